What follows belongs to an exercise in optimizing a design on an open flow for small area, a short achievable clock period and few clock cycles per item; a production flow would make more cautious choices.
At most, simulation tests tie the RTL to the original design; equivalence was not proved.
Runs are listed by start time; runs that overlapped did not see each other's results, and the first one shown may already differ from the original design.
Not every run is shown, and edits may drop behaviour that the tests do not exercise.
No functional check of the RTL was part of runs 3 and 4.
No activity file was given, so power comes from the tool's default toggle rates.

==> design/flow/design.v <==
package idb_pkg;
  localparam int CAPACITY   = 16;
  localparam int WORD_WIDTH = 32;
  localparam int IDX_W      = (CAPACITY > 1) ? $clog2(CAPACITY) : 1;
  localparam int CNT_W      = $clog2(CAPACITY + 1);
  localparam int IN_DATA_W  = 40;
  localparam int IN_USER_W  = 8;
  localparam int OUT_DATA_W = 40;
  typedef logic [WORD_WIDTH-1:0] word_t;
  typedef logic [IDX_W-1:0]      idx_t;
  typedef logic [CNT_W-1:0]      cnt_t;
  typedef enum logic [2:0] {
    OP_PUSH_BACK  = 3'd0,
    OP_PUSH_FRONT = 3'd1,
    OP_POP_BACK   = 3'd2,
    OP_POP_FRONT  = 3'd3,
    OP_READ       = 3'd4,
    OP_WRITE      = 3'd5,
    OP_REMOVE     = 3'd6,
    OP_INSERT     = 3'd7
  } op_t;
  typedef enum logic [1:0] {
    ST_OK     = 2'd0,
    ST_EMPTY  = 2'd1,
    ST_FULL   = 2'd2,
    ST_BADIDX = 2'd3
  } status_t;
  typedef enum logic [1:0] {
    CMD_NONE   = 2'd0,
    CMD_WRITE  = 2'd1,    
    CMD_INSERT = 2'd2,    
    CMD_DELETE = 2'd3     
  } cmd_mode_t;
  typedef struct packed {
    cmd_mode_t mode;
    idx_t      pos;
    word_t     word;
  } cell_cmd_t;
endpackage
module idb_cell (
  input  logic               clk,
  input  idb_pkg::idx_t      my_pos,
  input  idb_pkg::cell_cmd_t cmd,
  input  idb_pkg::word_t     left_word,
  input  idb_pkg::word_t     right_word,
  output idb_pkg::word_t     word
);
  idb_pkg::word_t word_next;
  always_comb begin
    word_next = word;
    case (cmd.mode)
      idb_pkg::CMD_WRITE: begin
        if (my_pos == cmd.pos) word_next = cmd.word;
      end
      idb_pkg::CMD_INSERT: begin
        if (my_pos == cmd.pos)     word_next = cmd.word;
        else if (my_pos > cmd.pos) word_next = left_word;
      end
      idb_pkg::CMD_DELETE: begin
        if (my_pos >= cmd.pos) word_next = right_word;
      end
      default: word_next = word;
    endcase
  end
  always_ff @(posedge clk) begin
    word <= word_next;
  end
endmodule
module indexed_deque_buffer (
  input  logic                           clk,
  input  logic                           rst,
  input  logic                           s_tvalid,
  output logic                           s_tready,
  input  logic [idb_pkg::IN_DATA_W-1:0]  s_tdata,
  input  logic [idb_pkg::IN_USER_W-1:0]  s_tuser,
  output logic                           m_tvalid,
  input  logic                           m_tready,
  output logic [idb_pkg::OUT_DATA_W-1:0] m_tdata
);
  typedef enum logic [1:0] {
    S_IDLE  = 2'b01,
    S_SHIFT = 2'b10
  } state_t;
  state_t         state, state_next;
  idb_pkg::cnt_t  count, count_next;
  idb_pkg::cnt_t  shift_left, shift_left_next;    
  idb_pkg::idx_t  shift_pos, shift_pos_next;
  logic                           skid_valid;
  logic [idb_pkg::OUT_DATA_W-1:0] skid_data;
  logic [idb_pkg::OUT_DATA_W-1:0] res_data;
  idb_pkg::cell_cmd_t cmd;
  idb_pkg::word_t     cell_word [idb_pkg::CAPACITY];
  idb_pkg::op_t   op;
  logic [31:0]    in_value;
  logic [3:0]     in_index;
  logic [3:0]     in_end;
  assign op       = idb_pkg::op_t'(s_tuser[2:0]);
  assign in_value = s_tdata[31:0];
  assign in_index = s_tdata[35:32];
  assign in_end   = s_tdata[39:36];
  logic accept, take;
  assign s_tready = (state == S_IDLE) && !skid_valid;
  assign accept   = s_tvalid && s_tready;
  assign take     = m_tvalid && m_tready;
  logic              full, empty, idx_in_range, end_past;
  idb_pkg::status_t  status;
  logic              rd_en;
  idb_pkg::idx_t     rd_addr;
  idb_pkg::word_t    rd_word;
  idb_pkg::cell_cmd_t op_cmd;
  idb_pkg::cnt_t     op_count;
  idb_pkg::cnt_t     span;
  logic [31:0]       value_out;
  assign full         = (count == idb_pkg::CAPACITY[idb_pkg::CNT_W-1:0]);
  assign empty        = (count == '0);
  assign idx_in_range = (32'(in_index) < 32'(count));
  assign end_past     = (32'(in_end) >= 32'(count));
  assign span         = idb_pkg::CNT_W'(32'(in_end) - 32'(in_index) + 32'd1);
  always_comb begin
    status      = idb_pkg::ST_OK;
    rd_en       = 1'b0;
    rd_addr     = '0;
    op_cmd.mode = idb_pkg::CMD_NONE;
    op_cmd.pos  = '0;
    op_cmd.word = idb_pkg::word_t'(in_value);
    op_count    = count;
    case (op)
      idb_pkg::OP_PUSH_BACK, idb_pkg::OP_PUSH_FRONT, idb_pkg::OP_INSERT: begin
        if (full) begin
          status = idb_pkg::ST_FULL;
        end else begin
          op_count = count + 1'b1;
          if (op == idb_pkg::OP_PUSH_FRONT) begin
            op_cmd.mode = idb_pkg::CMD_INSERT;
            op_cmd.pos  = '0;
          end else if (op == idb_pkg::OP_INSERT && idx_in_range) begin
            op_cmd.mode = idb_pkg::CMD_INSERT;
            op_cmd.pos  = idb_pkg::IDX_W'(in_index);
          end else begin
            op_cmd.mode = idb_pkg::CMD_WRITE;
            op_cmd.pos  = count[idb_pkg::IDX_W-1:0];
          end
        end
      end
      idb_pkg::OP_POP_BACK: begin
        if (empty) begin
          status = idb_pkg::ST_EMPTY;
        end else begin
          op_count = count - 1'b1;
          rd_en    = 1'b1;
          rd_addr  = op_count[idb_pkg::IDX_W-1:0];
        end
      end
      idb_pkg::OP_POP_FRONT: begin
        if (empty) begin
          status = idb_pkg::ST_EMPTY;
        end else begin
          op_count    = count - 1'b1;
          rd_en       = 1'b1;
          rd_addr     = '0;
          op_cmd.mode = idb_pkg::CMD_DELETE;
          op_cmd.pos  = '0;
        end
      end
      idb_pkg::OP_READ: begin
        if (!idx_in_range) begin
          status = idb_pkg::ST_BADIDX;
        end else begin
          rd_en   = 1'b1;
          rd_addr = idb_pkg::IDX_W'(in_index);
        end
      end
      idb_pkg::OP_WRITE: begin
        if (!idx_in_range) begin
          status = idb_pkg::ST_BADIDX;
        end else begin
          op_cmd.mode = idb_pkg::CMD_WRITE;
          op_cmd.pos  = idb_pkg::IDX_W'(in_index);
        end
      end
      idb_pkg::OP_REMOVE: begin
        if (in_end >= in_index) begin
          if (end_past) begin
            status = idb_pkg::ST_BADIDX;
          end else begin
            op_count    = count - span;
            op_cmd.mode = idb_pkg::CMD_DELETE;
            op_cmd.pos  = idb_pkg::IDX_W'(in_index);
          end
        end
      end
      default: status = idb_pkg::ST_OK;
    endcase
  end
  assign rd_word   = cell_word[rd_addr];
  assign value_out = rd_en ? 32'(rd_word) : 32'd0;
  assign res_data  = {1'b0, status, op_count, value_out};
  always_comb begin
    state_next      = state;
    count_next      = count;
    shift_left_next = shift_left;
    shift_pos_next  = shift_pos;
    cmd.mode        = idb_pkg::CMD_NONE;
    cmd.pos         = '0;
    cmd.word        = op_cmd.word;
    case (state)
      S_IDLE: begin
        if (accept) begin
          cmd        = op_cmd;
          count_next = op_count;
          if (op == idb_pkg::OP_REMOVE && op_cmd.mode == idb_pkg::CMD_DELETE &&
              span > idb_pkg::CNT_W'(1)) begin
            shift_left_next = span - 1'b1;
            shift_pos_next  = op_cmd.pos;
            state_next      = S_SHIFT;
          end
        end
      end
      S_SHIFT: begin
        cmd.mode        = idb_pkg::CMD_DELETE;
        cmd.pos         = shift_pos;
        shift_left_next = shift_left - 1'b1;
        if (shift_left == idb_pkg::CNT_W'(1)) state_next = S_IDLE;
      end
      default: state_next = S_IDLE;
    endcase
  end
  always_ff @(posedge clk) begin
    if (rst) begin
      state      <= S_IDLE;
      count      <= '0;
      shift_left <= '0;
    end else begin
      state      <= state_next;
      count      <= count_next;
      shift_left <= shift_left_next;
    end
    shift_pos <= shift_pos_next;
  end
  for (genvar i = 0; i < idb_pkg::CAPACITY; i++) begin : g_cell
    idb_pkg::word_t left_w, right_w;
    if (i == 0) begin : g_first
      assign left_w = '0;
    end else begin : g_mid_l
      assign left_w = cell_word[i-1];
    end
    if (i == idb_pkg::CAPACITY - 1) begin : g_last
      assign right_w = '0;
    end else begin : g_mid_r
      assign right_w = cell_word[i+1];
    end
    idb_cell u_cell (
      .clk        (clk),
      .my_pos     (idb_pkg::IDX_W'(i)),
      .cmd        (cmd),
      .left_word  (left_w),
      .right_word (right_w),
      .word       (cell_word[i])
    );
  end
  always_ff @(posedge clk) begin
    if (rst) begin
      m_tvalid   <= 1'b0;
      skid_valid <= 1'b0;
    end else begin
      if (take) begin
        if (skid_valid) begin
          m_tdata    <= skid_data;
          skid_valid <= 1'b0;
        end else if (accept) begin
          m_tdata <= res_data;
        end else begin
          m_tvalid <= 1'b0;
        end
      end else if (accept) begin
        if (m_tvalid) begin
          skid_data  <= res_data;
          skid_valid <= 1'b1;
        end else begin
          m_tdata  <= res_data;
          m_tvalid <= 1'b1;
        end
      end
    end
  end
endmodule
==> design/flow/run.sh <==
#!/bin/bash
# synth_recipe.tcl (not shown) runs the flow's synth.tcl, then flattens the netlist and writes it again
# the make line also repeats each setting of config.mk as NAME=value (left out here)
make -C /OpenROAD-flow-scripts/flow DESIGN_CONFIG=/design/flow/config.mk WORK_HOME=/design/flow/orfs CLKGATE_MAP_FILE= SYNTH_SCRIPT=/design/flow/synth_recipe.tcl finish
==> design/flow/config.mk <==
export PLATFORM = sky130hd
export DESIGN_NAME = indexed_deque_buffer
export DESIGN_NICKNAME = indexed_deque_buffer
export VERILOG_FILES = /design/flow/design.v
export SDC_FILE = /design/flow/constraint.sdc
export NUM_CORES = 4
export LEC_CHECK = 0
export CAP_MARGIN = 20
export CORE_MARGIN = 2
export CORE_UTILIZATION = 40
export SLEW_MARGIN = 20
==> design/flow/constraint.sdc <==
create_clock -name core_clock -period 6.0 [get_ports {clk}]
set_input_delay 1.2000 -clock core_clock [delete_from_list [all_inputs] [get_ports {clk}]]
set_output_delay 1.2000 -clock core_clock [all_outputs]
set_load 0.01 [all_outputs]
==> impl_metrics.json, run 1 <==
{
  "status": "no timing/DRC/antenna violations",
  "maxCapViolations": 0,
  "totalWireLength_um": 158000,
  "clockBufferDepth": 3,
  "synthFlopType": "edfxtp_1",
  "grt_pass1_wl_um": 223000,
  "pwr_density_cell_mw_per_mm2": 337,
  "final_cell_mix": "594 x edfxtp_1, 294 x o22ai_1, 226 x a2bb2oi_1, 173 x buf_4, 140 x a21oi_1",
  "final_cells": 4247,
  "max_slew_margin_pct": 13.6,
  "final.period_utilization_pct": 88.5,
  "crit_buf_inv": 3,
  "cpMaxStageDelayCell": "and3_2",
  "die_area_mm2": 0.0886,
  "regArea_mm2": 0.0181,
  "initial_core_util_pct": 40.5,
  "synth_warnings": 3,
  "peakVddDrop_v": 0.000203,
  "arrival_ns": 5.68,
  "ctsHoldBuffers": 0,
  "syn2layout_area_growth_pct": 18.1,
  "wire_per_inst_um": 37.2,
  "switching_share_pct": 33.9,
  "final_max_slew_viol_count": 0,
  "utilization_pct": 47.8,
  "first_iter_violations": 5242,
  "place_inst": 4111,
  "post_cts_resized": 0,
  "clkLatencyLatePin_ns": 0.65,
  "period_minus_slack_ns": 5.31,
  "reg2regPathDepth": 16,
  "cp_max_fo": 32,
  "io_buffers": 87,
  "die_height_um": 298,
  "synth_area_leader_cell": "edfxtp_1",
  "drive_gt1_share_pct": 19.7,
  "io_pins": 94,
  "dpl-instance-area_mm2": 0.0384,
  "route.detailed.drc": 0,
  "synth_cells": 2971,
  "synth.top_cell.area_share_pct": 51.7,
  "fillers": 7657,
  "worstSetupEndpoint": "g_cell[15].u_cell.word[16]$_DFFE_PP_",
  "startpoint": "s_tdata[34]",
  "max_stage_delay_ns": 0.71,
  "max_freq_ghz": 0.188,
  "grt_max_degree": 143,
  "crit_family": "compound AO/OA/AOI/OAI gates",
  "synth_seq_cells": 608,
  "postCtsSetupBuffers": 0,
  "cts_root_buffer": "clkbuf_16",
  "clk_pin_slew_ns": 0.06,
  "worstSetupStartpointType": "input pin",
  "fin_nets": 3123,
  "viasPerCell": 7.56,
  "syn_area_per_cell_um2": 11.6,
  "die_w_um": 298,
  "antenna_found_initial": 8,
  "yosysSeqAreaShare_pct": 52.5,
  "postRouteAntennaNets": 0,
  "synthArstFlopShare_pct": 0,
  "final-hold-violation-count": 0,
  "dr.pass1.iters": 10,
  "dp_hpwl_um": 94200,
  "p_int_uw": 9080,
  "reg2reg_to": "m_tdata[28]$_DFFE_PP_",
  "htreeDepth": 3,
  "first_global_vias": 31000,
  "r2r_start": "count[1]$_SDFFE_PP0P_",
  "cts_sinks": 608,
  "combPwrFrac_pct": 27.1,
  "layout_commonest_cell": "edfxtp_1",
  "rsz0062_at_grt": "no",
  "cts_inserted_buffers": 70,
  "rrSetupSlack_ns": 0.84,
  "leakagePower_uw": 0.0139,
  "worstPathRequired_ns": 6.37,
  "cts_tree": "built",
  "p_seq_share_pct": 41.0,
  "crit_top_cell": "inv_1",
  "hold_path.class": "reg2reg",
  "net-switching-power_uw": 4650,
  "vias": 32100,
  "syn_nets": 3055,
  "end_kind": "flip-flop",
  "synth_area_mm2": 0.0345,
  "crit_type": "in2reg",
  "p_clk_share_pct": 31.9,
  "skew_ns": 0.0415,
  "finalSetupViolCount": 0,
  "multiInputGateArea_mm2": 0.0152,
  "yosys-top-cells-area": "edfxtp_1 52%, a2bb2oi_1 5.7%, o22ai_1 5.3%",
  "track_usage_pct": 34.5,
  "gr-total-overflow": 0,
  "synth_cell_type_count": 109,
  "row_count": 107,
  "worst-path-stages": 12,
  "place_congestion": 0.952,
  "synth_edf_count": 594,
  "core_area_mm2": 0.0853,
  "stdcell_area_mm2": 0.0407,
  "crit_chain": "clkdlybuf4s50_1 > inv_1 > ha_1 > inv_1 > fa_1 > o21a_1 > a211oi_2 > a221oi_4 > a21boi_2 > nand4_1 > and3_2 > a22o_1",
  "tightest_slew_ns": 1.29
}
[state kept, by name, indices dropped and copies added, names as in the netlist]
name	cells
skid_data	39
state	2
m_tdata	39
m_tvalid	1
shift_left	5
skid_valid	1
count	5
shift_pos	4
g_cell.u_cell.word	512
[synth_stat cells (12+ instances only)]
cell	count
edfxtp_1	594
o22ai_1	294
a2bb2oi_1	226
clkbuf_1	169
a21oi_1	150
buf_2	135
and3_1	125
a221o_1	101
nand2_1	87
a22o_1	82
inv_1	68
nor2_1	67
or2_2	64
o21ai_0	60
o221a_2	55
nand3_1	50
mux2_2	42
a22oi_1	37
a31oi_1	33
a221oi_1	31
ha_1	29
nor3_1	29
a32o_1	26
a32oi_1	26
mux2i_1	26
a211oi_1	20
o211ai_1	17
o2bb2ai_1	17
a2111oi_0	16
dfxtp_1	14
nand4_1	13
buf_1	12
[per-stage QoR]
step                hold WS, ns  worst slack (ns)  power (uW)  setup TNS [ns]
finish                    0.493             0.691       13700               0
global route              0.506             0.563       14000               0
CTS                       0.490             0.863       13500               0
detailed placement        0.483             0.204        9220               0
global placement          0.471             0.207        9120               0
floorplan                 0.449           -0.0406        7570           -2.59
[power by group through the flow]
stage               logic (uW)  registers [uW]  clock network [uW]
floorplan                 1960            5600                   0
finish                    3720            5630                4380
global placement          3450            5680                   0
detailed placement        3520            5690                   0
global route              3770            5670                4570
CTS                       3530            5610                4390
[logic make-up after synthesis]
family | count (synthesis) | share of synthesized area, %
AO/OA/AOI/OAI | 1345 | 30.7
flip-flops | 608 | 52.5
AND/OR/NAND/NOR | 509 | 8.18
buffers and inverters | 396 | 4.91
multiplexers | 70 | 2.19
adder cells (fa/ha/maj) | 32 | 1.23
XOR/XNOR | 10 | 0.254
other | 1 | 0.0109
[worst min-delay path by stage]
stage,from,to,slack [ns],depth (start not counted)
2_1_floorplan,shift_left[4]$_SDFFE_PP0P_,shift_left[4]$_SDFFE_PP0P_,0.45,2
3_3_place_gp,shift_left[4]$_SDFFE_PP0P_,shift_left[4]$_SDFFE_PP0P_,0.47,2
3_5_place_dp,shift_left[4]$_SDFFE_PP0P_,shift_left[4]$_SDFFE_PP0P_,0.48,2
4_1_cts,shift_left[4]$_SDFFE_PP0P_,shift_left[4]$_SDFFE_PP0P_,0.49,2
5_1_grt,shift_left[4]$_SDFFE_PP0P_,shift_left[4]$_SDFFE_PP0P_,0.51,2
6_report,shift_left[4]$_SDFFE_PP0P_,shift_left[4]$_SDFFE_PP0P_,0.49,2
[area by class of cell]
type / instances / area share, %
Inverter: 70 / 0.645
Antenna cell: 8 / 0.0491
Clock inverter: 45 / 1.14
Tap cell: 1144 / 3.51
Clock buffer: 83 / 4.44
Multi-Input combinational cell: 1967 / 37.4
Timing Repair Buffer: 322 / 8.33
Sequential cell: 608 / 44.5
[worst register-to-register path, stage by stage (launching register included)]
cell       delay, ns
dfxtp_1         0.30
buf_4           0.19
inv_1           0.28
ha_1            0.43
nor4b_2         0.26
buf_4           0.25
inv_1           0.10
ha_1            0.23
a22oi_1         0.36
and2_2          0.51
nor2_4          0.20
buf_12          0.25
a32o_1          0.31
a2111oi_0       0.54
a31oi_1         0.20
buf_4           0.23
mux2_2          0.27
[routing by layer]
layer	up-vias	track usage (%)	part of all wire, %
li1	12600	-	-
met1	15700	42.5	35
met2	3101	51.1	42
met3	767	13.1	16
met4	6	21.3	7.4
met5	-	0.487	0.047
Testbench counts, summed over its fixed seeds: cycles 12,812, ops 12,000.
==> run 2: changes to the inputs <==
==> design/flow/design.v (replaced) <==
package idb_pkg;
  localparam int CAPACITY   = 16;
  localparam int WORD_WIDTH = 32;
  localparam int IDX_W      = (CAPACITY > 1) ? $clog2(CAPACITY) : 1;
  localparam int CNT_W      = $clog2(CAPACITY + 1);
  localparam int IN_DATA_W  = 40;
  localparam int IN_USER_W  = 8;
  localparam int OUT_DATA_W = 40;
  typedef logic [WORD_WIDTH-1:0] word_t;
  typedef logic [IDX_W-1:0]      idx_t;
  typedef logic [CNT_W-1:0]      cnt_t;
  typedef enum logic [2:0] {
    OP_PUSH_BACK  = 3'd0,
    OP_PUSH_FRONT = 3'd1,
    OP_POP_BACK   = 3'd2,
    OP_POP_FRONT  = 3'd3,
    OP_READ       = 3'd4,
    OP_WRITE      = 3'd5,
    OP_REMOVE     = 3'd6,
    OP_INSERT     = 3'd7
  } op_t;
  typedef enum logic [1:0] {
    ST_OK     = 2'd0,
    ST_EMPTY  = 2'd1,
    ST_FULL   = 2'd2,
    ST_BADIDX = 2'd3
  } status_t;
  typedef enum logic [1:0] {
    CMD_NONE   = 2'd0,
    CMD_WRITE  = 2'd1,    
    CMD_INSERT = 2'd2,    
    CMD_DELETE = 2'd3     
  } cmd_mode_t;
  typedef struct packed {
    cmd_mode_t mode;
    idx_t      pos;
    word_t     word;
  } cell_cmd_t;
endpackage
module idb_cell (
  input  logic           clk,
  input  logic           we,
  input  idb_pkg::word_t wdata,
  output idb_pkg::word_t word
);
  always_ff @(posedge clk) begin
    if (we) word <= wdata;
  end
endmodule
module indexed_deque_buffer (
  input  logic                           clk,
  input  logic                           rst,
  input  logic                           s_tvalid,
  output logic                           s_tready,
  input  logic [idb_pkg::IN_DATA_W-1:0]  s_tdata,
  input  logic [idb_pkg::IN_USER_W-1:0]  s_tuser,
  output logic                           m_tvalid,
  input  logic                           m_tready,
  output logic [idb_pkg::OUT_DATA_W-1:0] m_tdata
);
  localparam int N = idb_pkg::CAPACITY;
  idb_pkg::cnt_t  count;
  idb_pkg::idx_t  perm [N];
  idb_pkg::idx_t  step;                
  idb_pkg::word_t slot_word [N];
  logic             r_rd;
  idb_pkg::idx_t    r_slot;
  idb_pkg::status_t r_status;
  idb_pkg::cnt_t    r_count;
  idb_pkg::op_t   op;
  idb_pkg::word_t in_value;
  idb_pkg::idx_t  in_index, in_end;
  assign op       = idb_pkg::op_t'(s_tuser[2:0]);
  assign in_value = s_tdata[31:0];
  assign in_index = s_tdata[35:32];
  assign in_end   = s_tdata[39:36];
  logic full, empty, idx_in_range, end_past, rev, rm_do, last_step, out_free;
  idb_pkg::idx_t rm_len;               
  assign full         = count[idb_pkg::CNT_W-1];
  assign empty        = (count == '0);
  assign idx_in_range = ({1'b0, in_index} < count);
  assign end_past     = ({1'b0, in_end} >= count);
  assign rev          = (in_end < in_index);
  assign rm_len       = in_end - in_index;
  assign rm_do        = (op == idb_pkg::OP_REMOVE) && !rev && !end_past;
  assign last_step    = (step == rm_len);
  assign out_free     = !m_tvalid || m_tready;
  logic accept, rm_step;
  assign s_tready = out_free && !(rm_do && !last_step);
  assign accept   = s_tvalid && s_tready;
  assign rm_step  = s_tvalid && rm_do && (!last_step || out_free);
  idb_pkg::idx_t addr, aslot;
  always_comb begin
    case (op)
      idb_pkg::OP_POP_BACK:  addr = idb_pkg::IDX_W'(count - 1'b1);
      idb_pkg::OP_POP_FRONT: addr = '0;
      default:               addr = in_index;
    endcase
  end
  assign aslot = perm[addr];
  idb_pkg::status_t status;
  idb_pkg::cnt_t    count_next;
  logic             ins, del, wr, rd;
  idb_pkg::idx_t    ins_pos;
  always_comb begin
    status     = idb_pkg::ST_OK;
    count_next = count;
    ins        = 1'b0;
    del        = 1'b0;
    wr         = 1'b0;
    rd         = 1'b0;
    ins_pos    = count[idb_pkg::IDX_W-1:0];
    case (op)
      idb_pkg::OP_PUSH_BACK, idb_pkg::OP_PUSH_FRONT, idb_pkg::OP_INSERT: begin
        if (full) status = idb_pkg::ST_FULL;
        else begin
          ins        = 1'b1;
          count_next = count + 1'b1;
          if (op == idb_pkg::OP_PUSH_FRONT) ins_pos = '0;
          else if (op == idb_pkg::OP_INSERT && idx_in_range) ins_pos = in_index;
        end
      end
      idb_pkg::OP_POP_BACK, idb_pkg::OP_POP_FRONT: begin
        if (empty) status = idb_pkg::ST_EMPTY;
        else begin
          rd         = 1'b1;
          del        = (op == idb_pkg::OP_POP_FRONT);
          count_next = count - 1'b1;
        end
      end
      idb_pkg::OP_READ: begin
        if (!idx_in_range) status = idb_pkg::ST_BADIDX;
        else rd = 1'b1;
      end
      idb_pkg::OP_WRITE: begin
        if (!idx_in_range) status = idb_pkg::ST_BADIDX;
        else wr = 1'b1;
      end
      default: begin
        if (!rev) begin
          if (end_past) status = idb_pkg::ST_BADIDX;
          else count_next = count - idb_pkg::CNT_W'(rm_len) - 1'b1;
        end
      end
    endcase
  end
  logic do_ins, do_del;
  assign do_ins = accept && ins;
  assign do_del = (accept && del) || rm_step;
  always_ff @(posedge clk) begin
    for (int p = 0; p < N; p++) begin
      if (rst) perm[p] <= idb_pkg::IDX_W'(p);
      else if (do_ins) begin
        if (idb_pkg::IDX_W'(p) == ins_pos) perm[p] <= perm[N-1];
        else if (idb_pkg::IDX_W'(p) > ins_pos) perm[p] <= perm[(p+N-1)%N];
      end else if (do_del) begin
        if (p == N-1) perm[p] <= aslot;
        else if (idb_pkg::IDX_W'(p) >= addr) perm[p] <= perm[(p+1)%N];
      end
    end
  end
  always_ff @(posedge clk) begin
    if (rst) begin
      count <= '0;
      step  <= '0;
    end else begin
      if (accept) count <= count_next;
      if (rm_step) step <= last_step ? '0 : step + 1'b1;
    end
  end
  idb_pkg::idx_t wslot;
  logic          wen;
  assign wslot = wr ? aslot : perm[N-1];
  assign wen   = accept && (wr || ins);
  for (genvar i = 0; i < N; i++) begin : g_slot
    idb_cell u_cell (
      .clk   (clk),
      .we    (wen && (wslot == idb_pkg::IDX_W'(i))),
      .wdata (in_value),
      .word  (slot_word[i])
    );
  end
  always_ff @(posedge clk) begin
    if (rst) m_tvalid <= 1'b0;
    else if (accept) m_tvalid <= 1'b1;
    else if (m_tready) m_tvalid <= 1'b0;
    if (accept) begin
      r_rd     <= rd;
      r_slot   <= aslot;
      r_status <= status;
      r_count  <= count_next;
    end
  end
  assign m_tdata = {1'b0, r_status, r_count, r_rd ? slot_word[r_slot] : idb_pkg::word_t'(0)};
endmodule
==> impl_metrics.json, run 2 <==
{
  "status": "no timing/DRC/antenna violations",
  "switching_share_pct": 25.0,
  "synth_warnings": 5,
  "p_seq_share_pct": 49.8,
  "wire_per_inst_um": 27.1,
  "grt_max_degree": 55,
  "final.period_utilization_pct": 88.1,
  "synth_area_mm2": 0.0253,
  "yosys-top-cells-area": "edfxtp_1 62%, a22oi_1 5.9%, dfxtp_1 5.9%",
  "leakagePower_uw": 0.00959,
  "p_int_uw": 7050,
  "initial_core_util_pct": 40.3,
  "fin_nets": 2032,
  "clk_pin_slew_ns": 0.05,
  "regArea_mm2": 0.0172,
  "cpMaxStageDelayCell": "a2111oi_1",
  "synthArstFlopShare_pct": 0,
  "ctsHoldBuffers": 0,
  "final_cell_mix": "524 x edfxtp_1, 200 x a22oi_1, 111 x nand2_1, 91 x nor2_1, 90 x a21oi_1",
  "fin_ws_ns": 0.712,
  "net-switching-power_uw": 2350,
  "first_global_vias": 17000,
  "layout_commonest_cell": "edfxtp_1",
  "maxCapViolations": 0,
  "p_clk_share_pct": 38.4,
  "core_area_mm2": 0.0627,
  "io_buffers": 87,
  "final-hold-violation-count": 0,
  "drive_gt1_share_pct": 13.7,
  "stdcell_area_mm2": 0.0297,
  "top_regs": "g_slot.u_cell.word (512), perm (64)",
  "post_cts_resized": 0,
  "finalSetupViolCount": 0,
  "die_area_mm2": 0.0652,
  "combPwrFrac_pct": 11.8,
  "regMostFlops": "g_slot.u_cell.word",
  "postCtsSetupBuffers": 0,
  "max_slew_margin_pct": 16.0,
  "place_congestion": 0.904,
  "antenna_found_initial": 5,
  "synthFlopType": "edfxtp_1",
  "fillers": 5434,
  "syn2layout_area_growth_pct": 17.8,
  "track_usage_pct": 23.1,
  "cts_inserted_buffers": 60,
  "clkLatencyLatePin_ns": 0.65,
  "crit_type": "in2out",
  "hold_depth": 2,
  "totalWireLength_um": 77400,
  "period_minus_slack_ns": 5.29,
  "cts_tree": "built",
  "skew_ns": 0.0601,
  "min-delay-start": "perm[0][1]$_SDFFE_PP0P_",
  "rsz0062_at_grt": "no",
  "tightest_slew_ns": 1.24,
  "viasPerCell": 6.22,
  "synth_area_leader_cell": "edfxtp_1",
  "dr.pass1.iters": 7,
  "min_to": "perm[0][1]$_SDFFE_PP0P_",
  "gr-total-overflow": 0,
  "cts_sinks": 598,
  "largest_reg_flops": 512,
  "htreeDepth": 2,
  "ys_top_cells_by_count": "524 x edfxtp_1, 200 x a22oi_1, 111 x nand2_1, 102 x clkbuf_1, 101 x nor2_1",
  "max_freq_ghz": 0.189,
  "io_pins": 94,
  "cts_root_buffer": "clkbuf_16",
  "max_stage_delay_ns": 0.77,
  "clockBufferDepth": 3,
  "dpl-instance-area_mm2": 0.0278,
  "crit_top_cell": "clkdlybuf4s50_1",
  "syn_area_per_cell_um2": 13.7,
  "synth_cell_type_count": 85,
  "peakVddDrop_v": 0.000273,
  "synth_most_common_cell": "edfxtp_1",
  "crit_chain": "clkdlybuf4s50_1 > inv_1 > ha_1 > nand2b_1 > a2111oi_1 > o31ai_2 > a21oi_1 > buf_4 > nor2_1 > clkdlybuf4s50_1",
  "synth.top_cell.area_share_pct": 62.3,
  "final_max_slew_viol_count": 0,
  "worstPathRequired_ns": 4.80,
  "die_w_um": 255,
  "worstSetupStartpointType": "input pin",
  "dp_hpwl_um": 46000,
  "die_height_um": 255,
  "syn_nets": 1915,
  "synth_seq_cells": 598,
  "arrival_ns": 4.09,
  "rrSetupSlack_ns": 1.09,
  "route.detailed.drc": 0,
  "grt_pass1_wl_um": 113000,
  "yosysSeqAreaShare_pct": 68.1,
  "row_count": 92,
  "vias": 17800,
  "end_kind": "output port",
  "r2r_start": "count[1]$_SDFFE_PP0P_",
  "hold_path.class": "reg2reg",
  "multiInputGateArea_mm2": 0.00773,
  "reg2regPathDepth": 13,
  "reg2reg_to": "g_slot[0].u_cell.word[30]$_DFFE_PP_",
  "synth_edf_count": 524,
  "synth_cells": 1843,
  "first_iter_violations": 2062,
  "dpl_worst_slack_ns": 0.556,
  "postRouteAntennaNets": 0,
  "cp_max_fo": 8,
  "startpoint": "s_tdata[36]",
  "pwr_density_cell_mw_per_mm2": 316
}
==> run 2: worst max-delay path, delay by kind of cell <==
kind / cells / cell delay (ns)
AO/OA/AOI/OAI: 3 / 1.21
buffers and inverters: 4 / 1.19
adder cells (fa/ha/maj): 1 / 0.28
AND/OR/NAND/NOR: 2 / 0.20
==> run 2: how the worst max path moves through the flow <==
stage / to / slack [ns] / cells past startpoint
after CTS: s_tready / 0.78 / 10
after floorplan: g_slot[10].u_cell.word[0]$_DFFE_PP_ / -0.86 / 12
after detailed placement: g_slot[0].u_cell.word[20]$_DFFE_PP_ / 0.56 / 11
after global placement: g_slot[11].u_cell.word[20]$_DFFE_PP_ / 0.58 / 11
final: s_tready / 0.71 / 10
after global routing: s_tready / 0.54 / 10
==> run 2: power groups by stage <==
stage | registers (uW) | clock network [uW] | logic [uW]
3_3_place_gp | 4770 | 0 | 1080
5_1_grt | 4690 | 3810 | 1190
3_5_place_dp | 4770 | 0 | 1090
6_report | 4680 | 3610 | 1110
2_1_floorplan | 4730 | 0 | 617
4_1_cts | 4680 | 3660 | 1100
==> run 2: per-layer routing <==
metal,vias to the layer above,wire length [um],track usage [%]
met5,-,39,0
met4,6,2260,7.40
met3,153,6640,4.24
met2,855,35100,35.5
met1,9010,33400,33.3
li1,7737,-,-
==> run 2: logic make-up (layout without fill, tap and decap cells) <==
| logic type | count (synthesis) | after routing | synth area share, % |
|---|---|---|---|
| buffers and inverters | 145 | 311 | 2.26 |
| DFF | 598 | 598 | 68.1 |
| xor gates and xnor gates | 9 | 9 | 0.371 |
| adders and majority gates | 20 | 20 | 1.05 |
| AOI/OAI and AO/OA | 591 | 591 | 17.5 |
| muxes | 66 | 66 | 2.66 |
| other | 1 | 3 | 0.0148 |
| and+or+nand+nor | 413 | 413 | 7.96 |
==> run 2: per-stage QoR <==
| step | power [uW] | std cells | setup TNS, ns | utilization [%] | hold WS (ns) |
|---|---|---|---|---|---|
| detailed placement | 5860 | 2744 | 0 | 44.3 | 0.473 |
| finish | 9400 | 2857 | 0 | 47.4 | 0.476 |
| global placement | 5850 | 2744 | 0 | 44.3 | 0.466 |
| CTS | 9440 | 2855 | 0 | 47.4 | 0.481 |
| global route | 9680 | 2857 | 0 | 47.4 | 0.502 |
| floorplan | 5340 | 1843 | -172.18 | - | 0.445 |
==> run 2: layout make-up <==
cell class | count | area share [%]
inverters | 23 | 0.290
clock inverters | 29 | 0.875
multi-input cells | 1100 | 26.0
flip-flops and latches | 598 | 57.9
diodes | 2 | 0.0168
clock buffers | 82 | 5.59
repair buffers | 177 | 5.81
well taps | 846 | 3.56
Testbench counts for the RTL of run 2, summed over its fixed seeds: cycles 12,812, ops 12,000.
==> run 3: changes to the inputs <==
--- a/design/flow/design.v
+++ b/design/flow/design.v
@@ -61,12 +61,16 @@
   localparam int N = idb_pkg::CAPACITY;
   idb_pkg::cnt_t  count;
   idb_pkg::idx_t  perm [N];
-  idb_pkg::idx_t  step;                
   idb_pkg::word_t slot_word [N];
-  logic             r_rd;
+  logic           busy;
+  idb_pkg::idx_t  shift_pos;
+  idb_pkg::idx_t  shift_left;          
+  logic             r_valid, r_rd;
   idb_pkg::idx_t    r_slot;
   idb_pkg::status_t r_status;
   idb_pkg::cnt_t    r_count;
+  logic                           k_valid;
+  logic [idb_pkg::OUT_DATA_W-2:0] k_data;
   idb_pkg::op_t   op;
   idb_pkg::word_t in_value;
   idb_pkg::idx_t  in_index, in_end;
@@ -74,7 +78,9 @@
   assign in_value = s_tdata[31:0];
   assign in_index = s_tdata[35:32];
   assign in_end   = s_tdata[39:36];
-  logic full, empty, idx_in_range, end_past, rev, rm_do, last_step, out_free;
+  logic accept, out_free, k_valid_next;
+  assign accept = s_tvalid && s_tready;
+  logic full, empty, idx_in_range, end_past, rev;
   idb_pkg::idx_t rm_len;               
   assign full         = count[idb_pkg::CNT_W-1];
   assign empty        = (count == '0);
@@ -82,25 +88,21 @@
   assign end_past     = ({1'b0, in_end} >= count);
   assign rev          = (in_end < in_index);
   assign rm_len       = in_end - in_index;
-  assign rm_do        = (op == idb_pkg::OP_REMOVE) && !rev && !end_past;
-  assign last_step    = (step == rm_len);
-  assign out_free     = !m_tvalid || m_tready;
-  logic accept, rm_step;
-  assign s_tready = out_free && !(rm_do && !last_step);
-  assign accept   = s_tvalid && s_tready;
-  assign rm_step  = s_tvalid && rm_do && (!last_step || out_free);
   idb_pkg::idx_t addr, aslot;
   always_comb begin
-    case (op)
-      idb_pkg::OP_POP_BACK:  addr = idb_pkg::IDX_W'(count - 1'b1);
-      idb_pkg::OP_POP_FRONT: addr = '0;
-      default:               addr = in_index;
-    endcase
+    if (busy) addr = shift_pos;
+    else begin
+      case (op)
+        idb_pkg::OP_POP_BACK:  addr = idb_pkg::IDX_W'(count - 1'b1);
+        idb_pkg::OP_POP_FRONT: addr = '0;
+        default:               addr = in_index;
+      endcase
+    end
   end
   assign aslot = perm[addr];
   idb_pkg::status_t status;
   idb_pkg::cnt_t    count_next;
-  logic             ins, del, wr, rd;
+  logic             ins, del, wr, rd, multi;
   idb_pkg::idx_t    ins_pos;
   always_comb begin
     status     = idb_pkg::ST_OK;
@@ -109,6 +111,7 @@
     del        = 1'b0;
     wr         = 1'b0;
     rd         = 1'b0;
+    multi      = 1'b0;
     ins_pos    = count[idb_pkg::IDX_W-1:0];
     case (op)
       idb_pkg::OP_PUSH_BACK, idb_pkg::OP_PUSH_FRONT, idb_pkg::OP_INSERT: begin
@@ -139,14 +142,18 @@
       default: begin
         if (!rev) begin
           if (end_past) status = idb_pkg::ST_BADIDX;
-          else count_next = count - idb_pkg::CNT_W'(rm_len) - 1'b1;
+          else begin
+            del        = 1'b1;
+            multi      = (rm_len != '0);
+            count_next = count - idb_pkg::CNT_W'(rm_len) - 1'b1;
+          end
         end
       end
     endcase
   end
   logic do_ins, do_del;
   assign do_ins = accept && ins;
-  assign do_del = (accept && del) || rm_step;
+  assign do_del = (accept && del) || busy;
   always_ff @(posedge clk) begin
     for (int p = 0; p < N; p++) begin
       if (rst) perm[p] <= idb_pkg::IDX_W'(p);
@@ -162,10 +169,17 @@
   always_ff @(posedge clk) begin
     if (rst) begin
       count <= '0;
-      step  <= '0;
+      busy  <= 1'b0;
     end else begin
       if (accept) count <= count_next;
-      if (rm_step) step <= last_step ? '0 : step + 1'b1;
+      if (busy) begin
+        if (shift_left == idb_pkg::IDX_W'(1)) busy <= 1'b0;
+      end else if (accept && multi) busy <= 1'b1;
+    end
+    if (busy) shift_left <= shift_left - 1'b1;
+    else begin
+      shift_left <= rm_len;
+      shift_pos  <= in_index;
     end
   end
   idb_pkg::idx_t wslot;
@@ -181,9 +195,8 @@
     );
   end
   always_ff @(posedge clk) begin
-    if (rst) m_tvalid <= 1'b0;
-    else if (accept) m_tvalid <= 1'b1;
-    else if (m_tready) m_tvalid <= 1'b0;
+    if (rst) r_valid <= 1'b0;
+    else     r_valid <= accept || (r_valid && !out_free && k_valid);
     if (accept) begin
       r_rd     <= rd;
       r_slot   <= aslot;
@@ -191,5 +204,29 @@
       r_count  <= count_next;
     end
   end
-  assign m_tdata = {1'b0, r_status, r_count, r_rd ? slot_word[r_slot] : idb_pkg::word_t'(0)};
+  logic [idb_pkg::OUT_DATA_W-2:0] q_data;
+  assign q_data = {r_status, r_count, r_rd ? slot_word[r_slot] : idb_pkg::word_t'(0)};
+  assign out_free     = !m_tvalid || m_tready;
+  assign k_valid_next = out_free ? (k_valid && r_valid) : (k_valid || r_valid);
+  always_ff @(posedge clk) begin
+    if (rst) begin
+      m_tvalid <= 1'b0;
+      k_valid  <= 1'b0;
+      s_tready <= 1'b1;
+    end else begin
+      if (out_free) begin
+        m_tvalid <= k_valid || r_valid;
+        k_valid  <= k_valid && r_valid;
+      end else begin
+        k_valid  <= k_valid || r_valid;
+      end
+      s_tready <= !k_valid_next &&
+                  !(busy ? (shift_left != idb_pkg::IDX_W'(1)) : (accept && multi));
+    end
+    if (out_free) begin
+      if (k_valid) m_tdata <= {1'b0, k_data};
+      else if (r_valid) m_tdata <= {1'b0, q_data};
+    end
+    if (r_valid && (out_free ? k_valid : !k_valid)) k_data <= q_data;
+  end
 endmodule
--- a/design/flow/config.mk
+++ b/design/flow/config.mk
@@ -8,4 +8,5 @@
 export CAP_MARGIN = 20
 export CORE_MARGIN = 2
 export CORE_UTILIZATION = 40
+export SETUP_SLACK_MARGIN = 3.0
 export SLEW_MARGIN = 20
==> impl_metrics.json, run 3 <==
{
  "fin_ws_ns": 1.97,
  "net-switching-power_uw": 3130,
  "synth_seq_cells": 684,
  "worstPathRequired_ns": 6.32,
  "reg2reg_to": "g_slot[0].u_cell.word[23]$_DFFE_PP_",
  "cts_tree": "built",
  "first_iter_violations": 2693,
  "rrSetupSlack_ns": 2.02,
  "peakVddDrop_v": 0.000226,
  "layout_commonest_cell": "edfxtp_1",
  "totalWireLength_um": 98800,
  "synthArstFlopShare_pct": 0,
  "p_clk_share_pct": 38.2,
  "drive_gt1_share_pct": 29.6,
  "final.period_utilization_pct": 67.2,
  "fin_nets": 2482,
  "crit_type": "in2reg",
  "viasPerCell": 6.20,
  "final_max_slew_viol_count": 0,
  "synth_most_common_cell": "edfxtp_1",
  "finalSetupViolCount": 0,
  "postRouteAntennaNets": 0,
  "place_congestion": 0.917,
  "cts_sinks": 684,
  "cts_inserted_buffers": 73,
  "max_freq_ghz": 0.248,
  "regMostFlops": "g_slot.u_cell.word",
  "setup_tns_ns": 0,
  "tightest_slew_ns": 1.02,
  "ctsHoldBuffers": 0,
  "leakagePower_uw": 0.0129,
  "grt_pass1_wl_um": 137000,
  "hold_depth": 0,
  "dp_hpwl_um": 46000,
  "arrival_ns": 4.35,
  "die_height_um": 271,
  "hold_path.class": "reg2reg",
  "syn_area_per_cell_um2": 14.0,
  "yosys-top-cells-area": "edfxtp_1 64%, dfxtp_1 5.5%, a22oi_1 5.1%",
  "regArea_mm2": 0.0198,
  "reg2regPathDepth": 15,
  "syn2layout_area_growth_pct": 35.6,
  "io_pins": 94,
  "maxCapViolations": 0,
  "end_kind": "flip-flop",
  "min_to": "k_data[34]$_DFFE_PP_",
  "min-delay-start": "r_count[2]$_DFFE_PP_",
  "pwr_density_cell_mw_per_mm2": 304,
  "cts_root_buffer": "clkbuf_16",
  "die_area_mm2": 0.0736,
  "clkLatencyLatePin_ns": 0.64,
  "combPwrFrac_pct": 15.5,
  "synth_cells": 2041,
  "syn_nets": 2115,
  "row_count": 97,
  "rsz0062_at_grt": "yes",
  "synth.top_cell.area_share_pct": 63.7,
  "status": "no timing/DRC/antenna violations",
  "grt_max_degree": 70,
  "vias": 21100,
  "dr.pass1.iters": 6,
  "period_minus_slack_ns": 4.03,
  "fillers": 5497,
  "ys_top_cells_by_count": "606 x edfxtp_1, 195 x a22oi_1, 152 x nor2_1, 100 x nand2_1, 99 x clkbuf_1",
  "track_usage_pct": 25.0,
  "skew_ns": 0.0394,
  "route.detailed.drc": 0,
  "wire_per_inst_um": 29.0,
  "synth_warnings": 5,
  "initial_core_util_pct": 40.6,
  "synth_area_mm2": 0.0286,
  "synth_area_leader_cell": "edfxtp_1",
  "multiInputGateArea_mm2": 0.00998,
  "synthFlopType": "edfxtp_1",
  "p_int_uw": 8640,
  "clockBufferDepth": 3,
  "first_global_vias": 20600,
  "final_cell_mix": "606 x edfxtp_1, 184 x a22oi_1, 131 x nor2_1, 128 x buf_4, 107 x buf_6",
  "synth_cell_type_count": 95,
  "p_seq_share_pct": 46.3,
  "io_buffers": 87,
  "switching_share_pct": 26.6,
  "synth_edf_count": 606,
  "hold_slack_ns": 0.445,
  "top_regs": "g_slot.u_cell.word (512), perm (64)",
  "dpl_worst_slack_ns": 0.477,
  "core_area_mm2": 0.0704,
  "final-hold-violation-count": 0,
  "die_w_um": 271,
  "cp_max_fo": 8,
  "max_slew_margin_pct": 31.9,
  "gr-total-overflow": 0,
  "clk_pin_slew_ns": 0.06,
  "worstSetupStartpointType": "input pin",
  "yosysSeqAreaShare_pct": 69.2,
  "largest_reg_flops": 512,
  "antenna_found_initial": 5,
  "r2r_start": "count[1]$_SDFFE_PP0P_",
  "htreeDepth": 3
}
## run 3: cell count changes after synthesis, sizes merged, moves of 14 or more
| cell | before | now |
|---|---|---|
| edfxtp | 524 | 606 |
| nor2 | 101 | 152 |
| o31ai | 5 | 37 |
| o221a | 35 | 8 |
| o21ai | 54 | 73 |
| buf | 19 | 34 |
| mux2 | 10 | 25 |
| nor4 | 7 | 21 |
## run 3: per-stage QoR
step	area [um^2]	std cells	util, %	power (uW)
after floorplan	28900	2041	-	6330
after global placement	31300	3013	44.5	6860
after detailed placement	31300	3013	44.5	6880
after CTS	37200	3340	52.8	11600
after global routing	38700	3404	55.0	12100
final	38700	3404	55.0	11800
## run 3: cell families after synthesis
| family | count (synthesis) | synth area share [%] |
|---|---|---|
| compound gates | 620 | 16.2 |
| xor+xnor | 9 | 0.276 |
| fa+ha+maj | 22 | 1.02 |
| buf+inv | 158 | 2.23 |
| flops | 684 | 69.2 |
| mux | 86 | 3.14 |
| other cells | 1 | 0.0131 |
| simple gates | 461 | 7.94 |
## run 3: cell type report
type | instances | area share, %
Sequential cell | 684 | 51.0
Multi-Input combinational cell | 1202 | 25.8
Timing Repair Buffer | 422 | 13.7
Clock buffer | 87 | 4.85
Tap cell | 940 | 3.04
Clock inverter | 43 | 1.32
Inverter | 25 | 0.274
Antenna cell | 1 | 0.00646
## run 3: worst max-delay path, stage by stage
cell	delay [ns]
buf_12	0.12
or3b_4	0.43
or3_4	0.42
and3_1	0.23
a32o_2	0.25
a2111oi_4	0.30
a311oi_4	0.13
o31a_4	0.38
buf_6	0.14
nor4_4	0.22
buf_6	0.20
buf_6	0.12
clkbuf_16	0.18
## run 3: power groups by stage
stage                     sequential (uW)  combinational (uW)  clock (uW)
after floorplan                      5500                 836           0
after global placement               5530                1320           0
after detailed placement             5540                1350           0
after CTS                            5440                1670        4530
after global routing                 5450                1930        4740
final                                5450                1830        4490
## run 3: how the worst max path moves through the flow
stage / cells after the start / slack [ns] / startpoint / end
floorplan: 11 / 1.12 / s_tuser[2] / g_slot[10].u_cell.word[0]$_DFFE_PP_
global placement: 10 / 0.57 / s_tuser[1] / g_slot[1].u_cell.word[21]$_DFFE_PP_
detailed placement: 11 / 0.48 / s_tuser[1] / g_slot[1].u_cell.word[22]$_DFFE_PP_
CTS: 11 / 2.11 / s_tuser[2] / g_slot[8].u_cell.word[11]$_DFFE_PP_
global route: 12 / 1.96 / s_tuser[2] / g_slot[14].u_cell.word[29]$_DFFE_PP_
finish: 13 / 1.97 / s_tuser[2] / g_slot[0].u_cell.word[23]$_DFFE_PP_
## run 3: metal layers
| metal | vias to the layer above | GRT usage (%) | wire length, um |
|---|---|---|---|
| met5 | - | 0 | 47 |
| met2 | 1191 | 42.4 | 47800 |
| li1 | 9007 | - | - |
| met4 | 8 | 9.73 | 4560 |
| met1 | 10600 | 31.9 | 37100 |
| met3 | 295 | 4.74 | 9270 |
## run 3: what timing repair did
| action | in CTS | in global routing |
|---|---|---|
| pin swaps | 99 | 102 |
| endpoints found under the setup margin | 610 | 587 |
| cloned | 29 | 22 |
| setup buffers | 168 | 41 |
| gates resized for setup | 340 | 160 |
==> run 4: changes to the inputs <==
--- a/design/flow/design.v
+++ b/design/flow/design.v
@@ -62,6 +62,10 @@
   idb_pkg::cnt_t  count;
   idb_pkg::idx_t  perm [N];
   idb_pkg::word_t slot_word [N];
+  logic           i_valid;
+  idb_pkg::op_t   op;
+  idb_pkg::word_t in_value;
+  idb_pkg::idx_t  in_index, in_end;
   logic           busy;
   idb_pkg::idx_t  shift_pos;
   idb_pkg::idx_t  shift_left;          
@@ -71,15 +75,19 @@
   idb_pkg::cnt_t    r_count;
   logic                           k_valid;
   logic [idb_pkg::OUT_DATA_W-2:0] k_data;
-  idb_pkg::op_t   op;
-  idb_pkg::word_t in_value;
-  idb_pkg::idx_t  in_index, in_end;
-  assign op       = idb_pkg::op_t'(s_tuser[2:0]);
-  assign in_value = s_tdata[31:0];
-  assign in_index = s_tdata[35:32];
-  assign in_end   = s_tdata[39:36];
-  logic accept, out_free, k_valid_next;
-  assign accept = s_tvalid && s_tready;
+  logic take_in, exec, out_free, r_moves;
+  assign take_in  = s_tvalid && s_tready;
+  assign out_free = !m_tvalid || m_tready;
+  assign r_moves  = out_free || !k_valid;
+  assign exec     = i_valid && !busy && (!r_valid || !k_valid);
+  always_ff @(posedge clk) begin
+    if (s_tready) begin
+      op       <= idb_pkg::op_t'(s_tuser[2:0]);
+      in_value <= s_tdata[31:0];
+      in_index <= s_tdata[35:32];
+      in_end   <= s_tdata[39:36];
+    end
+  end
   logic full, empty, idx_in_range, end_past, rev;
   idb_pkg::idx_t rm_len;               
   assign full         = count[idb_pkg::CNT_W-1];
@@ -88,7 +96,7 @@
   assign end_past     = ({1'b0, in_end} >= count);
   assign rev          = (in_end < in_index);
   assign rm_len       = in_end - in_index;
-  idb_pkg::idx_t addr, aslot;
+  idb_pkg::idx_t addr, aslot, wlook;
   always_comb begin
     if (busy) addr = shift_pos;
     else begin
@@ -100,6 +108,7 @@
     end
   end
   assign aslot = perm[addr];
+  assign wlook = perm[in_index];
   idb_pkg::status_t status;
   idb_pkg::cnt_t    count_next;
   logic             ins, del, wr, rd, multi;
@@ -152,8 +161,8 @@
     endcase
   end
   logic do_ins, do_del;
-  assign do_ins = accept && ins;
-  assign do_del = (accept && del) || busy;
+  assign do_ins = exec && ins;
+  assign do_del = (exec && del) || busy;
   always_ff @(posedge clk) begin
     for (int p = 0; p < N; p++) begin
       if (rst) perm[p] <= idb_pkg::IDX_W'(p);
@@ -166,15 +175,28 @@
       end
     end
   end
+  logic busy_next, i_valid_next, r_valid_next, k_valid_next;
+  assign busy_next    = busy ? (shift_left != idb_pkg::IDX_W'(1)) : (exec && multi);
+  assign i_valid_next = take_in || (i_valid && !exec);
+  assign r_valid_next = exec || (r_valid && !r_moves);
+  assign k_valid_next = out_free ? (k_valid && r_valid) : (k_valid || r_valid);
   always_ff @(posedge clk) begin
     if (rst) begin
-      count <= '0;
-      busy  <= 1'b0;
+      count    <= '0;
+      busy     <= 1'b0;
+      i_valid  <= 1'b0;
+      r_valid  <= 1'b0;
+      k_valid  <= 1'b0;
+      m_tvalid <= 1'b0;
+      s_tready <= 1'b1;
     end else begin
-      if (accept) count <= count_next;
-      if (busy) begin
-        if (shift_left == idb_pkg::IDX_W'(1)) busy <= 1'b0;
-      end else if (accept && multi) busy <= 1'b1;
+      if (exec) count <= count_next;
+      busy     <= busy_next;
+      i_valid  <= i_valid_next;
+      r_valid  <= r_valid_next;
+      k_valid  <= k_valid_next;
+      if (out_free) m_tvalid <= k_valid || r_valid;
+      s_tready <= !i_valid_next || (!busy_next && !(r_valid_next && k_valid_next));
     end
     if (busy) shift_left <= shift_left - 1'b1;
     else begin
@@ -182,22 +204,20 @@
       shift_pos  <= in_index;
     end
   end
-  idb_pkg::idx_t wslot;
-  logic          wen;
-  assign wslot = wr ? aslot : perm[N-1];
-  assign wen   = accept && (wr || ins);
+  logic wen_ins, wen_wr;
+  assign wen_ins = exec && ins;
+  assign wen_wr  = exec && wr;
   for (genvar i = 0; i < N; i++) begin : g_slot
     idb_cell u_cell (
       .clk   (clk),
-      .we    (wen && (wslot == idb_pkg::IDX_W'(i))),
+      .we    ((wen_ins && (perm[N-1] == idb_pkg::IDX_W'(i))) ||
+              (wen_wr  && (wlook     == idb_pkg::IDX_W'(i)))),
       .wdata (in_value),
       .word  (slot_word[i])
     );
   end
   always_ff @(posedge clk) begin
-    if (rst) r_valid <= 1'b0;
-    else     r_valid <= accept || (r_valid && !out_free && k_valid);
-    if (accept) begin
+    if (exec) begin
       r_rd     <= rd;
       r_slot   <= aslot;
       r_status <= status;
@@ -206,23 +226,7 @@
   end
   logic [idb_pkg::OUT_DATA_W-2:0] q_data;
   assign q_data = {r_status, r_count, r_rd ? slot_word[r_slot] : idb_pkg::word_t'(0)};
-  assign out_free     = !m_tvalid || m_tready;
-  assign k_valid_next = out_free ? (k_valid && r_valid) : (k_valid || r_valid);
-  always_ff @(posedge clk) begin
-    if (rst) begin
-      m_tvalid <= 1'b0;
-      k_valid  <= 1'b0;
-      s_tready <= 1'b1;
-    end else begin
-      if (out_free) begin
-        m_tvalid <= k_valid || r_valid;
-        k_valid  <= k_valid && r_valid;
-      end else begin
-        k_valid  <= k_valid || r_valid;
-      end
-      s_tready <= !k_valid_next &&
-                  !(busy ? (shift_left != idb_pkg::IDX_W'(1)) : (accept && multi));
-    end
+  always_ff @(posedge clk) begin
     if (out_free) begin
       if (k_valid) m_tdata <= {1'b0, k_data};
       else if (r_valid) m_tdata <= {1'b0, q_data};
--- a/design/flow/config.mk
+++ b/design/flow/config.mk
@@ -8,5 +8,5 @@
 export CAP_MARGIN = 20
 export CORE_MARGIN = 2
 export CORE_UTILIZATION = 40
-export SETUP_SLACK_MARGIN = 3.0
+export SETUP_SLACK_MARGIN = 3.4
 export SLEW_MARGIN = 20
==> impl_metrics.json, run 4 <==
{
  "status": "no timing/DRC/antenna violations",
  "antenna_found_initial": 2,
  "vias": 22900,
  "synth_cell_type_count": 87,
  "grt_pass1_wl_um": 156000,
  "cts_tree": "built",
  "synth.top_cell.area_share_pct": 64.2,
  "diodes": 0,
  "layout_commonest_cell": "edfxtp_1",
  "wire_per_inst_um": 31.5,
  "fin_nets": 2653,
  "synth_edf_count": 649,
  "final_max_slew_viol_count": 0,
  "synth_warnings": 5,
  "yosysSeqAreaShare_pct": 69.5,
  "crit_top_cell": "buf_6",
  "maxCapViolations": 0,
  "p_int_uw": 8970,
  "grt_max_degree": 79,
  "core_area_mm2": 0.0748,
  "clk_pin_slew_ns": 0.06,
  "finalSetupViolCount": 0,
  "drive_gt1_share_pct": 29.5,
  "p_clk_share_pct": 39.1,
  "initial_core_util_pct": 40.5,
  "worstPathRequired_ns": 6.56,
  "synth_area_mm2": 0.0303,
  "crit_family": "compound AO/OA/AOI/OAI gates",
  "fillers": 5846,
  "die_area_mm2": 0.0781,
  "synth_area_leader_cell": "edfxtp_1",
  "setup_tns_ns": 0,
  "final.period_utilization_pct": 56.0,
  "final-hold-violation-count": 0,
  "dr.pass1.iters": 6,
  "max_freq_ghz": 0.297,
  "crit_buf_inv": 6,
  "track_usage_pct": 27.6,
  "max_stage_delay_ns": 0.44,
  "dp_hpwl_um": 54700,
  "syn_nets": 2252,
  "leakagePower_uw": 0.0138,
  "worstSetupStartpointType": "flip-flop",
  "hold_path.class": "reg2reg",
  "clkLatencyLatePin_ns": 0.65,
  "arrival_ns": 3.92,
  "cts_sinks": 728,
  "syn_area_per_cell_um2": 13.9,
  "viasPerCell": 6.35,
  "cpMaxStageDelayCell": "edfxtp_1",
  "row_count": 100,
  "largest_reg_flops": 512,
  "max_slew_margin_pct": 30.0,
  "rsz0062_at_grt": "yes",
  "tightest_slew_ns": 1.05,
  "first_global_vias": 21700,
  "die_w_um": 279,
  "synthFlopType": "edfxtp_1",
  "io_buffers": 87,
  "end_kind": "flip-flop",
  "io_pins": 94,
  "switching_share_pct": 25.6,
  "net-switching-power_uw": 3090,
  "pwr_density_cell_mw_per_mm2": 293,
  "top_regs": "g_slot.u_cell.word (512), perm (64)",
  "ys_top_cells_by_count": "649 x edfxtp_1, 190 x a22oi_1, 167 x nor2_1, 132 x nand2_1, 99 x clkbuf_1",
  "final_cell_mix": "649 x edfxtp_1, 189 x a22oi_1, 169 x buf_4, 139 x nor2_1, 118 x nand2_1",
  "first_iter_violations": 2995,
  "synth_seq_cells": 728,
  "crit_type": "reg2reg",
  "period_minus_slack_ns": 3.36,
  "utilization_pct": 55.0,
  "peakVddDrop_v": 0.000200,
  "place_congestion": 0.978,
  "route.detailed.drc": 0,
  "combPwrFrac_pct": 12.9,
  "synth_cells": 2178,
  "regMostFlops": "g_slot.u_cell.word",
  "totalWireLength_um": 114000,
  "yosys-top-cells-area": "edfxtp_1 64%, dfxtp_1 5.2%, a22oi_1 4.7%",
  "htreeDepth": 3,
  "postRouteAntennaNets": 0,
  "skew_ns": 0.0417,
  "clockBufferDepth": 3,
  "p_seq_share_pct": 48.0,
  "crit_chain": "buf_12 > ha_4 > a2111o_1 > buf_4 > buf_6 > buf_6 > a21o_4 > mux2i_4 > buf_6 > nor3_4 > buf_4 > mux2i_1 > a211o_1 > a21oi_2",
  "cts_inserted_buffers": 78,
  "synthArstFlopShare_pct": 0,
  "cts_root_buffer": "clkbuf_16",
  "cp_max_fo": 6,
  "syn2layout_area_growth_pct": 35.7,
  "synth_most_common_cell": "edfxtp_1",
  "die_height_um": 279,
  "gr-total-overflow": 0
}
-- run 4: cell types whose count changed in the layout (fill, tap and decap cells not counted), moves of 14 or more --
cell / change
a21oi_1: +14
buf_12: +16
buf_6: -39
nand2_1: +23
mux2i_1: +17
o22ai_4: +16
dlygate4sd2_1: +38
clkdlybuf4s50_1: -31
buf_4: +41
nor4_4: -18
edfxtp_1: +43
-- run 4: power by group through the flow --
stage | logic, uW | registers, uW | clock network, uW
2_1_floorplan | 710 | 5830 | 0
3_3_place_gp | 1080 | 5900 | 0
3_5_place_dp | 1090 | 5900 | 0
4_1_cts | 1400 | 5780 | 4730
5_1_grt | 1630 | 5800 | 4940
6_report | 1560 | 5790 | 4710
-- run 4: layer usage --
layer	part of all wire [%]	global-route usage (%)	vias to the layer above
met5	0.026	0	-
met4	5.8	12.6	4
met3	11	5.11	376
met2	45	43.2	1492
met1	39	37.4	11500
li1	-	-	9571
-- run 4: worst paths after layout --
path	startpoint	to	slack (ns)	cells past startpoint
worst max register to register	in_index[1]$_DFFE_PP_	perm[1][2]$_SDFFE_PP0P_	2.64	14
worst max-delay path	in_index[1]$_DFFE_PP_	perm[1][2]$_SDFFE_PP0P_	2.64	14
worst min register to register	r_count[1]$_DFFE_PP_	k_data[33]$_DFFE_PP_	0.45	0
worst min-delay path	r_count[1]$_DFFE_PP_	k_data[33]$_DFFE_PP_	0.45	0
-- run 4: kinds of logic after synthesis --
kind of cell | synth area share (%)
buffers and inverters | 2.21
xor gates and xnor gates | 0.202
DFF | 69.5
and+or+nand+nor | 7.83
other | 0.0124
muxes | 3.79
adders and majority gates | 0.957
AOI/OAI and AO/OA | 15.5
-- run 4: worst reg2reg max path, stage by stage (launching register included) --
cell and delay, ns:
edfxtp_1 0.44, buf_12 0.17, ha_4 0.20, a2111o_1 0.41
buf_4 0.16, buf_6 0.12, buf_6 0.13, a21o_4 0.30
mux2i_4 0.29, buf_6 0.17, nor3_4 0.27, buf_4 0.17
mux2i_1 0.07, a211o_1 0.29, a21oi_2 0.12
-- run 4: cell type report --
type	count	area (um^2)	area share (%)
Sequential cell	728	21100	51.2
Multi-Input combinational cell	1293	10600	25.6
Tap cell	969	1210	2.94
Clock buffer	101	2050	4.97
Timing Repair Buffer	453	5720	13.9
Inverter	25	131	0.319
Clock inverter	41	415	1.01
-- run 4: metrics by stage --
| stage | instances | cell area (um^2) | hold slack [ns] | total power [uW] | worst slack, ns |
|---|---|---|---|---|---|
| global placement | 3153 | 33000 | 0.430 | 6980 | 1.59 |
| floorplan | 2178 | 31000 | 0.422 | 6540 | 2.73 |
| global route | 3610 | 41200 | 0.462 | 12400 | 2.59 |
| CTS | 3533 | 39600 | 0.442 | 11900 | 2.73 |
| finish | 3610 | 41200 | 0.454 | 12100 | 2.64 |
| detailed placement | 3153 | 33000 | 0.436 | 6990 | 1.55 |
-- run 4: what timing repair did --
item                                    4_1_cts  5_1_grt
hold buffers                                  0        0
gates resized for setup                     396      122
setup buffers                               196       59
pin swaps                                    90       71
endpoints found under the setup margin      765      624
cloned                                       42       18
==> run 5: changes to the inputs <==
==> design/flow/design.v (replaced) <==
package idb_pkg;
  localparam int CAPACITY   = 16;
  localparam int WORD_WIDTH = 32;
  localparam int IDX_W      = (CAPACITY > 1) ? $clog2(CAPACITY) : 1;
  localparam int CNT_W      = $clog2(CAPACITY + 1);
  localparam int IN_DATA_W  = 40;
  localparam int IN_USER_W  = 8;
  localparam int OUT_DATA_W = 40;
  typedef logic [WORD_WIDTH-1:0] word_t;
  typedef logic [IDX_W-1:0]      idx_t;
  typedef logic [CNT_W-1:0]      cnt_t;
  typedef enum logic [2:0] {
    OP_PUSH_BACK  = 3'd0,
    OP_PUSH_FRONT = 3'd1,
    OP_POP_BACK   = 3'd2,
    OP_POP_FRONT  = 3'd3,
    OP_READ       = 3'd4,
    OP_WRITE      = 3'd5,
    OP_REMOVE     = 3'd6,
    OP_INSERT     = 3'd7
  } op_t;
  typedef enum logic [1:0] {
    ST_OK     = 2'd0,
    ST_EMPTY  = 2'd1,
    ST_FULL   = 2'd2,
    ST_BADIDX = 2'd3
  } status_t;
  typedef enum logic [1:0] {
    CMD_NONE   = 2'd0,
    CMD_WRITE  = 2'd1,    
    CMD_INSERT = 2'd2,    
    CMD_DELETE = 2'd3     
  } cmd_mode_t;
  typedef struct packed {
    cmd_mode_t mode;
    idx_t      pos;
    word_t     word;
  } cell_cmd_t;
endpackage
module idb_cell (
  input  logic           clk,
  input  logic           we,
  input  idb_pkg::word_t wdata,
  output idb_pkg::word_t word
);
  always_ff @(posedge clk) begin
    if (we) word <= wdata;
  end
endmodule
module indexed_deque_buffer (
  input  logic                           clk,
  input  logic                           rst,
  input  logic                           s_tvalid,
  output logic                           s_tready,
  input  logic [idb_pkg::IN_DATA_W-1:0]  s_tdata,
  input  logic [idb_pkg::IN_USER_W-1:0]  s_tuser,
  output logic                           m_tvalid,
  input  logic                           m_tready,
  output logic [idb_pkg::OUT_DATA_W-1:0] m_tdata
);
  localparam int N = idb_pkg::CAPACITY;
  idb_pkg::cnt_t  count;
  idb_pkg::idx_t  perm [N];
  idb_pkg::word_t slot_word [N];
  logic             d_valid, d_ins, d_del, d_wr, d_rd;
  logic [N-1:0]     d_mask;              
  idb_pkg::idx_t    d_left;              
  idb_pkg::status_t d_status;
  idb_pkg::word_t   d_value;
  logic             r_valid;
  logic [N-1:0]     r_rsel, r_wsel;
  idb_pkg::status_t r_status;
  idb_pkg::cnt_t    r_count;
  idb_pkg::word_t   r_value;
  logic                           k_valid;
  logic [idb_pkg::OUT_DATA_W-2:0] k_data;
  idb_pkg::op_t   op;
  idb_pkg::word_t in_value;
  idb_pkg::idx_t  in_index, in_end, rm_len;
  assign op       = idb_pkg::op_t'(s_tuser[2:0]);
  assign in_value = s_tdata[31:0];
  assign in_index = s_tdata[35:32];
  assign in_end   = s_tdata[39:36];
  assign rm_len   = in_end - in_index;
  logic full, empty, idx_in_range, end_past, rev;
  assign full         = count[idb_pkg::CNT_W-1];
  assign empty        = (count == '0);
  assign idx_in_range = ({1'b0, in_index} < count);
  assign end_past     = ({1'b0, in_end} >= count);
  assign rev          = (in_end < in_index);
  logic [N-1:0] ge_idx, ge_cnt;
  always_comb begin
    for (int p = 0; p < N; p++) begin
      ge_idx[p] = (idb_pkg::IDX_W'(p) >= in_index);
      ge_cnt[p] = (idb_pkg::CNT_W'(p) >= count);
    end
  end
  idb_pkg::status_t status;
  idb_pkg::cnt_t    count_next;
  logic             ins, del, wr, rd;
  idb_pkg::idx_t    left;
  logic [N-1:0]     mask;
  always_comb begin
    status     = idb_pkg::ST_OK;
    count_next = count;
    ins        = 1'b0;
    del        = 1'b0;
    wr         = 1'b0;
    rd         = 1'b0;
    left       = '0;
    mask       = ge_idx;
    case (op)
      idb_pkg::OP_PUSH_BACK, idb_pkg::OP_PUSH_FRONT, idb_pkg::OP_INSERT: begin
        if (op == idb_pkg::OP_PUSH_FRONT) mask = '1;
        else if (op == idb_pkg::OP_INSERT) mask = ge_idx | ge_cnt;
        else mask = ge_cnt;
        if (full) status = idb_pkg::ST_FULL;
        else begin
          ins        = 1'b1;
          count_next = count + 1'b1;
        end
      end
      idb_pkg::OP_POP_BACK: begin
        mask = {1'b1, ge_cnt[N-1:1]};      
        if (empty) status = idb_pkg::ST_EMPTY;
        else begin
          rd         = 1'b1;
          count_next = count - 1'b1;
        end
      end
      idb_pkg::OP_POP_FRONT: begin
        mask = '1;
        if (empty) status = idb_pkg::ST_EMPTY;
        else begin
          rd         = 1'b1;
          del        = 1'b1;
          count_next = count - 1'b1;
        end
      end
      idb_pkg::OP_READ: begin
        if (!idx_in_range) status = idb_pkg::ST_BADIDX;
        else rd = 1'b1;
      end
      idb_pkg::OP_WRITE: begin
        if (!idx_in_range) status = idb_pkg::ST_BADIDX;
        else wr = 1'b1;
      end
      default: begin
        if (!rev) begin
          if (end_past) status = idb_pkg::ST_BADIDX;
          else begin
            del        = 1'b1;
            left       = rm_len;
            count_next = (rm_len != '0) ? count - 2'd2 : count - 1'b1;
          end
        end
      end
    endcase
  end
  logic accept;
  assign accept = s_tvalid && s_tready;
  always_ff @(posedge clk) begin
    if (accept) begin
      d_ins    <= ins;
      d_del    <= del;
      d_wr     <= wr;
      d_rd     <= rd;
      d_mask   <= mask;
      d_status <= status;
      d_value  <= in_value;
    end
  end
  logic out_free, r_moves, go, d_done;
  assign out_free = !m_tvalid || m_tready;
  assign r_moves  = out_free || !k_valid;
  assign go       = d_valid && !(r_valid && k_valid);
  logic two;
  assign two      = (d_left != '0);
  assign d_done   = go && (d_left[idb_pkg::IDX_W-1:1] == '0);
  logic [N-1:0]  d_first;
  idb_pkg::idx_t aslot, mslot, mslot2;
  assign d_first = d_mask & ~(d_mask << 1);
  always_comb begin
    mslot  = '0;
    mslot2 = '0;
    for (int p = 0; p < N; p++) mslot |= perm[p] & {idb_pkg::IDX_W{d_first[p]}};
    for (int p = 0; p < N-1; p++) mslot2 |= perm[p+1] & {idb_pkg::IDX_W{d_first[p]}};
  end
  assign aslot = d_ins ? perm[N-1] : mslot;
  always_ff @(posedge clk) begin
    for (int p = 0; p < N; p++) begin
      if (rst) perm[p] <= idb_pkg::IDX_W'(p);
      else if (go && d_ins) begin
        if (d_mask[p]) perm[p] <= (p > 0 && d_mask[(p+N-1)%N]) ? perm[(p+N-1)%N] : perm[N-1];
      end else if (go && d_del && two) begin
        if (p == N-1) perm[p] <= mslot2;
        else if (p == N-2) perm[p] <= mslot;
        else if (d_mask[p]) perm[p] <= perm[(p+2)%N];
      end else if (go && d_del) begin
        if (p == N-1) perm[p] <= mslot;
        else if (d_mask[p]) perm[p] <= perm[(p+1)%N];
      end
    end
  end
  logic [N-1:0] asel;
  always_comb begin
    for (int i = 0; i < N; i++) asel[i] = (aslot == idb_pkg::IDX_W'(i));
  end
  always_ff @(posedge clk) begin
    if (d_done) begin
      r_rsel   <= asel & {N{d_rd}};
      r_status <= d_status;
      r_count  <= count;
    end
    r_wsel  <= asel & {N{d_done && (d_ins || d_wr)}};
    r_value <= d_value;
  end
  for (genvar i = 0; i < N; i++) begin : g_slot
    idb_cell u_cell (
      .clk   (clk),
      .we    (r_wsel[i]),
      .wdata (r_value),
      .word  (slot_word[i])
    );
  end
  logic [idb_pkg::OUT_DATA_W-2:0] q_data;
  idb_pkg::word_t                 q_word;
  always_comb begin
    q_word = '0;
    for (int i = 0; i < N; i++) q_word |= slot_word[i] & {idb_pkg::WORD_WIDTH{r_rsel[i]}};
  end
  assign q_data = {r_status, r_count, q_word};
  always_ff @(posedge clk) begin
    if (out_free) begin
      if (k_valid) m_tdata <= {1'b0, k_data};
      else if (r_valid) m_tdata <= {1'b0, q_data};
    end
    if (r_valid && (out_free ? k_valid : !k_valid)) k_data <= q_data;
  end
  logic d_valid_next, r_valid_next, k_valid_next;
  idb_pkg::idx_t d_left_next;
  assign d_valid_next = accept || (d_valid && !d_done);
  assign d_left_next  = accept ? left : ((go && !d_done) ? d_left - 2'd2 : d_left);
  assign r_valid_next = d_done || (r_valid && !r_moves);
  assign k_valid_next = out_free ? (k_valid && r_valid) : (k_valid || r_valid);
  always_ff @(posedge clk) begin
    if (rst) begin
      count    <= '0;
      d_valid  <= 1'b0;
      r_valid  <= 1'b0;
      k_valid  <= 1'b0;
      m_tvalid <= 1'b0;
      s_tready <= 1'b1;
    end else begin
      if (accept) count <= count_next;
      else if (go && !d_done) count <= (d_left >= idb_pkg::IDX_W'(3)) ? count - 2'd2 : count - 1'b1;
      d_valid  <= d_valid_next;
      r_valid  <= r_valid_next;
      k_valid  <= k_valid_next;
      if (out_free) m_tvalid <= k_valid || r_valid;
      s_tready <= !d_valid_next ||
                  (d_left_next[idb_pkg::IDX_W-1:1] == '0 && !(r_valid_next && k_valid_next));
    end
    d_left <= d_left_next;
  end
endmodule
--- a/design/flow/config.mk
+++ b/design/flow/config.mk
@@ -7,6 +7,8 @@
 export LEC_CHECK = 0
 export CAP_MARGIN = 20
 export CORE_MARGIN = 2
-export CORE_UTILIZATION = 40
-export SETUP_SLACK_MARGIN = 3.4
+export CORE_UTILIZATION = 70
+export CTS_CLUSTER_DIAMETER = 50
+export CTS_CLUSTER_SIZE = 25
+export SETUP_SLACK_MARGIN = 3.5
 export SLEW_MARGIN = 20
==> impl_metrics.json, run 5 <==
{
  "status": "no timing/DRC/antenna violations",
  "synth_area_mm2": 0.0314,
  "clk_pin_slew_ns": 0.09,
  "clockBufferDepth": 3,
  "max_slew_margin_pct": 40.1,
  "synth_seq_cells": 793,
  "dpl_worst_slack_ns": 2.03,
  "top_regs": "g_slot.u_cell.word (512), perm (64)",
  "cpMaxStageDelayCell": "fa_2",
  "crit_chain": "buf_8 > inv_12 > ha_4 > inv_2 > fa_2 > xnor2_2 > nand4_1 > mux2i_4 > buf_4 > buf_4 > mux2i_1 > o211ai_1 > a221oi_1",
  "synthArstFlopShare_pct": 0,
  "worstPathRequired_ns": 6.49,
  "pwr_density_cell_mw_per_mm2": 399,
  "cts_sinks": 793,
  "hold_depth": 0,
  "place_congestion": 0.936,
  "ys_top_cells_by_count": "668 x edfxtp_1, 138 x a221oi_1, 135 x nand2_1, 128 x a22o_1, 125 x dfxtp_1",
  "totalWireLength_um": 90300,
  "dp_hpwl_um": 46800,
  "cts_root_buffer": "clkbuf_16",
  "place_inst": 2729,
  "die_w_um": 216,
  "syn_nets": 2228,
  "viasPerCell": 7.47,
  "io_pins": 94,
  "p_int_uw": 9570,
  "syn2layout_area_growth_pct": 13.0,
  "synth_comb_area_leader": "compound AO/OA/AOI/OAI gates",
  "grt_max_degree": 75,
  "fin_ws_ns": 3.10,
  "htreeDepth": 2,
  "die_area_mm2": 0.0466,
  "leakagePower_uw": 0.0115,
  "period_minus_slack_ns": 2.90,
  "synthSimpleGateAreaFrac_pct": 7.24,
  "syn_area_per_cell_um2": 14.6,
  "die_height_um": 216,
  "gr-total-overflow": 0,
  "crit_type": "in2reg",
  "peakVddDrop_v": 0.000297,
  "rsz0062_at_grt": "yes",
  "reg2reg_to": "count[2]$_SDFFE_PP0P_",
  "setup_tns_ns": 0,
  "synth.top_cell.area_share_pct": 63.9,
  "synthMuxAreaShare_pct": 2.28,
  "worstSetupStartpointType": "input pin",
  "track_usage_pct": 38.3,
  "r2r_start": "count[0]$_SDFFE_PP0P_",
  "p_clk_share_pct": 27.5,
  "crit_top_cell": "buf_4",
  "synth_cells": 2151,
  "synthAdderAreaFrac_pct": 1.02,
  "synth_area_leader_cell": "edfxtp_1",
  "fin_nets": 2324,
  "hold_path.class": "reg2reg",
  "antenna_found_initial": 0,
  "core_area_mm2": 0.0442,
  "reg2regPathDepth": 8,
  "final-hold-violation-count": 0,
  "end_kind": "flip-flop",
  "io_buffers": 87,
  "ctsHoldBuffers": 0,
  "max_freq_ghz": 0.345,
  "final_cells": 2880,
  "regMostFlops": "g_slot.u_cell.word",
  "final.period_utilization_pct": 48.3,
  "min-delay-start": "d_value[7]$_DFFE_PP_",
  "max_stage_delay_ns": 0.36,
  "first_iter_violations": 2951,
  "final_max_slew_viol_count": 0,
  "p_seq_share_pct": 49.7,
  "postRouteAntennaNets": 0,
  "drive_gt1_share_pct": 14.6,
  "synth_most_common_cell": "edfxtp_1",
  "synth_edf_count": 668,
  "net-switching-power_uw": 4600,
  "initial_core_util_pct": 71.0,
  "finalSetupViolCount": 0,
  "diodes": 0,
  "cts_inserted_buffers": 50,
  "route.detailed.drc": 0,
  "final_cell_mix": "668 x edfxtp_1, 137 x a221oi_1, 130 x nand2_1, 128 x a22o_1, 104 x dfxtp_1",
  "tightest_slew_ns": 0.898,
  "synthFlopType": "edfxtp_1",
  "row_count": 77,
  "rrSetupSlack_ns": 3.46,
  "skew_ns": 0.0374,
  "largest_reg_flops": 512,
  "combPwrFrac_pct": 22.9,
  "synth_cell_type_count": 69,
  "yosys-top-cells-area": "edfxtp_1 64%, dfxtp_1 8.0%, a221oi_1 3.8%",
  "layout_commonest_cell": "edfxtp_1",
  "first_global_vias": 21000,
  "synth_compound_area_share_pct": 15.2,
  "yosysSeqAreaShare_pct": 71.8,
  "wire_per_inst_um": 31.4,
  "switching_share_pct": 32.5,
  "min_to": "r_value[7]$_DFF_P_",
  "dr.pass1.iters": 9,
  "cts_tree": "built",
  "synth_warnings": 5,
  "clkLatencyLatePin_ns": 0.63,
  "cp_max_fo": 3,
  "synth-xor-area-share_pct": 0.223,
  "vias": 21500,
  "maxCapViolations": 0,
  "arrival_ns": 3.39,
  "grt_pass1_wl_um": 131000
}
==> run 5: power by group through the flow <==
| stage | sequential, uW | combinational (uW) | clock, uW |
|---|---|---|---|
| global placement | 7210 | 2660 | 0 |
| floorplan | 6900 | 1960 | 0 |
| detailed placement | 7240 | 2730 | 0 |
| global route | 7070 | 3390 | 4080 |
| CTS | 7070 | 2960 | 3900 |
| finish | 7040 | 3240 | 3890 |
==> run 5: cells by family after synthesis <==
logic type      Yosys count
simple gates            454
flops                   793
mux                      66
fa+ha+maj                25
xor+xnor                  8
other cells               1
buf+inv                 170
compound gates          634
==> run 5: how the worst max path moves through the flow <==
stage / startpoint / end / slack (ns)
floorplan: s_tdata[36] / count[3]$_SDFFE_PP0P_ / 2.99
global placement: s_tdata[35] / count[3]$_SDFFE_PP0P_ / 2.02
detailed placement: s_tdata[32] / count[3]$_SDFFE_PP0P_ / 2.03
CTS: s_tdata[36] / count[3]$_SDFFE_PP0P_ / 3.37
global route: s_tdata[36] / count[2]$_SDFFE_PP0P_ / 3.07
finish: s_tdata[36] / count[2]$_SDFFE_PP0P_ / 3.10
==> run 5: repair_timing <==
action                     in CTS  in global routing
hold endpoints to repair        0                  0
gates resized for setup       154                 46
pin swaps                      10                 12
cloned                          3                  1
setup buffers                  30                 24
setup endpoints to repair     252                 93
==> run 5: final cells by class <==
type	instances	area (um^2)
Clock inverter	38	542
Fill cell	2280	8740
Sequential cell	793	22600
Inverter	25	131
Tap cell	592	741
Timing Repair Buffer	185	1640
Multi-Input combinational cell	1192	8520
Clock buffer	55	1300
==> run 5: worst max-delay path: cells and delay by family <==
family / cells / cell delay, ns
fa+ha+maj: 2 / 0.48
buf+inv: 5 / 0.46
compound gates: 2 / 0.42
mux: 2 / 0.40
xor+xnor: 1 / 0.23
simple gates: 1 / 0.20
==> run 5: layer usage <==
metal / global-route usage [%] / vias up / part of all wire (%)
met2: 62.6 / 1771 / 48
li1: - / 8909 / -
met5: 0 / - / 0
met3: 8.05 / 349 / 12
met4: 16.9 / 0 / 5.0
met1: 50.2 / 10500 / 35
==> run 5: stage by stage <==
stage / power (uW) / hold slack, ns / utilization, % / instance area, um^2
after global routing: 14600 / 0.359 / 80.2 / 35500
after global placement: 9880 / 0.326 / 74.4 / 32900
after CTS: 13900 / 0.338 / 79.5 / 35200
after detailed placement: 9970 / 0.327 / 74.4 / 32900
after floorplan: 8870 / 0.323 / - / 31600
final: 14200 / 0.338 / 80.2 / 35500
Testbench counts for the RTL of run 5, summed over its fixed seeds: cycles 12,310, ops 12,000.
==> run 6: changes to the inputs <==
==> design/flow/flow/run.sh (new file) <==
#!/bin/bash
export BUFFER_PORTS_ARGS="-buffer_cell sky130_fd_sc_hd__buf_4"
bash standard.sh > standard.log 2>&1
==> design/flow/standard.sh (new file) <==
#!/bin/bash
# synth_recipe.tcl (not shown) runs the flow's synth.tcl, then flattens the netlist and writes it again
# the make line also repeats each setting of config.mk as NAME=value (left out here)
make -C /OpenROAD-flow-scripts/flow DESIGN_CONFIG=/design/flow/config.mk WORK_HOME=/design/flow/orfs CLKGATE_MAP_FILE= SYNTH_SCRIPT=/design/flow/synth_recipe.tcl "${@:-finish}"
removed: design/flow/run.sh
==> impl_metrics.json, run 6 <==
{
  "grt_pass1_wl_um": 127000,
  "max_stage_delay_ns": 0.38,
  "crit_chain": "buf_8 > inv_12 > ha_4 > inv_2 > fa_2 > xnor2_2 > nand4_1 > mux2i_4 > mux2_4 > a31oi_1 > o22ai_1",
  "route.detailed.drc": 0,
  "ctsHoldBuffers": 0,
  "syn_nets": 2228,
  "hold_slack_ns": 0.348,
  "wire_per_inst_um": 30.5,
  "syn2layout_area_growth_pct": 11.6,
  "htreeDepth": 2,
  "power_uw": 14100,
  "synth_seq_cells": 793,
  "io_pins": 94,
  "leakagePower_uw": 0.0114,
  "yosysSeqAreaShare_pct": 71.8,
  "initial_core_util_pct": 71.0,
  "row_count": 77,
  "postRouteAntennaNets": 0,
  "dp_hpwl_um": 46000,
  "max_slew_margin_pct": 23.2,
  "max_freq_ghz": 0.369,
  "largest_reg_flops": 512,
  "die_area_mm2": 0.0466,
  "end_kind": "flip-flop",
  "final_max_slew_viol_count": 0,
  "first_global_vias": 20400,
  "dr.pass1.iters": 9,
  "track_usage_pct": 36.9,
  "regMostFlops": "g_slot.u_cell.word",
  "worstSetupStartpointType": "input pin",
  "skew_ns": 0.0375,
  "synth_cell_type_count": 69,
  "synthFlopType": "edfxtp_1",
  "io_buffers": 87,
  "top_regs": "g_slot.u_cell.word (512), perm (64)",
  "final-hold-violation-count": 0,
  "grt_max_degree": 80,
  "synth_warnings": 5,
  "clkLatencyLatePin_ns": 0.64,
  "final.period_utilization_pct": 45.1,
  "worstPathRequired_ns": 6.46,
  "viasPerCell": 7.42,
  "first_iter_violations": 3032,
  "clockBufferDepth": 3,
  "finalSetupViolCount": 0,
  "synth.top_cell.area_share_pct": 63.9,
  "maxCapViolations": 0,
  "vias": 21200,
  "place_congestion": 0.951,
  "die_w_um": 216,
  "layout_commonest_cell": "edfxtp_1",
  "synth_edf_count": 668,
  "tightest_slew_ns": 1.15,
  "cts_root_buffer": "clkbuf_16",
  "syn_area_per_cell_um2": 14.6,
  "synthArstFlopShare_pct": 0,
  "yosys-top-cells-area": "edfxtp_1 64%, dfxtp_1 8.0%, a221oi_1 3.8%",
  "utilization_pct": 79.3,
  "antenna_found_initial": 0,
  "synth_area_leader_cell": "edfxtp_1",
  "hold_path.class": "reg2reg",
  "synth_area_mm2": 0.0314,
  "crit_type": "in2reg",
  "rsz0062_at_grt": "yes",
  "cts_sinks": 793,
  "cp_max_fo": 5,
  "status": "no timing/DRC/antenna violations",
  "diodes": 0,
  "synth_cells": 2151,
  "drive_gt1_share_pct": 16.3,
  "synth_most_common_cell": "edfxtp_1",
  "cpMaxStageDelayCell": "fa_2",
  "setup_tns_ns": 0,
  "cts_tree": "built",
  "peakVddDrop_v": 0.000307,
  "final_cell_mix": "668 x edfxtp_1, 162 x buf_4, 138 x a221oi_1, 133 x nand2_1, 128 x a22o_1",
  "fin_nets": 2307,
  "totalWireLength_um": 87500,
  "arrival_ns": 3.16,
  "pwr_density_cell_mw_per_mm2": 402,
  "core_area_mm2": 0.0442,
  "gr-total-overflow": 0,
  "ys_top_cells_by_count": "668 x edfxtp_1, 138 x a221oi_1, 135 x nand2_1, 128 x a22o_1, 125 x dfxtp_1",
  "clk_pin_slew_ns": 0.09,
  "cts_inserted_buffers": 50,
  "period_minus_slack_ns": 2.71,
  "die_height_um": 216
}
[run 6: worst max-delay path, delay by kind of cell]
kind,cells,cell delay [ns]
compound gates,2,0.26
buf+inv,3,0.19
xor+xnor,1,0.22
fa+ha+maj,2,0.49
simple gates,1,0.16
mux,2,0.64
[run 6: worst paths after layout]
kind                                 to                  start  cells past startpoint  slack [ns]
setup / recovery  count[3]$_SDFFE_PP0P_            s_tdata[36]                     11        3.29
hold / removal      r_value[28]$_DFF_P_  d_value[28]$_DFFE_PP_                      0        0.35
setup reg to reg    d_mask[9]$_DFFE_PP_  count[2]$_SDFFE_PP0P_                      8        3.47
hold reg to reg     r_value[28]$_DFF_P_  d_value[28]$_DFFE_PP_                      0        0.35
[run 6: per-stage QoR]
step	setup WS [ns]	area (um^2)	cells
floorplan	2.99	31600	2151
global route	3.20	35100	2864
CTS	3.34	34800	2837
global placement	2.58	32700	2722
finish	3.29	35100	2864
detailed placement	2.50	32700	2723
[run 6: cell families (layout without fill, tap and decap cells)]
| kind of cell | after synthesis | after routing | synth area share [%] |
|---|---|---|---|
| simple gates | 454 | 456 | 7.24 |
| xor+xnor | 8 | 8 | 0.223 |
| compound gates | 634 | 634 | 15.2 |
| mux | 66 | 66 | 2.28 |
| fa+ha+maj | 25 | 25 | 1.02 |
| other cells | 1 | 1 | 0.0119 |
| flops | 793 | 793 | 71.8 |
| buf+inv | 170 | 289 | 2.16 |
[run 6: per-layer routing]
layer  routed length [um]  global-route usage [%]
met1                30400                    48.8
met2                42400                    60.4
met3                10800                    7.54
met4                 3920                    15.4
met5                    0                       0
[run 6: repair_timing]
action / in CTS / in global routing
pin swaps: 7 / 4
resized for setup: 22 / 11
setup buffers: 19 / 26
setup endpoints to repair: 138 / 83
cloned: 1 / 1
[run 6: cell type report]
type	instances	area [um^2]
Tap cell	592	741
Multi-Input combinational cell	1190	8390
Fill cell	2389	9170
Clock buffer	56	1340
Timing Repair Buffer	170	1320
Inverter	25	118
Sequential cell	793	22600
Clock inverter	38	537
[run 6: power by group]
group	total, uW	switching, uW	leakage (uW)	internal, uW
Clock	3930	1980	0.000901	1940
Combinational	3090	1990	0.00352	1100
Sequential	7060	548	0.00701	6510
==> run 7: changes to the inputs <==
--- a/design/flow/design.v
+++ b/design/flow/design.v
@@ -88,6 +88,12 @@
   assign idx_in_range = ({1'b0, in_index} < count);
   assign end_past     = ({1'b0, in_end} >= count);
   assign rev          = (in_end < in_index);
+  idb_pkg::cnt_t cnt_p1, cnt_m1, cnt_m2;
+  logic          span2;                  
+  assign cnt_p1 = count + 1'b1;
+  assign cnt_m1 = count - 1'b1;
+  assign cnt_m2 = count - 2'd2;
+  assign span2  = (in_end > in_index);
   logic [N-1:0] ge_idx, ge_cnt;
   always_comb begin
     for (int p = 0; p < N; p++) begin
@@ -117,7 +123,7 @@
         if (full) status = idb_pkg::ST_FULL;
         else begin
           ins        = 1'b1;
-          count_next = count + 1'b1;
+          count_next = cnt_p1;
         end
       end
       idb_pkg::OP_POP_BACK: begin
@@ -125,7 +131,7 @@
         if (empty) status = idb_pkg::ST_EMPTY;
         else begin
           rd         = 1'b1;
-          count_next = count - 1'b1;
+          count_next = cnt_m1;
         end
       end
       idb_pkg::OP_POP_FRONT: begin
@@ -134,7 +140,7 @@
         else begin
           rd         = 1'b1;
           del        = 1'b1;
-          count_next = count - 1'b1;
+          count_next = cnt_m1;
         end
       end
       idb_pkg::OP_READ: begin
@@ -151,7 +157,7 @@
           else begin
             del        = 1'b1;
             left       = rm_len;
-            count_next = (rm_len != '0) ? count - 2'd2 : count - 1'b1;
+            count_next = span2 ? cnt_m2 : cnt_m1;
           end
         end
       end
@@ -159,8 +165,9 @@
   end
   logic accept;
   assign accept = s_tvalid && s_tready;
-  always_ff @(posedge clk) begin
-    if (accept) begin
+  logic d_load;
+  always_ff @(posedge clk) begin
+    if (d_load) begin
       d_ins    <= ins;
       d_del    <= del;
       d_wr     <= wr;
@@ -171,6 +178,7 @@
     end
   end
   logic out_free, r_moves, go, d_done;
+  assign d_load   = !d_valid || d_done;
   assign out_free = !m_tvalid || m_tready;
   assign r_moves  = out_free || !k_valid;
   assign go       = d_valid && !(r_valid && k_valid);
@@ -231,11 +239,8 @@
   end
   assign q_data = {r_status, r_count, q_word};
   always_ff @(posedge clk) begin
-    if (out_free) begin
-      if (k_valid) m_tdata <= {1'b0, k_data};
-      else if (r_valid) m_tdata <= {1'b0, q_data};
-    end
-    if (r_valid && (out_free ? k_valid : !k_valid)) k_data <= q_data;
+    if (out_free) m_tdata <= {1'b0, k_valid ? k_data : q_data};
+    if (out_free || !k_valid) k_data <= q_data;
   end
   logic d_valid_next, r_valid_next, k_valid_next;
   idb_pkg::idx_t d_left_next;
==> design/flow/run.sh (new file) <==
#!/bin/bash
# synth_recipe.tcl (not shown) runs the flow's synth.tcl, then flattens the netlist and writes it again
# the make line also repeats each setting of config.mk as NAME=value (left out here)
make -C /OpenROAD-flow-scripts/flow DESIGN_CONFIG=/design/flow/config.mk WORK_HOME=/design/flow/orfs CLKGATE_MAP_FILE= SYNTH_SCRIPT=/design/flow/synth_recipe.tcl finish
removed: design/flow/flow/run.sh
removed: design/flow/standard.sh
==> impl_metrics.json, run 7 <==
{
  "yosysSeqAreaShare_pct": 71.2,
  "tightest_slew_ns": 1.20,
  "dp_hpwl_um": 46100,
  "synth_area_mm2": 0.0317,
  "postRouteAntennaNets": 0,
  "regMostFlops": "g_slot.u_cell.word",
  "synthMuxAreaShare_pct": 1.56,
  "cp_max_fo": 6,
  "die_w_um": 217,
  "fin_ws_ns": 3.43,
  "synthFlopType": "edfxtp_1",
  "cts_inserted_buffers": 51,
  "io_buffers": 87,
  "synth_cell_type_count": 79,
  "synth.top_cell.area_share_pct": 63.3,
  "synth_edf_count": 668,
  "wire_per_inst_um": 29.9,
  "clk_pin_slew_ns": 0.08,
  "clkLatencyLatePin_ns": 0.64,
  "row_count": 77,
  "layout_commonest_cell": "edfxtp_1",
  "largest_reg_flops": 512,
  "hold_path.class": "reg2reg",
  "clockBufferDepth": 3,
  "cts_sinks": 793,
  "maxCapViolations": 0,
  "drive_gt1_share_pct": 14.6,
  "die_height_um": 217,
  "htreeDepth": 2,
  "setup_tns_ns": 0,
  "leakagePower_uw": 0.0121,
  "synthSimpleGateAreaFrac_pct": 8.17,
  "pwr_density_cell_mw_per_mm2": 410,
  "io_pins": 94,
  "place_congestion": 0.964,
  "synth_cells": 2200,
  "route.detailed.drc": 0,
  "totalWireLength_um": 88100,
  "final_cell_mix": "668 x edfxtp_1, 237 x nand2_1, 132 x a221oi_1, 128 x a22o_1",
  "finalSetupViolCount": 0,
  "yosys-top-cells-area": "edfxtp_1 63%, dfxtp_1 7.9%, a221oi_1 3.7%",
  "die_area_mm2": 0.0470,
  "syn2layout_area_growth_pct": 12.0,
  "dr.pass1.iters": 7,
  "final_max_slew_viol_count": 0,
  "skew_ns": 0.0310,
  "initial_core_util_pct": 71.3,
  "grt_max_degree": 73,
  "fin_nets": 2384,
  "synth_compound_area_share_pct": 15.4,
  "gr-total-overflow": 0,
  "fillers": 2417,
  "track_usage_pct": 37.3,
  "first_global_vias": 20700,
  "end_kind": "flip-flop",
  "power_uw": 14600,
  "synth_most_common_cell": "edfxtp_1",
  "synth_area_leader_cell": "edfxtp_1",
  "max_freq_ghz": 0.389,
  "arrival_ns": 3.11,
  "synth_seq_cells": 793,
  "synth_warnings": 5,
  "hold_slack_ns": 0.345,
  "utilization_pct": 79.9,
  "core_area_mm2": 0.0444,
  "period_minus_slack_ns": 2.57,
  "final-hold-violation-count": 0,
  "top_regs": "g_slot.u_cell.word (512), perm (64)",
  "first_iter_violations": 3071,
  "ctsHoldBuffers": 0,
  "final.period_utilization_pct": 42.9,
  "viasPerCell": 7.36,
  "syn_area_per_cell_um2": 14.4,
  "rsz0062_at_grt": "yes",
  "cts_tree": "built",
  "max_slew_margin_pct": 19.9,
  "synth-xor-area-share_pct": 0.194,
  "peakVddDrop_v": 0.000401,
  "vias": 21600,
  "grt_pass1_wl_um": 129000,
  "ys_top_cells_by_count": "668 x edfxtp_1, 240 x nand2_1, 134 x a221oi_1, 128 x a22o_1, 125 x dfxtp_1",
  "syn_nets": 2276,
  "synthAdderAreaFrac_pct": 1.00,
  "diodes": 0,
  "cts_root_buffer": "clkbuf_16",
  "antenna_found_initial": 1,
  "crit_type": "in2reg",
  "synthArstFlopShare_pct": 0,
  "worstPathRequired_ns": 6.54,
  "synth_comb_area_leader": "compound AO/OA/AOI/OAI gates",
  "worstSetupStartpointType": "input pin",
  "status": "no timing/DRC/antenna violations",
  "dpl_worst_slack_ns": 1.84
}
## run 7: cell count changes in the layout (fill, tap and decap cells not counted), sizes merged, moves of 19 or more
cell	before	now
o211a	0	43
buf	169	118
o21ai	84	49
mux2i	22	3
clkdlybuf4s15	0	23
clkdlybuf4s50	0	34
a311oi	13	54
nand2	135	241
nor3	34	9
## run 7: cell families after synthesis
logic type / Yosys count
muxes: 44
DFF: 793
and+or+nand+nor: 535
adders and majority gates: 25
buffers and inverters: 173
other: 1
AOI/OAI and AO/OA: 622
xor gates and xnor gates: 7
## run 7: routing by layer
layer / up-vias / track usage (%) / routed length, um
met3: 343 / 7.45 / 10500
li1: 9007 / - / -
met5: - / 0 / 13
met2: 1657 / 61.4 / 42500
met1: 10600 / 49.0 / 31000
met4: 2 / 15.9 / 4030
## run 7: worst paths after layout
kind	slack, ns	from	end	depth (start not counted)
min reg2reg	0.35	d_value[11]$_DFFE_PN_	r_value[11]$_DFF_P_	0
min	0.35	d_value[11]$_DFFE_PN_	r_value[11]$_DFF_P_	0
max	3.43	s_tdata[32]	count[4]$_SDFFE_PP0P_	11
max reg2reg	3.56	r_rsel[4]$_DFFE_PP_	m_tdata[14]$_DFFE_PP_	6
## run 7: critical path: stages
cell and delay [ns]:
buf_6 0.12, ha_4 0.16, fa_2 0.38, nor2b_4 0.16, o211ai_1 0.13, buf_4 0.18, buf_4 0.14, o21a_4 0.21
o31ai_1 0.23, o2bb2ai_1 0.10, a21oi_1 0.12
## run 7: area by class of cell
cell class	instances	area, um^2	area share [%]
Clock buffer	56	1290	3.65
Clock inverter	39	484	1.36
Inverter	35	155	0.437
Multi-Input combinational cell	1237	8580	24.2
Sequential cell	793	22600	63.7
Tap cell	592	741	2.09
Timing Repair Buffer	190	1630	4.58
## run 7: power by group
part / total (uW) / switching, uW / internal (uW)
Clock: 3770 / 2060 / 1710
Sequential: 7310 / 623 / 6690
Combinational: 3480 / 2220 / 1260
Total: 14600 / 4900 / 9650
## run 7: through the flow
stage,instance area [um^2],cells
5_1_grt,35500,2942
2_1_floorplan,31800,2200
3_3_place_gp,33000,2776
3_5_place_dp,33000,2776
6_report,35500,2942
4_1_cts,35200,2909
## run 7: timing repair
item	4_1_cts	5_1_grt
setup buffers	35	33
resized for setup	150	60
setup endpoints to repair	216	186
pin swaps	7	9
gates cloned	3	0
Testbench counts for the RTL of run 7, summed over its fixed seeds: cycles 12,310, ops 12,000.
==> run 8: changes to the inputs <==
==> design/flow/flow/run.sh (new file) <==
#!/bin/bash
# The standard layout (standard.sh: standard synthesis, floorplan,
# placement, CTS, routing), with one change: the port buffers that
# buffer_ports inserts are sky130_fd_sc_hd__buf_4 instead of the delay
# buffers it picks by default. Every port still gets its buffer.
# The tools' full output goes to standard.log here; ORFS keeps its per-step
# logs under orfs/logs.
set -euo pipefail
export BUFFER_PORTS_ARGS="-buffer_cell sky130_fd_sc_hd__buf_4"
bash standard.sh > standard.log 2>&1
==> design/flow/standard.sh (new file) <==
#!/bin/bash
# synth_recipe.tcl (not shown) runs the flow's synth.tcl, then flattens the netlist and writes it again
# the make line also repeats each setting of config.mk as NAME=value (left out here)
make -C /OpenROAD-flow-scripts/flow DESIGN_CONFIG=/design/flow/config.mk WORK_HOME=/design/flow/orfs CLKGATE_MAP_FILE= SYNTH_SCRIPT=/design/flow/synth_recipe.tcl "${@:-finish}"
removed: design/flow/run.sh
==> impl_metrics.json, run 8 <==
{
  "gr-total-overflow": 0,
  "yosysSeqAreaShare_pct": 71.2,
  "vias": 21500,
  "max_freq_ghz": 0.389,
  "cts_inserted_buffers": 50,
  "crit_chain": "buf_6 > clkinvlp_4 > ha_4 > or2_4 > o211ai_1 > a211oi_2 > buf_4 > a2111oi_2 > a31oi_1 > a21oi_1",
  "drive_gt1_share_pct": 16.1,
  "max_slew_margin_pct": 21.1,
  "die_w_um": 217,
  "maxCapViolations": 0,
  "htreeDepth": 2,
  "skew_ns": 0.0572,
  "max_stage_delay_ns": 0.46,
  "regArea_mm2": 0.0226,
  "cts_root_buffer": "clkbuf_16",
  "dr.pass1.iters": 6,
  "pwr_density_cell_mw_per_mm2": 414,
  "layout_commonest_cell": "edfxtp_1",
  "first_global_vias": 21000,
  "wire_per_inst_um": 31.0,
  "totalWireLength_um": 90400,
  "top_regs": "g_slot.u_cell.word (512), perm (64)",
  "status": "no timing/DRC/antenna violations",
  "final-hold-violation-count": 0,
  "postRouteAntennaNets": 0,
  "hold_depth": 0,
  "ys_top_cells_by_count": "668 x edfxtp_1, 240 x nand2_1, 134 x a221oi_1, 128 x a22o_1, 125 x dfxtp_1",
  "clockBufferDepth": 3,
  "synth_most_common_cell": "edfxtp_1",
  "end_kind": "flip-flop",
  "grt_max_degree": 73,
  "setup_tns_ns": 0,
  "dp_hpwl_um": 46600,
  "syn_nets": 2276,
  "die_area_mm2": 0.0470,
  "rsz0062_at_grt": "yes",
  "place_inst": 2777,
  "final_max_slew_viol_count": 0,
  "synth_area_leader_cell": "edfxtp_1",
  "fillers": 2420,
  "period_minus_slack_ns": 2.57,
  "synth.top_cell.area_share_pct": 63.3,
  "io_buffers": 87,
  "synthFlopType": "edfxtp_1",
  "worstPathRequired_ns": 6.54,
  "tightest_slew_ns": 1.18,
  "row_count": 77,
  "worstSetupStartpointType": "input pin",
  "core_area_mm2": 0.0444,
  "place_congestion": 0.939,
  "cpMaxStageDelayCell": "o211ai_1",
  "synth_cells": 2200,
  "initial_core_util_pct": 71.3,
  "clk_pin_slew_ns": 0.09,
  "hold_path.class": "reg2reg",
  "peakVddDrop_v": 0.000313,
  "io_pins": 94,
  "final.period_utilization_pct": 42.9,
  "fin_nets": 2362,
  "syn2layout_area_growth_pct": 11.1,
  "synthArstFlopShare_pct": 0,
  "cts_sinks": 793,
  "synth_cell_type_count": 79,
  "synth_warnings": 5,
  "syn_area_per_cell_um2": 14.4,
  "cts_tree": "built",
  "viasPerCell": 7.38,
  "final_cell_mix": "668 x edfxtp_1, 238 x nand2_1, 161 x buf_4, 133 x a221oi_1, 128 x a22o_1",
  "regMostFlops": "g_slot.u_cell.word",
  "antenna_found_initial": 1,
  "finalSetupViolCount": 0,
  "cp_max_fo": 8,
  "synth_edf_count": 668,
  "final_cells": 2918,
  "diodes": 0,
  "crit_type": "in2reg",
  "clkLatencyLatePin_ns": 0.66,
  "arrival_ns": 3.11,
  "largest_reg_flops": 512,
  "track_usage_pct": 38.3,
  "grt_pass1_wl_um": 132000,
  "multiInputGateArea_mm2": 0.00855,
  "die_height_um": 217,
  "leakagePower_uw": 0.0120,
  "first_iter_violations": 3074,
  "route.detailed.drc": 0,
  "yosys-top-cells-area": "edfxtp_1 63%, dfxtp_1 7.9%, a221oi_1 3.7%",
  "reg2regPathDepth": 7,
  "synth_seq_cells": 793,
  "synth_area_mm2": 0.0317
}
==> run 8: area by class of cell <==
cell class              count  share of cell area, %
well taps                 592                   2.10
flip-flops and latches    793                   64.2
repair buffers            171                   3.86
inverters                  35                  0.423
clock inverters            36                   1.46
multi-input cells        1235                   24.3
clock buffers              56                   3.68
==> run 8: logic make-up after synthesis <==
logic type / count (synthesis) / share of synthesized area (%)
AO/OA/AOI/OAI: 622 / 15.4
XOR/XNOR: 7 / 0.194
adder cells (fa/ha/maj): 25 / 1.00
buffers and inverters: 173 / 2.41
flip-flops: 793 / 71.2
multiplexers: 44 / 1.56
other: 1 / 0.0118
AND/OR/NAND/NOR: 535 / 8.17
==> run 8: worst paths after layout <==
kind	start	endpoint	slack [ns]
setup / recovery	s_tdata[34]	count[4]$_SDFFE_PP0P_	3.43
hold / removal	d_value[15]$_DFFE_PN_	r_value[15]$_DFF_P_	0.33
setup reg to reg	d_mask[5]$_DFFE_PN_	r_rsel[0]$_DFFE_PP_	3.55
hold reg to reg	d_value[15]$_DFFE_PN_	r_value[15]$_DFF_P_	0.33
==> run 8: power breakdown <==
part           switching [uW]  internal [uW]  total, uW
Combinational            2200           1190       3390
Clock                    2020           1850       3870
Sequential                627           6690       7320
==> run 8: what timing repair did <==
| action | in CTS | in global routing |
|---|---|---|
| hold buffers | 0 | 0 |
| setup endpoints to repair | 171 | 90 |
| setup buffers | 25 | 23 |
| resized for setup | 23 | 24 |
| cloned | 0 | 1 |
| pin swaps | 7 | 4 |
==> run 8: per-stage QoR <==
step | hold WS (ns) | utilization (%) | total power, uW | setup WS [ns] | cell area [um^2]
finish | 0.329 | 79.2 | 14600 | 3.43 | 35200
floorplan | 0.323 | - | 9240 | 3.19 | 31800
global placement | 0.325 | 73.9 | 10300 | 2.63 | 32800
detailed placement | 0.327 | 73.9 | 10400 | 2.55 | 32800
global route | 0.335 | 79.2 | 15000 | 3.39 | 35200
CTS | 0.336 | 78.6 | 14400 | 3.47 | 34900
==> run 8: layer usage <==
metal	track usage, %	vias up	share of wire (%)
li1	-	8961	-
met1	51.1	10500	35
met2	63.9	1719	49
met3	6.82	325	12
met4	14.4	2	4.3
met5	0	-	0.014
==> run 8: worst max-delay path, delay by kind of cell <==
kind | cells | cell delay [ns]
compound gates | 5 | 1.07
fa+ha+maj | 1 | 0.17
buf+inv | 3 | 0.42
simple gates | 1 | 0.24
==> run 9: changes to the inputs <==
==> design/flow/flow/run.sh (replaced) <==
#!/bin/bash
# The standard layout (standard.sh: standard synthesis, floorplan,
# placement, CTS, routing), with one change: the port buffers that
# buffer_ports inserts are sky130_fd_sc_hd__buf_2 instead of the delay
# buffers it picks by default. Every port still gets its buffer.
# The tools' full output goes to standard.log here; ORFS keeps its per-step
# logs under orfs/logs.
set -euo pipefail
export BUFFER_PORTS_ARGS="-buffer_cell sky130_fd_sc_hd__buf_2"
bash standard.sh > standard.log 2>&1
--- a/design/flow/config.mk
+++ b/design/flow/config.mk
@@ -7,7 +7,7 @@
 export LEC_CHECK = 0
 export CAP_MARGIN = 20
 export CORE_MARGIN = 2
-export CORE_UTILIZATION = 70
+export CORE_UTILIZATION = 75
 export CTS_CLUSTER_DIAMETER = 50
 export CTS_CLUSTER_SIZE = 25
 export SETUP_SLACK_MARGIN = 3.5
==> impl_metrics.json, run 9 <==
{
  "net-switching-power_uw": 4860,
  "combPwrFrac_pct": 23.2,
  "syn_nets": 2276,
  "synthFlopType": "edfxtp_1",
  "worstSetupStartpointType": "input pin",
  "fin_ws_ns": 3.40,
  "synth_seq_cells": 793,
  "route.detailed.drc": 0,
  "gr-total-overflow": 0,
  "reg2regPathDepth": 3,
  "clk_pin_slew_ns": 0.09,
  "fillers": 1983,
  "final.period_utilization_pct": 43.3,
  "min_to": "r_value[16]$_DFF_P_",
  "htreeDepth": 2,
  "synthArstFlopShare_pct": 0,
  "crit_chain": "buf_8 > ha_4 > fa_2 > nor2b_4 > o211ai_1 > a211oi_2 > buf_4 > o31ai_2 > a31oi_1 > a21oi_1",
  "rsz0062_at_grt": "yes",
  "final-hold-violation-count": 0,
  "max_stage_delay_ns": 0.38,
  "clkLatencyLatePin_ns": 0.64,
  "cpMaxStageDelayCell": "fa_2",
  "setup_tns_ns": 0,
  "drive_gt1_share_pct": 16.6,
  "p_seq_share_pct": 50.7,
  "period_minus_slack_ns": 2.60,
  "cts_inserted_buffers": 49,
  "io_pins": 94,
  "grt_pass1_wl_um": 130000,
  "stdcell_area_mm2": 0.0350,
  "dp_hpwl_um": 45900,
  "synth.top_cell.area_share_pct": 63.3,
  "row_count": 75,
  "synth_area_mm2": 0.0317,
  "cts_sinks": 793,
  "hold_path.class": "reg2reg",
  "diodes": 0,
  "regMostFlops": "g_slot.u_cell.word",
  "antenna_found_initial": 1,
  "postRouteAntennaNets": 0,
  "synth_cell_type_count": 79,
  "die_area_mm2": 0.0439,
  "peakVddDrop_v": 0.000304,
  "synth_area_leader_cell": "edfxtp_1",
  "syn_area_per_cell_um2": 14.4,
  "tightest_slew_ns": 1.27,
  "maxCapViolations": 0,
  "status": "no timing/DRC/antenna violations",
  "clockBufferDepth": 3,
  "first_iter_violations": 2994,
  "rrSetupSlack_ns": 3.48,
  "skew_ns": 0.0316,
  "top_regs": "g_slot.u_cell.word (512), perm (64)",
  "ys_top_cells_by_count": "668 x edfxtp_1, 240 x nand2_1, 134 x a221oi_1, 128 x a22o_1, 125 x dfxtp_1",
  "p_int_uw": 9670,
  "die_height_um": 210,
  "first_global_vias": 21300,
  "leakagePower_uw": 0.0120,
  "final_cell_mix": "668 x edfxtp_1, 237 x nand2_1, 132 x a221oi_1, 128 x a22o_1, 103 x dfxtp_1",
  "hold_depth": 0,
  "track_usage_pct": 40.1,
  "largest_reg_flops": 512,
  "initial_core_util_pct": 75.7,
  "wire_per_inst_um": 30.9,
  "place_congestion": 0.943,
  "dpl-instance-area_mm2": 0.0325,
  "die_w_um": 210,
  "worstPathRequired_ns": 6.50,
  "power_uw": 14500,
  "core_area_mm2": 0.0419,
  "totalWireLength_um": 88900,
  "reg2reg_to": "d_value[17]$_DFFE_PN_",
  "cts_tree": "built",
  "syn2layout_area_growth_pct": 10.6,
  "synth_warnings": 5,
  "switching_share_pct": 33.4,
  "r2r_start": "d_valid$_SDFF_PP0_",
  "crit_buf_inv": 2,
  "viasPerCell": 7.57,
  "dr.pass1.iters": 6,
  "yosysSeqAreaShare_pct": 71.2,
  "synth_edf_count": 668,
  "max_slew_margin_pct": 15.6,
  "fin_nets": 2374,
  "cp_max_fo": 6,
  "end_kind": "flip-flop",
  "yosys-top-cells-area": "edfxtp_1 63%, dfxtp_1 7.9%, a221oi_1 3.7%",
  "max_freq_ghz": 0.385,
  "cts_root_buffer": "clkbuf_16",
  "min-delay-start": "d_value[16]$_DFFE_PN_",
  "ctsHoldBuffers": 0,
  "synth_cells": 2200,
  "crit_family": "compound AO/OA/AOI/OAI gates",
  "finalSetupViolCount": 0,
  "pwr_density_cell_mw_per_mm2": 415,
  "p_clk_share_pct": 26.0,
  "layout_commonest_cell": "edfxtp_1",
  "grt_max_degree": 73,
  "final_max_slew_viol_count": 0,
  "utilization_pct": 83.7,
  "vias": 21800,
  "synth_most_common_cell": "edfxtp_1",
  "dpl_worst_slack_ns": 2.49,
  "crit_type": "in2reg",
  "arrival_ns": 3.10,
  "io_buffers": 87
}
-- run 9: worst reg2reg max path, delay by kind of cell, from the launching register on --
family	cells	cell delay [ns]
compound gates	1	0.45
flops	1	0.50
simple gates	2	1.21
-- run 9: how the worst max path moves through the flow --
stage / from / to / depth (start not counted)
final: s_tdata[32] / count[1]$_SDFFE_PP0P_ / 10
after floorplan: s_tdata[36] / count[3]$_SDFFE_PP0P_ / 9
after global placement: s_tuser[1] / count[3]$_SDFFE_PP0P_ / 9
after detailed placement: s_tuser[1] / count[3]$_SDFFE_PP0P_ / 9
after global routing: s_tdata[36] / count[1]$_SDFFE_PP0P_ / 11
after CTS: s_tdata[36] / count[1]$_SDFFE_PP0P_ / 11
-- run 9: per-layer routing --
layer / global-route usage, % / up-vias / wire length [um]
li1: - / 8982 / -
met1: 51.8 / 10500 / 30100
met2: 65.7 / 1903 / 42400
met3: 8.68 / 395 / 11600
met4: 20.0 / 2 / 4830
met5: 0 / - / 15
-- run 9: cells by family after synthesis --
kind of cell	Yosys count	synth area share [%]
AO/OA/AOI/OAI	622	15.4
XOR/XNOR	7	0.194
adder cells (fa/ha/maj)	25	1.00
buffers and inverters	173	2.41
flip-flops	793	71.2
multiplexers	44	1.56
other	1	0.0118
AND/OR/NAND/NOR	535	8.17
-- run 9: what timing repair did --
item / CTS / global route
setup buffers: 35 / 30
resized for setup: 22 / 36
pin swaps: 9 / 14
endpoints found under the setup margin: 103 / 79
gates cloned: 0 / 1
-- run 9: area by class of cell --
class                           instances  area (um^2)  area share (%)
Timing Repair Buffer                  184         1260            3.60
Clock buffer                           60         1320            3.76
Clock inverter                         31          435            1.24
Inverter                               35          159           0.454
Tap cell                              539          674            1.93
Multi-Input combinational cell       1235         8580            24.5
Sequential cell                       793        22600            64.5
-- run 9: per-stage QoR --
stage	instances	hold slack [ns]
3_5_place_dp	2719	0.328
4_1_cts	2845	0.347
3_3_place_gp	2718	0.325
5_1_grt	2877	0.355
6_report	2877	0.347
2_1_floorplan	2200	0.323
-- run 9: power groups by stage --
| stage | registers, uW | clock network, uW | logic [uW] |
|---|---|---|---|
| global route | 7420 | 3960 | 3560 |
| finish | 7370 | 3780 | 3370 |
| global placement | 7590 | 0 | 2640 |
| floorplan | 7150 | 0 | 2090 |
| CTS | 7370 | 3780 | 3080 |
| detailed placement | 7630 | 0 | 2730 |
==> run 10: changes to the inputs <==
--- a/design/flow/design.v
+++ b/design/flow/design.v
@@ -62,16 +62,17 @@
   idb_pkg::cnt_t  count;
   idb_pkg::idx_t  perm [N];
   idb_pkg::word_t slot_word [N];
-  logic             d_valid, d_ins, d_del, d_wr, d_rd;
+  logic             d_valid, d_ins, d_del, d_sw, d_wf, d_rd;
   logic [N-1:0]     d_mask;              
   idb_pkg::idx_t    d_left;              
   idb_pkg::status_t d_status;
   idb_pkg::word_t   d_value;
+  logic             w_pend;
+  idb_pkg::idx_t    w_slot;
   logic             r_valid;
-  logic [N-1:0]     r_rsel, r_wsel;
+  logic [N-1:0]     r_rsel;
   idb_pkg::status_t r_status;
   idb_pkg::cnt_t    r_count;
-  idb_pkg::word_t   r_value;
   logic                           k_valid;
   logic [idb_pkg::OUT_DATA_W-2:0] k_data;
   idb_pkg::op_t   op;
@@ -103,7 +104,7 @@
   end
   idb_pkg::status_t status;
   idb_pkg::cnt_t    count_next;
-  logic             ins, del, wr, rd;
+  logic             ins, del, sw, wf, rd;
   idb_pkg::idx_t    left;
   logic [N-1:0]     mask;
   always_comb begin
@@ -111,7 +112,8 @@
     count_next = count;
     ins        = 1'b0;
     del        = 1'b0;
-    wr         = 1'b0;
+    sw         = 1'b0;
+    wf         = 1'b0;
     rd         = 1'b0;
     left       = '0;
     mask       = ge_idx;
@@ -149,7 +151,11 @@
       end
       idb_pkg::OP_WRITE: begin
         if (!idx_in_range) status = idb_pkg::ST_BADIDX;
-        else wr = 1'b1;
+        else if (full) wf = 1'b1;
+        else begin
+          sw   = 1'b1;
+          mask = ge_idx & ~(ge_idx << 1);    
+        end
       end
       default: begin
         if (!rev) begin
@@ -170,7 +176,8 @@
     if (d_load) begin
       d_ins    <= ins;
       d_del    <= del;
-      d_wr     <= wr;
+      d_sw     <= sw;
+      d_wf     <= wf;
       d_rd     <= rd;
       d_mask   <= mask;
       d_status <= status;
@@ -184,7 +191,7 @@
   assign go       = d_valid && !(r_valid && k_valid);
   logic two;
   assign two      = (d_left != '0);
-  assign d_done   = go && (d_left[idb_pkg::IDX_W-1:1] == '0);
+  assign d_done   = go && (d_left[idb_pkg::IDX_W-1:1] == '0) && !(d_wf && !w_pend);
   logic [N-1:0]  d_first;
   idb_pkg::idx_t aslot, mslot, mslot2;
   assign d_first = d_mask & ~(d_mask << 1);
@@ -194,12 +201,13 @@
     for (int p = 0; p < N; p++) mslot |= perm[p] & {idb_pkg::IDX_W{d_first[p]}};
     for (int p = 0; p < N-1; p++) mslot2 |= perm[p+1] & {idb_pkg::IDX_W{d_first[p]}};
   end
-  assign aslot = d_ins ? perm[N-1] : mslot;
+  assign aslot = mslot;
   always_ff @(posedge clk) begin
     for (int p = 0; p < N; p++) begin
       if (rst) perm[p] <= idb_pkg::IDX_W'(p);
-      else if (go && d_ins) begin
-        if (d_mask[p]) perm[p] <= (p > 0 && d_mask[(p+N-1)%N]) ? perm[(p+N-1)%N] : perm[N-1];
+      else if (go && (d_ins || d_sw)) begin
+        if (p == N-1 && d_sw) perm[p] <= mslot;
+        else if (d_mask[p]) perm[p] <= (p > 0 && d_mask[(p+N-1)%N]) ? perm[(p+N-1)%N] : perm[N-1];
       end else if (go && d_del && two) begin
         if (p == N-1) perm[p] <= mslot2;
         else if (p == N-2) perm[p] <= mslot;
@@ -220,14 +228,17 @@
       r_status <= d_status;
       r_count  <= count;
     end
-    r_wsel  <= asel & {N{d_done && (d_ins || d_wr)}};
-    r_value <= d_value;
+    if (rst) w_pend <= 1'b0;
+    else if (d_done) w_pend <= 1'b0;
+    else if (go && d_wf) w_pend <= 1'b1;
+    if (!w_pend) w_slot <= mslot;
   end
   for (genvar i = 0; i < N; i++) begin : g_slot
     idb_cell u_cell (
       .clk   (clk),
-      .we    (r_wsel[i]),
-      .wdata (r_value),
+      .we    (go && (((d_ins || d_sw) && (perm[N-1] == idb_pkg::IDX_W'(i))) ||
+                     (w_pend && (w_slot == idb_pkg::IDX_W'(i))))),
+      .wdata (d_value),
       .word  (slot_word[i])
     );
   end
@@ -245,7 +256,7 @@
   logic d_valid_next, r_valid_next, k_valid_next;
   idb_pkg::idx_t d_left_next;
   assign d_valid_next = accept || (d_valid && !d_done);
-  assign d_left_next  = accept ? left : ((go && !d_done) ? d_left - 2'd2 : d_left);
+  assign d_left_next  = accept ? left : ((go && !d_done && !d_wf) ? d_left - 2'd2 : d_left);
   assign r_valid_next = d_done || (r_valid && !r_moves);
   assign k_valid_next = out_free ? (k_valid && r_valid) : (k_valid || r_valid);
   always_ff @(posedge clk) begin
@@ -258,13 +269,14 @@
       s_tready <= 1'b1;
     end else begin
       if (accept) count <= count_next;
-      else if (go && !d_done) count <= (d_left >= idb_pkg::IDX_W'(3)) ? count - 2'd2 : count - 1'b1;
+      else if (go && !d_done && !d_wf) count <= (d_left >= idb_pkg::IDX_W'(3)) ? count - 2'd2 : count - 1'b1;
       d_valid  <= d_valid_next;
       r_valid  <= r_valid_next;
       k_valid  <= k_valid_next;
       if (out_free) m_tvalid <= k_valid || r_valid;
       s_tready <= !d_valid_next ||
-                  (d_left_next[idb_pkg::IDX_W-1:1] == '0 && !(r_valid_next && k_valid_next));
+                  (d_left_next[idb_pkg::IDX_W-1:1] == '0 && !(r_valid_next && k_valid_next) &&
+                   !(accept ? wf : (d_wf && !w_pend && !go)));
     end
     d_left <= d_left_next;
   end
==> design/flow/run.sh (new file) <==
#!/bin/bash
# synth_recipe.tcl (not shown) runs the flow's synth.tcl, then flattens the netlist and writes it again
# the make line also repeats each setting of config.mk as NAME=value (left out here)
make -C /OpenROAD-flow-scripts/flow DESIGN_CONFIG=/design/flow/config.mk WORK_HOME=/design/flow/orfs CLKGATE_MAP_FILE= SYNTH_SCRIPT=/design/flow/synth_recipe.tcl finish
--- a/design/flow/config.mk
+++ b/design/flow/config.mk
@@ -7,7 +7,7 @@
 export LEC_CHECK = 0
 export CAP_MARGIN = 20
 export CORE_MARGIN = 2
-export CORE_UTILIZATION = 75
+export CORE_UTILIZATION = 70
 export CTS_CLUSTER_DIAMETER = 50
 export CTS_CLUSTER_SIZE = 25
 export SETUP_SLACK_MARGIN = 3.5
removed: design/flow/flow/run.sh
removed: design/flow/standard.sh
==> impl_metrics.json, run 10 <==
{
  "status": "no timing/DRC/antenna violations",
  "core_area_mm2": 0.0441,
  "antenna_found_initial": 1,
  "dp_hpwl_um": 45400,
  "syn_nets": 2190,
  "p_seq_share_pct": 47.6,
  "io_buffers": 87,
  "peakVddDrop_v": 0.000350,
  "die_height_um": 215,
  "totalWireLength_um": 88600,
  "place_inst": 2695,
  "cpMaxStageDelayCell": "fa_2",
  "clk_pin_slew_ns": 0.08,
  "syn_area_per_cell_um2": 14.8,
  "regArea_mm2": 0.0218,
  "ys_top_cells_by_count": "673 x edfxtp_1, 138 x a221oi_1, 135 x a22o_1, 113 x nand2_1, 111 x a21oi_1",
  "utilization_pct": 80.5,
  "regMostFlops": "g_slot.u_cell.word",
  "synth_seq_cells": 751,
  "arrival_ns": 3.02,
  "fillers": 2338,
  "postRouteAntennaNets": 0,
  "grt_pass1_wl_um": 129000,
  "hold_path.class": "reg2reg",
  "crit_type": "in2reg",
  "leakagePower_uw": 0.0115,
  "yosysSeqAreaShare_pct": 69.6,
  "synth_most_common_cell": "edfxtp_1",
  "largest_reg_flops": 512,
  "yosys-top-cells-area": "edfxtp_1 65%, dfxtp_1 5.0%, a221oi_1 3.9%",
  "worstSetupStartpointType": "input pin",
  "initial_core_util_pct": 70.9,
  "synth.top_cell.area_share_pct": 64.6,
  "final_cell_mix": "673 x edfxtp_1, 136 x a221oi_1, 135 x a22o_1, 109 x nand2_1, 103 x a21oi_1",
  "vias": 21400,
  "synth_cell_type_count": 96,
  "syn2layout_area_growth_pct": 13.6,
  "layout_commonest_cell": "edfxtp_1",
  "die_w_um": 215,
  "pwr_density_cell_mw_per_mm2": 413,
  "row_count": 77,
  "rsz0062_at_grt": "yes",
  "end_kind": "flip-flop",
  "multiInputGateArea_mm2": 0.00916,
  "synthArstFlopShare_pct": 0,
  "p_clk_share_pct": 25.7,
  "synth_cells": 2112,
  "maxCapViolations": 0,
  "period_minus_slack_ns": 2.56,
  "skew_ns": 0.0319,
  "first_iter_violations": 2857,
  "route.detailed.drc": 0,
  "synth_area_mm2": 0.0313,
  "top_regs": "g_slot.u_cell.word (512), perm (64)",
  "final-hold-violation-count": 0,
  "worstPathRequired_ns": 6.45,
  "dr.pass1.iters": 7,
  "clkLatencyLatePin_ns": 0.64,
  "htreeDepth": 2,
  "first_global_vias": 20700,
  "cts_inserted_buffers": 51,
  "fin_nets": 2305,
  "cts_sinks": 751,
  "tightest_slew_ns": 0.993,
  "setup_tns_ns": 0,
  "finalSetupViolCount": 0,
  "synth_area_leader_cell": "edfxtp_1",
  "max_stage_delay_ns": 0.37,
  "cts_tree": "built",
  "io_pins": 94,
  "place_congestion": 0.929,
  "track_usage_pct": 37.5,
  "net-switching-power_uw": 5100,
  "cts_root_buffer": "clkbuf_16",
  "synth_edf_count": 673,
  "final_max_slew_viol_count": 0,
  "crit_chain": "buf_12 > inv_12 > ha_4 > inv_4 > fa_2 > a21o_1 > a21o_1 > and2_4 > nor4b_4 > o31ai_2 > a311oi_2",
  "switching_share_pct": 34.8,
  "max_slew_margin_pct": 33.8,
  "clockBufferDepth": 3,
  "crit_top_cell": "a21o_1",
  "ctsHoldBuffers": 0,
  "cp_max_fo": 4,
  "wire_per_inst_um": 31.0,
  "gr-total-overflow": 0,
  "synthFlopType": "edfxtp_1",
  "p_int_uw": 9550,
  "synth_warnings": 5,
  "final.period_utilization_pct": 42.7,
  "die_area_mm2": 0.0464,
  "final_cells": 2861,
  "max_freq_ghz": 0.390,
  "viasPerCell": 7.46,
  "grt_max_degree": 75,
  "power_uw": 14700,
  "combPwrFrac_pct": 26.7,
  "drive_gt1_share_pct": 18.2
}
run 10: cell types whose count changed after synthesis, moves of 31 or more:
| cell | before | now |
|---|---|---|
| a311oi_1 | 54 | 2 |
| dfxtp_1 | 125 | 78 |
| o211a_1 | 43 | 0 |
| nand2_1 | 240 | 113 |
| nor3_1 | 8 | 45 |
| mux2i_1 | 2 | 33 |
run 10: critical path: cells and delay by family:
kind                     cells  cell delay [ns]
AND/OR/NAND/NOR              2             0.31
AO/OA/AOI/OAI                4             0.82
adder cells (fa/ha/maj)      2             0.49
buffers and inverters        3             0.18
run 10: logic make-up after synthesis:
group                      Yosys count  share of synthesized area, %
DFF                                751                          69.6
AOI/OAI and AO/OA                  662                          16.5
and+or+nand+nor                    417                          7.04
buffers and inverters              171                          2.89
muxes                               75                          2.57
adders and majority gates           27                          1.10
xor gates and xnor gates             8                         0.224
other                                1                        0.0120
run 10: layout make-up:
type                            count  area share, %
Clock buffer                       52           3.66
Antenna cell                        1        0.00705
Tap cell                          592           2.09
Clock inverter                     42           1.53
Inverter                           31          0.440
Sequential cell                   751           61.4
Multi-Input combinational cell   1195           25.8
Timing Repair Buffer              197           5.11
run 10: power groups by stage:
stage	clock (uW)	sequential (uW)	combinational, uW
after detailed placement	0	7180	3230
after global routing	3960	7030	4090
after global placement	0	7150	3150
after CTS	3790	6990	3580
final	3770	6980	3910
after floorplan	0	6820	2410
run 10: metal layers:
metal	track usage, %	share of wire (%)	vias up
li1	-	-	8877
met1	49.4	35	10500
met2	62.2	48	1635
met3	6.58	12	356
met4	16.4	5.1	0
met5	0	0	-
run 10: metrics by stage:
step / worst slack (ns) / cell area, um^2 / hold slack, ns
after floorplan: 2.89 / 31500 / 0.400
after global placement: 1.90 / 32700 / 0.407
after detailed placement: 1.79 / 32700 / 0.410
after CTS: 3.32 / 35100 / 0.426
after global routing: 3.39 / 35500 / 0.439
final: 3.44 / 35500 / 0.425
run 10: worst paths after layout:
path	from	endpoint	slack (ns)	cells after the start
min reg2reg	d_status[1]$_DFFE_PN_	r_status[1]$_DFFE_PP_	0.43	0
max reg2reg	d_mask[7]$_DFFE_PN_	r_rsel[9]$_DFFE_PP_	3.50	7
max	s_tdata[36]	count[2]$_SDFFE_PP0P_	3.44	11
min	d_status[1]$_DFFE_PN_	r_status[1]$_DFFE_PP_	0.43	0
run 10: timing repair:
action,in CTS,in global routing
setup endpoints to repair,676,419
pin swaps,11,21
setup buffers,38,27
cloned,4,2
resized for setup,182,62
Testbench counts for the RTL of run 10, summed over its fixed seeds: cycles 12,370, ops 12,000.

[separate check: timing with driven ports]
No port has a modelled driver above. Below, the same layouts with a new extraction and two added sets of constraints.
Step 1, drivers: a clkbuf_16 drives clk and a buf_2 each remaining input, both assumed.
Step 2, shift: input delay + t, output delay - t, t = (earliest + latest rising clock arrival at the registers) / 2. This alone moves slack from input paths to output paths.
Slacks: no drivers / after step 1 / after step 2; pairs: no drivers / after step 1.
run	t (ns)	setup slack, ns	hold slack, ns	worst data-port slew with drivers (ns)	cell pins on the clock port's net
run 1	0.698	0.691 / 0.736 / 0.038	0.493 / 0.493 / 0.493	0.17	1
run 2	0.687	0.712 / 0.684 / 0.409	0.476 / 0.476 / 0.476	0.09	1
run 3	0.683	1.971 / 1.985 / 1.302	0.445 / 0.445 / 0.445	0.12	1
run 4	0.686	2.637 / 2.637 / 2.637	0.454 / 0.454 / 0.454	0.05	1
run 5	0.674	3.105 / 3.123 / 2.449	0.338 / 0.338 / 0.338	0.07	1
run 6	0.676	3.293 / 3.313 / 2.637	0.348 / 0.348 / 0.348	0.06	1
run 7	0.684	3.429 / 3.436 / 2.752	0.345 / 0.345 / 0.345	0.05	1
run 8	0.683	3.426 / 3.446 / 2.763	0.329 / 0.329 / 0.329	0.07	1
run 9	0.681	3.401 / 3.412 / 2.730	0.347 / 0.347 / 0.347	0.05	1
run 10	0.680	3.436 / 3.440 / 2.767	0.425 / 0.425 / 0.425	0.09	1
After both steps setup and hold are still met in every run listed. The setup slack of run 7, which loses most, moves by +0.007 ns with the drivers and by -0.677 ns with both steps.
